This is an optimization exercise on Yosys and OpenROAD, whose aim is small area, not a production implementation.
Where RTL was checked, it was by simulation tests only, not by an equivalence proof against the original.
The runs stand in the order in which they began. Some may have run side by side, so a run need not build on the results above it, and the first need not be the original design.
Not every run is shown, and edits may drop behaviour that the tests do not exercise.
The RTL of run 2 was laid out without a check of its function.
No activity file was given, so power comes from the tool's default toggle rates.

### flow/run.sh
#!/bin/bash
# synth_recipe.tcl (not shown) runs the flow's synth.tcl, then flattens the netlist and writes it again
# the make line also repeats each setting of config.mk as NAME=value (left out here)
make -C /OpenROAD-flow-scripts/flow DESIGN_CONFIG=/design/flow/config.mk WORK_HOME=/design/flow/orfs CLKGATE_MAP_FILE= SYNTH_SCRIPT=/design/flow/synth_recipe.tcl finish
### flow/config.mk
export PLATFORM = sky130hd
export DESIGN_NAME = lsb_unit
export DESIGN_NICKNAME = lsb_unit
export VERILOG_FILES = /design/flow/design.v
export SDC_FILE = /design/flow/constraint.sdc
export NUM_CORES = 4
export LEC_CHECK = 0
export CAP_MARGIN = 20
export CORE_MARGIN = 2
export CORE_UTILIZATION = 40
export SLEW_MARGIN = 20
### flow/constraint.sdc
create_clock -name core_clock -period 6.0 [get_ports {in_clk}]
set_input_delay 1.2000 -clock core_clock [delete_from_list [all_inputs] [get_ports {in_clk}]]
set_output_delay 1.2000 -clock core_clock [all_outputs]
set_load 0.01 [all_outputs]
### flow/design.v
package lsb_pkg;
    typedef logic [31:0] data_t;
    typedef logic [3:0]  rob_tag_t;    
    typedef enum logic [3:0] {
        LB  = 4'd0,
        LH  = 4'd1,
        LW  = 4'd2,
        LBU = 4'd3,
        LHU = 4'd4,
        SB  = 4'd5,
        SH  = 4'd6,
        SW  = 4'd7
    } mem_op_e;
    typedef enum logic [1:0] {
        RW_BYTE = 2'd0,
        RW_HALF = 2'd1,
        RW_WORD = 2'd2
    } rw_style_e;
    typedef struct packed {
        mem_op_e  op;
        data_t    imm;
        rob_tag_t qj;
        rob_tag_t qk;
        data_t    vj;    
        data_t    vk;    
        rob_tag_t dest;
    } lsb_op_t;
    typedef struct packed {
        logic     valid;
        rob_tag_t tag;
        data_t    data;
    } bcast_t;
    typedef struct packed {
        logic      valid;
        data_t     addr;
        rw_style_e style;
    } load_req_t;
    typedef struct packed {
        logic      valid;
        data_t     addr;
        rw_style_e style;
        data_t     value;
    } store_req_t;
    typedef struct packed {
        logic     valid;
        rob_tag_t dest;
        mem_op_e  op;
    } issued_load_t;
    function automatic logic is_load(input mem_op_e op);
        is_load = op == 4'd0 || op == 4'd1 || op == 4'd2 || op == 4'd3 || op == 4'd4;   
    endfunction
    function automatic logic is_store(input mem_op_e op);
        is_store = op == 4'd5 || op == 4'd6 || op == 4'd7;   
    endfunction
    function automatic rw_style_e style_of(input mem_op_e op);
        case (op)
            4'd0, 4'd3, 4'd5: style_of = lsb_pkg::RW_BYTE;   
            4'd1, 4'd4, 4'd6: style_of = lsb_pkg::RW_HALF;   
            default:          style_of = lsb_pkg::RW_WORD;   
        endcase
    endfunction
endpackage
module lsb_slot (
    input  logic             in_clk,
    input  logic             in_rst,
    input  logic             in_rdy,
    input  logic             in_flush,
    input  logic             alloc,
    input  logic             free,
    input  lsb_pkg::lsb_op_t alloc_op,
    input  lsb_pkg::bcast_t  alu_bcast,
    input  lsb_pkg::bcast_t  cdb_bcast,
    output lsb_pkg::lsb_op_t op
);
    logic             busy;
    lsb_pkg::lsb_op_t op_nxt;
    always_comb begin
        op_nxt = alloc ? alloc_op : op;
        if (alu_bcast.valid && op_nxt.qj != '0 && op_nxt.qj == alu_bcast.tag) begin
            op_nxt.qj = '0;
            op_nxt.vj = alu_bcast.data;
        end
        if (alu_bcast.valid && op_nxt.qk != '0 && op_nxt.qk == alu_bcast.tag) begin
            op_nxt.qk = '0;
            op_nxt.vk = alu_bcast.data;
        end
        if (cdb_bcast.valid && op_nxt.qj != '0 && op_nxt.qj == cdb_bcast.tag) begin
            op_nxt.qj = '0;
            op_nxt.vj = cdb_bcast.data;
        end
        if (cdb_bcast.valid && op_nxt.qk != '0 && op_nxt.qk == cdb_bcast.tag) begin
            op_nxt.qk = '0;
            op_nxt.vk = cdb_bcast.data;
        end
    end
    always_ff @(posedge in_clk) begin
        if (in_rst) begin
            busy <= 1'b0;
        end else if (in_rdy) begin
            if (in_flush) begin
                busy <= 1'b0;
            end else if (alloc) begin
                busy <= 1'b1;
            end else if (free) begin
                busy <= 1'b0;    
            end
        end
    end
    always_ff @(posedge in_clk) begin
        if (in_rdy && (alloc || busy)) begin
            op <= op_nxt;
        end
    end
endmodule
module lsb_ring_ctrl #(
    parameter int LSB_DEPTH = 16
) (
    input  logic                         in_clk,
    input  logic                         in_rst,
    input  logic                         in_rdy,
    input  logic                         in_flush,
    input  logic                         in_alloc,
    input  logic                         pop,
    output logic                         full,
    output logic                         head_valid,
    output logic [$clog2(LSB_DEPTH)-1:0] head_idx,
    output logic [LSB_DEPTH-1:0]         alloc_sel,
    output logic [LSB_DEPTH-1:0]         release_sel
);
    localparam int IDX_W = $clog2(LSB_DEPTH);
    logic [IDX_W-1:0] head;
    logic [IDX_W-1:0] tail;
    logic [IDX_W:0]   count;
    assign full       = (count == (IDX_W + 1)'(LSB_DEPTH));
    assign head_valid = (count != '0);
    assign head_idx   = head;
    always_comb begin
        for (int i = 0; i < LSB_DEPTH; i++) begin
            alloc_sel[i]   = in_alloc && (tail == IDX_W'(i));
            release_sel[i] = pop && (head == IDX_W'(i));
        end
    end
    always_ff @(posedge in_clk) begin
        if (in_rst) begin
            head  <= '0;
            tail  <= '0;
            count <= '0;
        end else if (in_rdy) begin
            if (in_flush) begin
                head  <= '0;
                tail  <= '0;
                count <= '0;
            end else begin
                if (in_alloc) begin
                    tail <= tail + 1'b1;     
                end
                if (pop) begin
                    head <= head + 1'b1;
                end
                case ({in_alloc, pop})
                    2'b10:   count <= count + 1'b1;
                    2'b01:   count <= count - 1'b1;
                    default: count <= count;
                endcase
            end
        end
    end
endmodule
module lsb_head_issue #(
    parameter int LSB_DEPTH = 16
) (
    input  logic                                    in_clk,
    input  logic                                    in_rst,
    input  logic                                    in_rdy,
    input  logic                                    in_flush,
    input  logic [LSB_DEPTH*112-1:0]                slot_ops,   
    input  logic [$clog2(LSB_DEPTH)-1:0]            head_idx,
    input  logic                                    head_valid,
    input  logic                                    in_rob_store_ok,
    input  logic                                    in_store_req_ok,
    input  logic                                    in_load_req_ok,
    input  logic                                    load_pending,
    output logic                                    pop,
    output logic                                    store_done,
    output lsb_pkg::store_req_t                     store_req,
    output lsb_pkg::load_req_t                      load_req,
    output lsb_pkg::issued_load_t                   issued_load
);
    lsb_pkg::lsb_op_t  head_op;
    lsb_pkg::data_t    head_addr;
    lsb_pkg::rw_style_e head_style;
    logic              store_wait;   
    logic              store_go;
    logic              load_go;
    localparam int OP_W = 112;   
    assign head_op    = slot_ops[head_idx*OP_W +: OP_W];
    assign head_addr  = head_op.vj + head_op.imm;
    assign head_style = lsb_pkg::style_of(head_op.op);
    assign store_go = head_valid
                   && lsb_pkg::is_store(head_op.op)
                   && head_op.qj == '0
                   && head_op.qk == '0
                   && in_rob_store_ok
                   && in_store_req_ok;
    assign load_go = head_valid
                  && lsb_pkg::is_load(head_op.op)
                  && head_op.qj == '0
                  && in_load_req_ok
                  && !load_pending;
    assign pop = (store_go && store_wait) || load_go;
    always_comb begin
        issued_load.valid = load_go;
        issued_load.dest  = head_op.dest;
        issued_load.op    = head_op.op;
    end
    always_ff @(posedge in_clk) begin
        if (in_rst) begin
            store_wait      <= 1'b0;
            store_done      <= 1'b0;
            store_req.valid <= 1'b0;
            load_req.valid  <= 1'b0;
        end else if (in_rdy) begin
            store_done      <= 1'b0;
            store_req.valid <= 1'b0;
            load_req.valid  <= 1'b0;
            if (in_flush) begin
                store_wait <= 1'b0;
            end else if (store_go) begin
                if (!store_wait) begin
                    store_wait      <= 1'b1;
                    store_req.valid <= 1'b1;
                end else begin
                    store_wait <= 1'b0;
                    store_done <= 1'b1;      
                end
            end else if (load_go) begin
                load_req.valid <= 1'b1;
            end
        end
    end
    always_ff @(posedge in_clk) begin
        if (in_rdy && store_go && !store_wait) begin
            store_req.addr  <= head_addr;
            store_req.style <= head_style;
            store_req.value <= head_op.vk;
        end
        if (in_rdy && load_go) begin
            load_req.addr  <= head_addr;
            load_req.style <= head_style;
        end
    end
endmodule
module lsb_load_return (
    input  logic                  in_clk,
    input  logic                  in_rst,
    input  logic                  in_rdy,
    input  logic                  in_flush,
    input  lsb_pkg::issued_load_t issued_load,
    input  logic                  in_load_data_valid,
    input  lsb_pkg::data_t        in_load_data,
    output logic                  load_pending,
    output lsb_pkg::bcast_t       cdb
);
    lsb_pkg::rob_tag_t last_dest;
    lsb_pkg::mem_op_e  last_op;
    logic              killed;       
    lsb_pkg::data_t    ext_data;
    always_comb begin
        case (last_op)
            lsb_pkg::LB:  ext_data = {{24{in_load_data[7]}}, in_load_data[7:0]};
            lsb_pkg::LH:  ext_data = {{16{in_load_data[15]}}, in_load_data[15:0]};
            lsb_pkg::LBU: ext_data = {24'd0, in_load_data[7:0]};
            lsb_pkg::LHU: ext_data = {16'd0, in_load_data[15:0]};
            default:      ext_data = in_load_data;
        endcase
    end
    always_ff @(posedge in_clk) begin
        if (in_rst) begin
            load_pending <= 1'b0;
            killed       <= 1'b0;
            cdb.valid    <= 1'b0;
        end else if (in_rdy) begin
            cdb.valid <= 1'b0;
            if (in_load_data_valid) begin
                load_pending <= 1'b0;
                killed       <= 1'b0;
                cdb.valid    <= !killed && !in_flush;
            end else if (in_flush) begin
                killed <= load_pending;
            end else if (issued_load.valid) begin
                load_pending <= 1'b1;
            end
        end
    end
    always_ff @(posedge in_clk) begin
        if (in_rdy && issued_load.valid) begin
            last_dest <= issued_load.dest;
            last_op   <= issued_load.op;
        end
        if (in_rdy && in_load_data_valid) begin
            cdb.tag  <= last_dest;
            cdb.data <= ext_data;
        end
    end
endmodule
module lsb_top #(
    parameter int LSB_DEPTH = 16
) (
    input  logic                in_clk,
    input  logic                in_rst,
    input  logic                in_rdy,
    input  logic                in_flush,
    input  logic                in_alloc,
    input  lsb_pkg::lsb_op_t    in_alloc_op,
    output logic                full,
    input  lsb_pkg::bcast_t     in_alu_bcast,
    input  logic                in_rob_store_ok,
    output logic                store_done,
    output lsb_pkg::load_req_t  load_req,
    input  logic                in_load_req_ok,
    input  logic                in_load_data_valid,
    input  lsb_pkg::data_t      in_load_data,
    output lsb_pkg::store_req_t store_req,
    input  logic                in_store_req_ok,
    output lsb_pkg::bcast_t     cdb
);
    logic [LSB_DEPTH-1:0]              alloc_sel;
    logic [LSB_DEPTH-1:0]              release_sel;
    logic [$clog2(LSB_DEPTH)-1:0]      head_idx;
    logic                              head_valid;
    logic                              pop;
    logic                              load_pending;
    localparam int OP_W = 112;   
    logic [LSB_DEPTH*OP_W-1:0]         slot_ops;     
    lsb_pkg::issued_load_t             issued_load;
    lsb_ring_ctrl #(
        .LSB_DEPTH (LSB_DEPTH)
    ) lsb_ring_ctrl_inst (
        .in_clk      (in_clk),
        .in_rst      (in_rst),
        .in_rdy      (in_rdy),
        .in_flush    (in_flush),
        .in_alloc    (in_alloc),
        .pop         (pop),
        .full        (full),
        .head_valid  (head_valid),
        .head_idx    (head_idx),
        .alloc_sel   (alloc_sel),
        .release_sel (release_sel)
    );
    for (genvar i = 0; i < LSB_DEPTH; i++) begin : g_slot
        lsb_slot lsb_slot_inst (
            .in_clk    (in_clk),
            .in_rst    (in_rst),
            .in_rdy    (in_rdy),
            .in_flush  (in_flush),
            .alloc     (alloc_sel[i]),
            .free      (release_sel[i]),
            .alloc_op  (in_alloc_op),
            .alu_bcast (in_alu_bcast),
            .cdb_bcast (cdb),
            .op        (slot_ops[i*OP_W +: OP_W])
        );
    end
    lsb_head_issue #(
        .LSB_DEPTH (LSB_DEPTH)
    ) lsb_head_issue_inst (
        .in_clk          (in_clk),
        .in_rst          (in_rst),
        .in_rdy          (in_rdy),
        .in_flush        (in_flush),
        .slot_ops        (slot_ops),
        .head_idx        (head_idx),
        .head_valid      (head_valid),
        .in_rob_store_ok (in_rob_store_ok),
        .in_store_req_ok (in_store_req_ok),
        .in_load_req_ok  (in_load_req_ok),
        .load_pending    (load_pending),
        .pop             (pop),
        .store_done      (store_done),
        .store_req       (store_req),
        .load_req        (load_req),
        .issued_load     (issued_load)
    );
    lsb_load_return lsb_load_return_inst (
        .in_clk             (in_clk),
        .in_rst             (in_rst),
        .in_rdy             (in_rdy),
        .in_flush           (in_flush),
        .issued_load        (issued_load),
        .in_load_data_valid (in_load_data_valid),
        .in_load_data       (in_load_data),
        .load_pending       (load_pending),
        .cdb                (cdb)
    );
endmodule
module lsb_unit (
    input  logic         in_clk,
    input  logic         in_rst,
    input  logic         in_rdy,
    input  logic         in_flush,
    input  logic         in_alloc,
    input  logic [111:0] in_alloc_op,
    output logic         full,
    input  logic [36:0]  in_alu_bcast,
    input  logic         in_rob_store_ok,
    output logic         store_done,
    output logic [34:0]  load_req,
    input  logic         in_load_req_ok,
    input  logic         in_load_data_valid,
    input  logic [31:0]  in_load_data,
    output logic [66:0]  store_req,
    input  logic         in_store_req_ok,
    output logic [36:0]  cdb
);
    lsb_pkg::lsb_op_t    alloc_op;
    lsb_pkg::bcast_t     alu_bcast;
    lsb_pkg::load_req_t  load_req_s;
    lsb_pkg::store_req_t store_req_s;
    lsb_pkg::bcast_t     cdb_s;
    assign alloc_op  = in_alloc_op;
    assign alu_bcast = in_alu_bcast;
    assign load_req  = load_req_s;
    assign store_req = store_req_s;
    assign cdb       = cdb_s;
    lsb_top #(
        .LSB_DEPTH (16)
    ) lsb_top_inst (
        .in_clk             (in_clk),
        .in_rst             (in_rst),
        .in_rdy             (in_rdy),
        .in_flush           (in_flush),
        .in_alloc           (in_alloc),
        .in_alloc_op        (alloc_op),
        .full               (full),
        .in_alu_bcast       (alu_bcast),
        .in_rob_store_ok    (in_rob_store_ok),
        .store_done         (store_done),
        .load_req           (load_req_s),
        .in_load_req_ok     (in_load_req_ok),
        .in_load_data_valid (in_load_data_valid),
        .in_load_data       (in_load_data),
        .store_req          (store_req_s),
        .in_store_req_ok    (in_store_req_ok),
        .cdb                (cdb_s)
    );
endmodule
==> results of run 1 <==
## synth_stat cells, types with 36 or more instances
| cell | number |
|---|---|
| a21o_1 | 40 |
| a21oi_1 | 394 |
| a31oi_1 | 678 |
| buf_1 | 159 |
| buf_2 | 57 |
| clkbuf_1 | 906 |
| dfxtp_1 | 36 |
| edfxtp_1 | 1936 |
| ha_1 | 42 |
| inv_1 | 103 |
| mux2_2 | 44 |
| mux2i_1 | 158 |
| mux4_2 | 523 |
| nand2_1 | 1544 |
| nand4_1 | 43 |
| nor2_1 | 1103 |
| nor3_1 | 160 |
| o21ai_0 | 1084 |
| xnor2_1 | 122 |
| xor2_1 | 102 |
## report_power, final
group | switching, mW | leakage (nW) | internal [mW]
Combinational | 1.18 | 16.3 | 0.474
Clock | 5.89 | 3.47 | 7.78
Sequential | 0.0182 | 17.1 | 15.1
## worst register-to-register path, delay by kind of cell, from the launching register on
family | cells | cell delay [ps]
xor gates and xnor gates | 1 | 130
DFF | 1 | 680
muxes | 2 | 990
adders and majority gates | 1 | 380
and+or+nand+nor | 1 | 290
buffers and inverters | 3 | 800
AOI/OAI and AO/OA | 7 | 1920
## how the worst max path moves through the flow
stage / endpoint / startpoint
after global routing: lsb_top_inst.lsb_head_issue_inst.load_req[32]$_DFFE_PP_ / lsb_top_inst.lsb_ring_ctrl_inst.head[0]$_SDFFE_PP0P_
after CTS: lsb_top_inst.lsb_head_issue_inst.load_req[32]$_DFFE_PP_ / lsb_top_inst.lsb_ring_ctrl_inst.head[0]$_SDFFE_PP0P_
after global placement: lsb_top_inst.lsb_head_issue_inst.load_req[32]$_DFFE_PP_ / lsb_top_inst.lsb_ring_ctrl_inst.head[0]$_SDFFE_PP0P_
after floorplan: lsb_top_inst.lsb_head_issue_inst.load_req[32]$_DFFE_PP_ / lsb_top_inst.lsb_ring_ctrl_inst.head[0]$_SDFFE_PP0P_
final: lsb_top_inst.lsb_head_issue_inst.store_req[65]$_DFFE_PP_ / lsb_top_inst.lsb_ring_ctrl_inst.head[0]$_SDFFE_PP0P_
after detailed placement: lsb_top_inst.g_slot[3].lsb_slot_inst.op[30]$_DFFE_PP_ / in_alloc
## metrics by stage
step                cell area, µm²  util (%)  power (mW)  worst slack, ps  hold WS (ps)
floorplan                   105400         -       16.24            198.4         400.3
global placement            113400     43.24       16.96            564.1         410.0
detailed placement          113400     43.24       17.00            455.7         410.9
CTS                         120500     45.96       30.47            498.7         434.2
global route                120600     46.00       31.09            282.5         443.0
finish                      120700     46.00       30.44            499.1         431.8
## registers in the layout, summed over array words and instances (netlist names)
| signal | flops |
|---|---|
| lsb_top_inst.g_slot.lsb_slot_inst.op | 1792 |
| lsb_top_inst.lsb_head_issue_inst.store_req | 67 |
| lsb_top_inst.lsb_load_return_inst.cdb | 37 |
| lsb_top_inst.lsb_head_issue_inst.load_req | 35 |
| lsb_top_inst.g_slot.lsb_slot_inst.busy | 16 |
| lsb_top_inst.lsb_ring_ctrl_inst.count | 5 |
| lsb_top_inst.lsb_load_return_inst.last_dest | 4 |
| lsb_top_inst.lsb_load_return_inst.last_op | 4 |
| lsb_top_inst.lsb_ring_ctrl_inst.head | 4 |
| lsb_top_inst.lsb_ring_ctrl_inst.tail | 4 |
| lsb_top_inst.lsb_head_issue_inst.store_done | 1 |
| lsb_top_inst.lsb_head_issue_inst.store_wait | 1 |
| lsb_top_inst.lsb_load_return_inst.killed | 1 |
| lsb_top_inst.lsb_load_return_inst.load_pending | 1 |
## layout make-up
| class | instances | share of cell area [%] |
|---|---|---|
| antenna | 42 | 0.08711 |
| clock buffer | 271 | 4.730 |
| clock inverter | 130 | 1.188 |
| inverter | 107 | 0.3339 |
| multi-input combinational | 6375 | 35.12 |
| sequential | 1972 | 48.79 |
| tap | 3515 | 3.645 |
| timing repair buffer | 697 | 6.100 |
## cell families after synthesis
family,after synthesis,synth area share (%)
and+or+nand+nor,3076,11.92
DFF,1972,55.86
AOI/OAI and AO/OA,2306,12.20
buffers and inverters,1231,4.469
xor gates and xnor gates,224,1.862
adders and majority gates,44,0.5368
muxes,725,13.15
## routing by layer
metal,global-route usage (%),wire [µm],share of wire (%),vias up
met5,0,178,0.043,-
met2,48.24,190800,46,6408
li1,-,-,-,34830
met3,6.897,50250,12,1606
met4,20.40,30680,7.4,19
met1,37.60,145000,35,40460
==> out/qor.txt, run 1 <==
First-pass GRT wire length: 583700 µm
Mapped Area: 105400 µm²
Filler cells: 23320
Vias in the first global route: 79730
Core ar.: 262300 µm²
Setup Skew: 73.78 ps
LEAKAGE: 36.93 nW
Port buffer count: 330
Top cells by area, synth: edfxtp_1, mux4_2, nand2_1
Fmax: 0.1818 GHz
Share of cells above drive strength 1: 14.49%
Crit path buf inv count: 3
Startpoint class of the critical path: register
Die Height: 517.2 µm
Num ports: 331
Register Area: 58870 µm²
Via count: 83330
Mapped Cells: 9578
Worst Hold Class: reg2reg
Cell variety after synth: 75
CP required: 6580 ps
TritonCTS Buffers: 216
Setup Buffers After CTS: 0
Iteration-0 DRC Markers: 13200
Yosys top cell area share: 55.18%
Worst setup EP type: register
Post-Route Setup TNS: 0 ps
Grt total ovfl: 0
Cells after DPL: 12670
Average wire per standard cell: 31.80 µm
RR Startpoint: lsb_top_inst.lsb_ring_ctrl_inst.head[0]$_SDFFE_PP0P_
Hold Crit Depth: 0
VDD IR-drop max: 318.0 µV
Die area: 267500 µm²
Total track usage: 30.57%
CP max stage delay: 680 ps
Worst Reg2Reg Path Length in Cells: 15
Unrepaired setup endpoints after global routing: no
CP top delay family: compound AO/OA/AOI/OAI gates
Pwr Density: 252.3 nW/µm²
First-pass DRT Iterations: 7
Area delta synth->final: 14.52%
Hpwl dp: 249800 µm
Clk root buf: clkbuf_16
Status: complete, no violations
Top FF cell, synth: edfxtp_1
Clock-pin slew on the worst setup and hold paths: 70 ps
Capture point of the worst reg-to-reg path: lsb_top_inst.lsb_head_issue_inst.store_req[65]$_DFFE_PP_
CP max stage cell: dfxtp_4
Cts hold-fix bufs: 0
Cell depth of the worst setup path: 15
Multi-input gate area: 42380 µm²
Routed Wire Length: 416900 µm
Hold EP: lsb_top_inst.lsb_load_return_inst.cdb[35]$_DFFE_PP_
Post_cts resized: 0
Worst rel slew slack: 17.16%
Die X: 517.2 µm
Final setup fails: 0
Worst-path cell chain: buf_12, buf_4, mux4_2, mux4_2, ha_1, o21ai_0, o21ai_0, a21oi_1, o41ai_1, and2_1, a211o_1, a211oi_1, buf_4, a21oi_1, xnor2_1
Mapped Avg Cell Area: 11.00 µm²
Num rows: 188
Antenna viol nets, final: 0
Register-to-register setup slack: 500 ps
Syn Nets: 9812
Post-synth EDFFs: 1936
H-tree depth: 4
Maxcap violations: 0
Gpl congestion: 0.9491
Minimum clock period: 5501 ps
TritonCTS clock tree: done
Largest net degree at the start of global routing: 81
Measured slew at the worst slew-check pin: 1239 ps
Clk sink count: 1972
HP Start: lsb_top_inst.lsb_load_return_inst.last_dest[3]$_DFFE_PP_
Commonest cells after routing, fill and taps aside: edfxtp_1, nand2_1, nor2_1
Initial core utilization: 40.17%
Clock Path Buffers: 3
#FFs+latches synth: 1972
Final Hold Viols: 0
Max-slew violations: 0
Initial antenna violation count: 62
Crit Path Max Fanout: 30
Fraction of registers with async set/reset: 0%
Setup CP Type: reg2reg
Crit share post-route: 91.68%
Clock latency on the worst-skew pair: 920 ps
DR vias/cell: 6.356
Arrival time at the worst endpoint: 6080 ps
Post-synth top area cell: edfxtp_1
DRC viols: 0
Final #Nets: 9603
Post-synthesis sequential area ratio: 55.86%
Yosys Warn Count: 4
Final Non-Filler Cells: 13110
Commonest non-fill, non-tap cell in the layout: edfxtp_1
==> run 2, diff against run 1 <==
==> flow/design.v (replaced) <==
package lsb_pkg;
    localparam int DEPTH = 16;
    function automatic logic is_store3(input logic [2:0] op);
        is_store3 = op[2] & (op[1] | op[0]);
    endfunction
    function automatic logic [1:0] style3(input logic [2:0] op);
        case (op)
            3'd0, 3'd3, 3'd5: style3 = 2'd0;   
            3'd1, 3'd4, 3'd6: style3 = 2'd1;   
            default:          style3 = 2'd2;   
        endcase
    endfunction
endpackage
module lsb_slot (
    input  logic        in_clk,
    input  logic        in_rdy,
    input  logic        alloc,
    input  logic [2:0]  a_op,
    input  logic [31:0] a_imm,
    input  logic        a_wj,
    input  logic [31:0] a_j,
    input  logic        a_wk,
    input  logic [31:0] a_k,
    input  logic        alu_v,
    input  logic [3:0]  alu_tag,
    input  logic [31:0] alu_data,
    input  logic        cdb_v,
    input  logic [3:0]  cdb_tag,
    input  logic [31:0] cdb_data,
    output logic [2:0]  op,
    output logic [31:0] imm,
    output logic        wj,
    output logic [31:0] j,
    output logic        wk,
    output logic [31:0] k
);
    logic        jalu, jcdb, kalu, kcdb;
    logic        sja, sjc, ska, skc;
    logic [31:0] jn, kn;
    assign j = ~jn;
    assign k = ~kn;
    assign jalu = wj && alu_v && j[3:0] == alu_tag;
    assign jcdb = wj && cdb_v && j[3:0] == cdb_tag;
    assign kalu = wk && alu_v && k[3:0] == alu_tag;
    assign kcdb = wk && cdb_v && k[3:0] == cdb_tag;
    assign sja = !alloc && jalu;
    assign sjc = !alloc && !jalu && jcdb;
    assign ska = !alloc && kalu;
    assign skc = !alloc && !kalu && kcdb;
    always_ff @(posedge in_clk) begin
        if (in_rdy && alloc) begin
            op  <= a_op;
            imm <= a_imm;
        end
        if (in_rdy && (alloc || jalu || jcdb)) begin
            wj <= alloc && a_wj;
            jn <= ~(({32{alloc}} & a_j) | ({32{sja}} & alu_data) | ({32{sjc}} & cdb_data));
        end
        if (in_rdy && (alloc || kalu || kcdb)) begin
            wk <= alloc && a_wk;
            kn <= ~(({32{alloc}} & a_k) | ({32{ska}} & alu_data) | ({32{skc}} & cdb_data));
        end
    end
endmodule
module lsb_ring_ctrl (
    input  logic       in_clk,
    input  logic       in_rst,
    input  logic       in_rdy,
    input  logic       in_flush,
    input  logic       in_alloc,
    input  logic       pop,
    output logic       full,
    output logic       head_valid,
    output logic [3:0] head,
    output logic [3:0] tail
);
    assign head_valid = full || head != tail;
    always_ff @(posedge in_clk) begin
        if (in_rst) begin
            head <= '0;
            tail <= '0;
            full <= 1'b0;
        end else if (in_rdy) begin
            if (in_flush) begin
                head <= '0;
                tail <= '0;
                full <= 1'b0;
            end else begin
                if (in_alloc) tail <= tail + 1'b1;
                if (pop)      head <= head + 1'b1;
                if (in_alloc && !pop)      full <= (tail + 1'b1) == head;
                else if (pop && !in_alloc) full <= 1'b0;
            end
        end
    end
endmodule
module lsb_head_issue (
    input  logic       in_clk,
    input  logic       in_rst,
    input  logic       in_rdy,
    input  logic       in_flush,
    input  logic       head_valid,
    input  logic [2:0] h_op,
    input  logic       h_wj,
    input  logic       h_wk,
    input  logic       in_rob_store_ok,
    input  logic       in_store_req_ok,
    input  logic       in_load_req_ok,
    input  logic       load_pending,
    output logic       pop,
    output logic       load_go,
    output logic       store_done,
    output logic       store_req_v,
    output logic       load_req_v
);
    logic store_wait;
    logic store_go;
    logic h_st;
    assign h_st     = lsb_pkg::is_store3(h_op);
    assign store_go = head_valid && h_st && !h_wj && !h_wk && in_rob_store_ok && in_store_req_ok;
    assign load_go  = head_valid && !h_st && !h_wj && in_load_req_ok && !load_pending;
    assign pop      = (store_go && store_wait) || load_go;
    always_ff @(posedge in_clk) begin
        if (in_rst) begin
            store_wait  <= 1'b0;
            store_done  <= 1'b0;
            store_req_v <= 1'b0;
            load_req_v  <= 1'b0;
        end else if (in_rdy) begin
            store_done  <= 1'b0;
            store_req_v <= 1'b0;
            load_req_v  <= 1'b0;
            if (in_flush) begin
                store_wait <= 1'b0;
            end else if (store_go) begin
                store_wait  <= !store_wait;
                store_req_v <= !store_wait;
                store_done  <= store_wait;
            end else if (load_go) begin
                load_req_v <= 1'b1;
            end
        end
    end
endmodule
module lsb_load_return (
    input  logic        in_clk,
    input  logic        in_rst,
    input  logic        in_rdy,
    input  logic        in_flush,
    input  logic        load_go,
    input  logic        load_take,      
    input  logic [2:0]  take_op,
    input  logic [3:0]  take_dest,
    input  logic        in_load_data_valid,
    input  logic [31:0] in_load_data,
    output logic        load_pending,
    output logic        cdb_v,
    output logic [3:0]  cdb_tag,
    output logic [31:0] cdb_data
);
    logic [2:0]  last_op;
    logic        killed;
    logic [31:0] ext_data;
    always_comb begin
        case (last_op)
            3'd0:    ext_data = {{24{in_load_data[7]}}, in_load_data[7:0]};
            3'd1:    ext_data = {{16{in_load_data[15]}}, in_load_data[15:0]};
            3'd3:    ext_data = {24'd0, in_load_data[7:0]};
            3'd4:    ext_data = {16'd0, in_load_data[15:0]};
            default: ext_data = in_load_data;
        endcase
    end
    always_ff @(posedge in_clk) begin
        if (in_rst) begin
            load_pending <= 1'b0;
            killed       <= 1'b0;
            cdb_v        <= 1'b0;
        end else if (in_rdy) begin
            cdb_v <= 1'b0;
            if (in_load_data_valid) begin
                load_pending <= 1'b0;
                killed       <= 1'b0;
                cdb_v        <= !killed && !in_flush;
            end else if (in_flush) begin
                killed <= load_pending;
            end else if (load_go) begin
                load_pending <= 1'b1;
            end
        end
    end
    always_ff @(posedge in_clk) begin
        if (in_rdy && load_take) begin
            cdb_tag <= take_dest;
            last_op <= take_op;
        end
        if (in_rdy && in_load_data_valid) begin
            cdb_data <= ext_data;
        end
    end
endmodule
module lsb_top (
    input  logic         in_clk,
    input  logic         in_rst,
    input  logic         in_rdy,
    input  logic         in_flush,
    input  logic         in_alloc,
    input  logic [111:0] in_alloc_op,
    output logic         full,
    input  logic [36:0]  in_alu_bcast,
    input  logic         in_rob_store_ok,
    output logic         store_done,
    output logic [34:0]  load_req,
    input  logic         in_load_req_ok,
    input  logic         in_load_data_valid,
    input  logic [31:0]  in_load_data,
    output logic [66:0]  store_req,
    input  logic         in_store_req_ok,
    output logic [36:0]  cdb
);
    localparam int N = lsb_pkg::DEPTH;
    logic [2:0]  n_op;
    logic [31:0] n_imm, n_vj, n_vk;
    logic [3:0]  n_qj, n_qk, n_dest;
    assign n_op   = in_alloc_op[110:108];
    assign n_imm  = in_alloc_op[107:76];
    assign n_qj   = in_alloc_op[75:72];
    assign n_qk   = in_alloc_op[71:68];
    assign n_vj   = in_alloc_op[67:36];
    assign n_vk   = in_alloc_op[35:4];
    assign n_dest = in_alloc_op[3:0];
    logic        alu_v;
    logic [3:0]  alu_tag;
    logic [31:0] alu_data;
    assign alu_v    = in_alu_bcast[36];
    assign alu_tag  = in_alu_bcast[35:32];
    assign alu_data = in_alu_bcast[31:0];
    logic        cdb_v;
    logic [3:0]  cdb_tag;
    logic [31:0] cdb_data;
    logic        a_wj, a_wk, n_st;
    logic [31:0] a_j, a_k;
    always_comb begin
        a_wj = 1'b0;
        a_j  = n_vj;
        if (n_qj != '0) begin
            if (alu_v && n_qj == alu_tag)      a_j = alu_data;
            else if (cdb_v && n_qj == cdb_tag) a_j = cdb_data;
            else begin
                a_wj = 1'b1;
                a_j  = {28'd0, n_qj};
            end
        end
    end
    assign n_st = lsb_pkg::is_store3(n_op);
    always_comb begin
        a_wk = 1'b0;
        a_k  = n_vk;
        if (!n_st) begin
            a_k = {28'd0, n_dest};
        end else if (n_qk != '0) begin
            if (alu_v && n_qk == alu_tag)      a_k = alu_data;
            else if (cdb_v && n_qk == cdb_tag) a_k = cdb_data;
            else begin
                a_wk = 1'b1;
                a_k  = {28'd0, n_qk};
            end
        end
    end
    logic [3:0] head, tail;
    logic       head_valid, pop, load_go, load_pending;
    logic       store_req_v, load_req_v;
    logic [2:0]  s_op  [N];
    logic [31:0] s_imm [N];
    logic        s_wj  [N];
    logic [31:0] s_j   [N];
    logic        s_wk  [N];
    logic [31:0] s_k   [N];
    for (genvar i = 0; i < N; i++) begin : g_slot
        lsb_slot u_slot (
            .in_clk   (in_clk),
            .in_rdy   (in_rdy),
            .alloc    (in_alloc && tail == 4'(i)),
            .a_op     (n_op),
            .a_imm    (n_imm),
            .a_wj     (a_wj),
            .a_j      (a_j),
            .a_wk     (a_wk),
            .a_k      (a_k),
            .alu_v    (alu_v),
            .alu_tag  (alu_tag),
            .alu_data (alu_data),
            .cdb_v    (cdb_v),
            .cdb_tag  (cdb_tag),
            .cdb_data (cdb_data),
            .op       (s_op[i]),
            .imm      (s_imm[i]),
            .wj       (s_wj[i]),
            .j        (s_j[i]),
            .wk       (s_wk[i]),
            .k        (s_k[i])
        );
    end
    lsb_ring_ctrl u_ring (
        .in_clk     (in_clk),
        .in_rst     (in_rst),
        .in_rdy     (in_rdy),
        .in_flush   (in_flush),
        .in_alloc   (in_alloc),
        .pop        (pop),
        .full       (full),
        .head_valid (head_valid),
        .head       (head),
        .tail       (tail)
    );
    lsb_head_issue u_issue (
        .in_clk          (in_clk),
        .in_rst          (in_rst),
        .in_rdy          (in_rdy),
        .in_flush        (in_flush),
        .head_valid      (head_valid),
        .h_op            (s_op[head]),
        .h_wj            (s_wj[head]),
        .h_wk            (s_wk[head]),
        .in_rob_store_ok (in_rob_store_ok),
        .in_store_req_ok (in_store_req_ok),
        .in_load_req_ok  (in_load_req_ok),
        .load_pending    (load_pending),
        .pop             (pop),
        .load_go         (load_go),
        .store_done      (store_done),
        .store_req_v     (store_req_v),
        .load_req_v      (load_req_v)
    );
    logic [3:0]  rsel;
    logic [2:0]  r_op;
    logic [31:0] r_addr, r_k;
    logic [1:0]  r_style;
    assign rsel    = head - {3'd0, load_req_v};
    assign r_op    = s_op[rsel];
    assign r_k     = s_k[rsel];
    assign r_addr  = s_j[rsel] + s_imm[rsel];
    assign r_style = lsb_pkg::style3(r_op);
    assign load_req  = {load_req_v, r_addr, r_style};
    assign store_req = {store_req_v, r_addr, r_style, r_k};
    lsb_load_return u_ret (
        .in_clk             (in_clk),
        .in_rst             (in_rst),
        .in_rdy             (in_rdy),
        .in_flush           (in_flush),
        .load_go            (load_go),
        .load_take          (load_req_v && !in_rst),
        .take_op            (r_op),
        .take_dest          (r_k[3:0]),
        .in_load_data_valid (in_load_data_valid),
        .in_load_data       (in_load_data),
        .load_pending       (load_pending),
        .cdb_v              (cdb_v),
        .cdb_tag            (cdb_tag),
        .cdb_data           (cdb_data)
    );
    assign cdb = {cdb_v, cdb_tag, cdb_data};
endmodule
module lsb_unit (
    input  logic         in_clk,
    input  logic         in_rst,
    input  logic         in_rdy,
    input  logic         in_flush,
    input  logic         in_alloc,
    input  logic [111:0] in_alloc_op,
    output logic         full,
    input  logic [36:0]  in_alu_bcast,
    input  logic         in_rob_store_ok,
    output logic         store_done,
    output logic [34:0]  load_req,
    input  logic         in_load_req_ok,
    input  logic         in_load_data_valid,
    input  logic [31:0]  in_load_data,
    output logic [66:0]  store_req,
    input  logic         in_store_req_ok,
    output logic [36:0]  cdb
);
    lsb_top lsb_top_inst (.*);
endmodule
==> out/qor.txt, run 2 <==
Syn Nets: 7633 (-22%)
Final #Nets: 7970 (-17%)
Layout violations: setup timing
XOR/XNOR Fraction of Synth Area: 2.975% (+1.1 points)
Iteration-0 DRC Markers: 16870 (+28%)
Final setup fails: 55 (+55)
Hpwl dp: 262600 µm (+5.2%)
Core Util, Final: 49.32% (+3.3 points)
Initial core utilization: 40.23% (+0.061 points)
WL met1: 150200 µm (+3.6%)
Maxcap violations: 0 (unchanged)
Clock Path Buffers: 3 (unchanged)
Filler cells: 18800 (-19%)
Mux share of post-synthesis cell area: 0.3191% (-13 points)
Commonest non-fill, non-tap cell in the layout: edfxtp_1
Switching power share of the total: 25.52% (+2.2 points)
Seq pwr share: 48.3% (-1.4 points)
Top cells by area, synth: edfxtp_1, a221o_1, o21ai_0
Fmax: 0.1433 GHz (-21%)
Num ports: 331 (unchanged)
Grt total ovfl: 0 (unchanged)
Main combinational cell family by area after synthesis: compound AO/OA/AOI/OAI gates
Yosys Warn Count: 11 (+7)
Worst setup EP type: output port
Top FF cell, synth: edfxtp_1
Cells after DPL: 10300 (-19%)
Pre-CTS WS: -1412 ps (-1868 ps)
Hold Crit Depth: 2 (+2)
P_sw: 6.798 mW (-4.1%)
Worst rel slew slack: 12.16% (-5.0 points)
Core ar.: 214400 µm² (-18%)
Post-synthesis simple-gate area fraction: 5.831% (-6.1 points)
Antenna viol nets, final: 0 (unchanged)
Area delta synth->final: 22.59%
Overall power: 26.64 mW (-12%)
TritonCTS Buffers: 184 (-15%)
RR Startpoint: lsb_top_inst.u_ret.cdb_tag[1]$_DFFE_PP_
Clk sink count: 1671 (-15%)
H-tree depth: 4 (unchanged)
Post-synth top area cell: edfxtp_1
HP Start: lsb_top_inst.u_ret.killed$_SDFFE_PP0P_
DR top layer: met5
Int Power: 19.84 mW (-15%)
Status: failed layout checks
Crit share post-route: 116.3% (+25 points)
Area post-placement: 96810 µm² (-15%)
Clk root buf: clkbuf_16
Hold WS: 458.8 ps (+26.95 ps)
Most frequent cell after synthesis: edfxtp_1
Capture point of the worst reg-to-reg path: lsb_top_inst.g_slot[3].u_slot.kn[19]$_DFFE_PP_
Minimum clock period: 6976 ps (+1476 ps)
Cell variety after synth: 80 (+6.7%)
Met2 WL: 184900 µm (-3.1%)
Measured slew at the worst slew-check pin: 1314 ps (+75.29 ps)
Arrival time at the worst endpoint: 5780 ps (-300 ps)
TritonCTS clock tree: done
Final Non-Filler Cells: 10750 (-18%)
Worst Hold Class: reg2reg
Die Height: 468.4 µm (-9.4%)
Wire length on met3: 76470 µm (+52%)
Commonest cells after routing, fill and taps aside: edfxtp_1, o21ai_0, a221o_1
Post-synthesis sequential area ratio: 57.99% (+2.1 points)
Post-synthesis compound-gate area fraction: 27.21% (+15 points)
First-pass GRT wire length: 617000 µm (+5.7%)
Cts hold-fix bufs: 0 (unchanged)
Startpoint class of the critical path: register
DRC viols: 0 (unchanged)
Routed Wire Length: 453000 µm (+8.7%)
Setup Skew: 58.47 ps (-15.30 ps)
Top flop regs: lsb_top_inst.g_slot.u_slot.imm x512, lsb_top_inst.g_slot.u_slot.jn x512, lsb_top_inst.g_slot.u_slot.kn x512
Via count: 82500 (-0.99%)
Hold EP: lsb_top_inst.u_ret.killed$_SDFFE_PP0P_
Largest net degree at the start of global routing: 67 (-17%)
Average wire per standard cell: 42.16 µm (+33%)
Clock latency on the worst-skew pair: 900 ps (-20 ps)
Design Area, Final: 105700 µm² (-12%)
Mapped Cells: 7401 (-23%)
First-pass DRT Iterations: 11 (+4)
Max-slew violations: 0 (unchanged)
Post-synth top cells: edfxtp_1, o21ai_0, a221o_1
Port buffer count: 329 (-0.30%)
Total track usage: 39.87% (+9.3 points)
Share of cells above drive strength 1: 20.69% (+6.2 points)
VDD IR-drop max: 280.1 µV (-12%)
Num rows: 170 (-9.6%)
CP required: 4800 ps (-1780 ps)
Clock-pin slew on the worst setup and hold paths: 60 ps (about the same)
Crit Path Max Fanout: 5 (-83%)
Vias in the first global route: 78130 (-2.0%)
Pwr Density: 251.9 nW/µm² (-0.13%)
Worst Reg2Reg Path Length in Cells: 8 (-7)
Die X: 468.4 µm (-9.4%)
Yosys top cell area share: 57.61% (+2.4 points)
Post-synth EDFFs: 1655 (-15%)
Fraction of registers with async set/reset: 0% (unchanged)
Logic pwr share: 9.6% (+4.2 points)
Setup CP Type: reg2out
Mapped Area: 86260 µm² (-18%)
Post-synthesis adder-cell area fraction: 0.6179% (+0.081 points)
#FFs+latches synth: 1671 (-15%)
Clk pwr share: 42.1% (-2.8 points)
LEAKAGE: 33.20 nW (-10%)
Register-to-register setup slack: 1660 ps (+1160 ps)
Initial antenna violation count: 26 (-58%)
Mapped Avg Cell Area: 11.66 µm² (+6.0%)
Die area: 219400 µm² (-18%)
Gpl congestion: 1.006 (+6.0%)
Unrepaired setup endpoints after global routing: yes
Post-Route Setup TNS: -36750 ps (-36750 ps)
DR vias/cell: 7.678 (+21%)
Final Hold Viols: 0 (unchanged)
Final setup margin: -976.5 ps (-1476 ps)
[run 2: changes by cell type after synthesis, moves of 90 or more]
cell,change
a21oi_1,-207
a31oi_1,-667
xnor2_1,+92
o21ai_0,+90
nor2_1,-807
mux2i_1,-144
nand2_1,-1324
mux4_2,-520
a221o_1,+1015
o22ai_1,+413
a22oi_1,+295
buf_1,-118
edfxtp_1,-281
[run 2: critical path: stages, from the launching register on]
cell	delay, ps
dfxtp_2	340
inv_2	50
ha_4	170
ha_4	180
buf_6	120
nor4b_4	350
nor2_2	120
nor2_4	160
buf_12	180
nand2_8	100
buf_6	150
o22ai_2	170
nor4_2	60
and3_4	180
a21oi_4	210
buf_6	160
ha_4	220
a41oi_4	230
o221ai_2	150
a31o_4	250
a31oi_4	270
o21ai_4	90
a211o_1	340
buf_6	150
a21oi_4	130
xnor2_2	140
buf_2	170
[run 2: logic make-up after synthesis]
| family | after synthesis |
|---|---|
| buffers and inverters | 1086 |
| muxes | 23 |
| adders and majority gates | 42 |
| xor gates and xnor gates | 293 |
| AOI/OAI and AO/OA | 3287 |
| DFF | 1671 |
| and+or+nand+nor | 999 |
[run 2: area by class of cell]
type	instances	area [µm²]	share of cell area, %
clock inverter	111	1085	1.026
inverter	30	115.1	0.1089
clock buffer	224	4755	4.496
multi-input combinational	4646	35240	33.32
timing repair buffer	1205	10940	10.34
tap	2838	3551	3.358
sequential	1671	50020	47.30
antenna	20	50.05	0.04733
[run 2: worst max path at each step]
stage                    endpoint  cells past startpoint                                startpoint
floorplan           store_req[63]                     22  lsb_top_inst.u_ring.head[0]$_SDFFE_PP0P_
global placement     load_req[33]                     24  lsb_top_inst.u_ring.head[0]$_SDFFE_PP0P_
detailed placement  store_req[65]                     24  lsb_top_inst.u_ring.head[0]$_SDFFE_PP0P_
CTS                 store_req[61]                     27  lsb_top_inst.u_ring.head[0]$_SDFFE_PP0P_
global route        store_req[56]                     30  lsb_top_inst.u_ring.head[0]$_SDFFE_PP0P_
finish              store_req[61]                     26  lsb_top_inst.u_ring.head[0]$_SDFFE_PP0P_
[run 2: what timing repair did]
action	CTS	global route
setup buffers	52	45
gates cloned	3	1
pin swaps	92	98
endpoints found under the setup margin	94	84
gates resized for setup	501	209
[run 2: power groups by stage]
stage	registers, mW	clock network, mW	logic (mW)
floorplan	13.1	0	0.975
global placement	13.1	0	2.21
detailed placement	13.1	0	2.23
CTS	12.9	11.2	2.33
global route	12.9	11.6	2.62
finish	12.9	11.2	2.56
[run 2: metal layers]
layer,up-vias,GRT usage (%)
met5,-,0.4545
met4,26,27.94
met3,2628,17.08
met2,8964,56.84
met1,40110,48.37
li1,30770,-
==> run 3, diff against run 2 <==
--- a/flow/design.v
+++ b/flow/design.v
@@ -19,6 +19,10 @@
     input  logic [31:0] a_imm,
-    input  logic        a_wj,
-    input  logic [31:0] a_j,
+    input  logic        a_wj,        
+    input  logic [31:0] a_j,         
+    input  logic        a_jalu,      
+    input  logic        a_jcdb,      
     input  logic        a_wk,
     input  logic [31:0] a_k,
+    input  logic        a_kalu,
+    input  logic        a_kcdb,
     input  logic        alu_v,
@@ -37,3 +41,3 @@
     logic        jalu, jcdb, kalu, kcdb;
-    logic        sja, sjc, ska, skc;
+    logic        sja, sjc, sjn, ska, skc, skn;
     logic [31:0] jn, kn;
@@ -41,10 +45,12 @@
     assign k = ~kn;
-    assign jalu = wj && alu_v && j[3:0] == alu_tag;
-    assign jcdb = wj && cdb_v && j[3:0] == cdb_tag;
-    assign kalu = wk && alu_v && k[3:0] == alu_tag;
-    assign kcdb = wk && cdb_v && k[3:0] == cdb_tag;
-    assign sja = !alloc && jalu;
-    assign sjc = !alloc && !jalu && jcdb;
-    assign ska = !alloc && kalu;
-    assign skc = !alloc && !kalu && kcdb;
+    assign jalu = alloc ? a_jalu : wj && alu_v && j[3:0] == alu_tag;
+    assign jcdb = alloc ? a_jcdb : wj && cdb_v && j[3:0] == cdb_tag;
+    assign kalu = alloc ? a_kalu : wk && alu_v && k[3:0] == alu_tag;
+    assign kcdb = alloc ? a_kcdb : wk && cdb_v && k[3:0] == cdb_tag;
+    assign sja = jalu;
+    assign sjc = !jalu && jcdb;
+    assign sjn = alloc && !jalu && !jcdb;
+    assign ska = kalu;
+    assign skc = !kalu && kcdb;
+    assign skn = alloc && !kalu && !kcdb;
     always_ff @(posedge in_clk) begin
@@ -55,8 +61,8 @@
         if (in_rdy && (alloc || jalu || jcdb)) begin
-            wj <= alloc && a_wj;
-            jn <= ~(({32{alloc}} & a_j) | ({32{sja}} & alu_data) | ({32{sjc}} & cdb_data));
+            wj <= sjn && a_wj;
+            jn <= ~(({32{sjn}} & a_j) | ({32{sja}} & alu_data) | ({32{sjc}} & cdb_data));
         end
         if (in_rdy && (alloc || kalu || kcdb)) begin
-            wk <= alloc && a_wk;
-            kn <= ~(({32{alloc}} & a_k) | ({32{ska}} & alu_data) | ({32{skc}} & cdb_data));
+            wk <= skn && a_wk;
+            kn <= ~(({32{skn}} & a_k) | ({32{ska}} & alu_data) | ({32{skc}} & cdb_data));
         end
@@ -65,18 +71,20 @@
 module lsb_ring_ctrl (
-    input  logic       in_clk,
-    input  logic       in_rst,
-    input  logic       in_rdy,
-    input  logic       in_flush,
-    input  logic       in_alloc,
-    input  logic       pop,
-    output logic       full,
-    output logic       head_valid,
-    output logic [3:0] head,
-    output logic [3:0] tail
+    input  logic        in_clk,
+    input  logic        in_rst,
+    input  logic        in_rdy,
+    input  logic        in_flush,
+    input  logic        in_alloc,
+    input  logic        pop,
+    output logic        full,
+    output logic        head_valid,
+    output logic [15:0] head,
+    output logic [15:0] tail
 );
-    assign head_valid = full || head != tail;
+    logic [15:0] tail_nx;
+    assign tail_nx    = {tail[14:0], tail[15]};
+    assign head_valid = full || (head & tail) == '0;
     always_ff @(posedge in_clk) begin
         if (in_rst) begin
-            head <= '0;
-            tail <= '0;
+            head <= 16'd1;
+            tail <= 16'd1;
             full <= 1'b0;
@@ -84,9 +92,9 @@
             if (in_flush) begin
-                head <= '0;
-                tail <= '0;
+                head <= 16'd1;
+                tail <= 16'd1;
                 full <= 1'b0;
             end else begin
-                if (in_alloc) tail <= tail + 1'b1;
-                if (pop)      head <= head + 1'b1;
-                if (in_alloc && !pop)      full <= (tail + 1'b1) == head;
+                if (in_alloc) tail <= tail_nx;
+                if (pop)      head <= {head[14:0], head[15]};
+                if (in_alloc && !pop)      full <= (tail_nx & head) != '0;
                 else if (pop && !in_alloc) full <= 1'b0;
@@ -111,2 +119,4 @@
     output logic       load_go,
+    output logic       store_go,
+    output logic       store_wait,
     output logic       store_done,
@@ -115,4 +125,2 @@
 );
-    logic store_wait;
-    logic store_go;
     logic h_st;
@@ -240,32 +248,15 @@
     logic        a_wj, a_wk, n_st;
+    logic        a_jalu, a_jcdb, a_kalu, a_kcdb;
     logic [31:0] a_j, a_k;
-    always_comb begin
-        a_wj = 1'b0;
-        a_j  = n_vj;
-        if (n_qj != '0) begin
-            if (alu_v && n_qj == alu_tag)      a_j = alu_data;
-            else if (cdb_v && n_qj == cdb_tag) a_j = cdb_data;
-            else begin
-                a_wj = 1'b1;
-                a_j  = {28'd0, n_qj};
-            end
-        end
-    end
-    assign n_st = lsb_pkg::is_store3(n_op);
-    always_comb begin
-        a_wk = 1'b0;
-        a_k  = n_vk;
-        if (!n_st) begin
-            a_k = {28'd0, n_dest};
-        end else if (n_qk != '0) begin
-            if (alu_v && n_qk == alu_tag)      a_k = alu_data;
-            else if (cdb_v && n_qk == cdb_tag) a_k = cdb_data;
-            else begin
-                a_wk = 1'b1;
-                a_k  = {28'd0, n_qk};
-            end
-        end
-    end
-    logic [3:0] head, tail;
-    logic       head_valid, pop, load_go, load_pending;
+    assign n_st   = lsb_pkg::is_store3(n_op);
+    assign a_wj   = n_qj != '0;
+    assign a_wk   = n_st && n_qk != '0;
+    assign a_j    = a_wj ? {28'd0, n_qj} : n_vj;
+    assign a_k    = !n_st ? {28'd0, n_dest} : a_wk ? {28'd0, n_qk} : n_vk;
+    assign a_jalu = a_wj && alu_v && n_qj == alu_tag;
+    assign a_jcdb = a_wj && cdb_v && n_qj == cdb_tag;
+    assign a_kalu = a_wk && alu_v && n_qk == alu_tag;
+    assign a_kcdb = a_wk && cdb_v && n_qk == cdb_tag;
+    logic [15:0] head, tail;
+    logic       head_valid, pop, load_go, store_go, store_wait, load_pending;
     logic       store_req_v, load_req_v;
@@ -281,3 +272,3 @@
             .in_rdy   (in_rdy),
-            .alloc    (in_alloc && tail == 4'(i)),
+            .alloc    (in_alloc && tail[i]),
             .a_op     (n_op),
@@ -286,4 +277,8 @@
             .a_j      (a_j),
+            .a_jalu   (a_jalu),
+            .a_jcdb   (a_jcdb),
             .a_wk     (a_wk),
             .a_k      (a_k),
+            .a_kalu   (a_kalu),
+            .a_kcdb   (a_kcdb),
             .alu_v    (alu_v),
@@ -302,2 +297,18 @@
     end
+    logic [2:0]  h_op;
+    logic        h_wj, h_wk;
+    logic [31:0] h_j, h_imm, h_k;
+    always_comb begin
+        h_op = '0; h_wj = 1'b0; h_wk = 1'b0; h_j = '0; h_imm = '0; h_k = '0;
+        for (int i = 0; i < N; i++) begin
+            if (head[i]) begin
+                h_op  = h_op  | s_op[i];
+                h_wj  = h_wj  | s_wj[i];
+                h_wk  = h_wk  | s_wk[i];
+                h_j   = h_j   | s_j[i];
+                h_imm = h_imm | s_imm[i];
+                h_k   = h_k   | s_k[i];
+            end
+        end
+    end
     lsb_ring_ctrl u_ring (
@@ -320,5 +331,5 @@
         .head_valid      (head_valid),
-        .h_op            (s_op[head]),
-        .h_wj            (s_wj[head]),
-        .h_wk            (s_wk[head]),
+        .h_op            (h_op),
+        .h_wj            (h_wj),
+        .h_wk            (h_wk),
         .in_rob_store_ok (in_rob_store_ok),
@@ -329,2 +340,4 @@
         .load_go         (load_go),
+        .store_go        (store_go),
+        .store_wait      (store_wait),
         .store_done      (store_done),
@@ -333,13 +346,15 @@
     );
-    logic [3:0]  rsel;
-    logic [2:0]  r_op;
-    logic [31:0] r_addr, r_k;
+    logic [31:0] h_addr, r_addr;
     logic [1:0]  r_style;
-    assign rsel    = head - {3'd0, load_req_v};
-    assign r_op    = s_op[rsel];
-    assign r_k     = s_k[rsel];
-    assign r_addr  = s_j[rsel] + s_imm[rsel];
-    assign r_style = lsb_pkg::style3(r_op);
+    logic        addr_we;
+    assign h_addr  = h_j + h_imm;
+    assign addr_we = in_rdy && (load_go || (store_go && !store_wait));
+    always_ff @(posedge in_clk) begin
+        if (addr_we) begin
+            r_addr  <= h_addr;
+            r_style <= lsb_pkg::style3(h_op);
+        end
+    end
     assign load_req  = {load_req_v, r_addr, r_style};
-    assign store_req = {store_req_v, r_addr, r_style, r_k};
+    assign store_req = {store_req_v, r_addr, r_style, h_k};
     lsb_load_return u_ret (
@@ -350,5 +365,5 @@
         .load_go            (load_go),
-        .load_take          (load_req_v && !in_rst),
-        .take_op            (r_op),
-        .take_dest          (r_k[3:0]),
+        .load_take          (load_go),
+        .take_op            (h_op),
+        .take_dest          (h_k[3:0]),
         .in_load_data_valid (in_load_data_valid),
--- a/flow/config.mk
+++ b/flow/config.mk
@@ -10,2 +10,4 @@
 export CORE_UTILIZATION = 40
+export CTS_CLUSTER_DIAMETER = 100
+export CTS_CLUSTER_SIZE = 20
 export SLEW_MARGIN = 20
==> out/qor.txt, run 3 <==
Status: complete, no violations
Gpl congestion: 0.9657 (-4.0%)
Top flop regs: lsb_top_inst.g_slot.u_slot.imm x512, lsb_top_inst.g_slot.u_slot.jn x512, lsb_top_inst.g_slot.u_slot.kn x512
Area post-placement: 87770 µm² (-9.3%)
Clock-pin slew on the worst setup and hold paths: 90 ps (+30 ps)
Setup Buffers After CTS: 0 (-100%)
Top cells by area, synth: edfxtp_1, a222oi_1, o22ai_1
Hpwl dp: 211600 µm (-19%)
Worst rel slew slack: 17.57% (+5.4 points)
Antenna viol nets, final: 0 (unchanged)
Die area: 205100 µm² (-6.5%)
Max-slew violations: 0 (unchanged)
Cts hold-fix bufs: 0 (unchanged)
Pwr Density: 239.7 nW/µm² (-4.9%)
Yosys Warn Count: 11 (unchanged)
Mapped Avg Cell Area: 13.51 µm² (+16%)
Final Non-Filler Cells: 8547 (-20%)
Iteration-0 DRC Markers: 18910 (+12%)
Crit Path Max Fanout: 17 (+12)
Routed Wire Length: 372000 µm (-18%)
Final Hold Viols: 0 (unchanged)
Overall power: 21.72 mW (-18%)
Die Height: 452.9 µm (-3.3%)
Syn Nets: 6189 (-19%)
Post-synth top area cell: edfxtp_1
DR vias/cell: 7.913 (+3.1%)
Vias in the first global route: 64820 (-17%)
Fraction of registers with async set/reset: 0% (unchanged)
DRC viols: 0 (unchanged)
Num ports: 331 (unchanged)
Largest net degree at the start of global routing: 45 (-33%)
Post_cts resized: 0 (-100%)
Most frequent cell after synthesis: edfxtp_1
TritonCTS Buffers: 99 (-46%)
First-pass DRT Iterations: 20 (+9)
Post-synthesis sequential area ratio: 63.92% (+5.9 points)
Final setup fails: 0 (-100%)
Num rows: 164 (-3.5%)
Commonest non-fill, non-tap cell in the layout: edfxtp_1
CP required: 4800 ps (about the same)
Clock latency on the worst-skew pair: 830 ps (-70 ps)
#FFs+latches synth: 1729 (+3.5%)
Grt total ovfl: 0 (unchanged)
Setup CP Type: reg2out
Maxcap violations: 0 (unchanged)
Share of cells above drive strength 1: 11.60% (-9.1 points)
Cells after DPL: 8400 (-18%)
Unrepaired setup endpoints after global routing: no
LEAKAGE: 25.39 nW (-24%)
Worst setup EP type: output port
Switching power share of the total: 23.26% (-2.3 points)
Die X: 452.9 µm (-3.3%)
Crit share post-route: 91.90% (-24 points)
H-tree depth: 3 (-1)
Area delta synth->final: 12.43%
Total track usage: 34.80% (-5.1 points)
Post-Route Setup TNS: 0 ps (+36750 ps)
Arrival time at the worst endpoint: 4310 ps (-1470 ps)
Pre-CTS WS: 864.0 ps (+2276 ps)
Design Area, Final: 90620 µm² (-14%)
Final setup margin: 485.9 ps (+1462 ps)
Seq pwr share: 61.0% (+13 points)
Average wire per standard cell: 43.52 µm (+3.2%)
Mapped Area: 80600 µm² (-6.6%)
Clk sink count: 1729 (+3.5%)
Cell variety after synth: 65 (-19%)
Post-synth EDFFs: 1689 (+2.1%)
TritonCTS clock tree: done
Final #Nets: 6069 (-24%)
Yosys top cell area share: 62.92% (+5.3 points)
VDD IR-drop max: 238.4 µV (-15%)
Initial antenna violation count: 28 (+7.7%)
Mapped Cells: 5967 (-19%)
Int Power: 16.67 mW (-16%)
Core ar.: 200100 µm² (-6.7%)
Clk pwr share: 33.4% (-8.7 points)
Clock Path Buffers: 3 (unchanged)
Minimum clock period: 5514 ps (-1462 ps)
P_sw: 5.053 mW (-26%)
Via count: 67630 (-18%)
Worst Hold Class: reg2reg
Fmax: 0.1814 GHz (+27%)
Initial core utilization: 40.29% (+0.056 points)
Top FF cell, synth: edfxtp_1
Setup Skew: 79.78 ps (+21.31 ps)
Measured slew at the worst slew-check pin: 1234 ps (-80.68 ps)
Clk root buf: clkbuf_16
Startpoint class of the critical path: register
Logic pwr share: 5.6% (-4.0 points)
Port buffer count: 329 (unchanged)
Post-synth top cells: edfxtp_1, a222oi_1, clkbuf_1
First-pass GRT wire length: 508100 µm (-18%)
Commonest cells after routing, fill and taps aside: edfxtp_1, a222oi_1, o22ai_1
-- run 3: cell types whose count changed in the layout (fill, tap and decap cells not counted), moves of 63 or more --
cell / previous run / this run
a222oi_1: 9 / 1028
a221oi_1: 10 / 148
o21ai_0: 1138 / 24
clkbuf_16: 185 / 103
nand2_1: 205 / 141
a22oi_1: 287 / 34
a21oi_1: 124 / 61
buf_6: 104 / 0
o22ai_1: 383 / 517
buf_4: 736 / 337
clkdlybuf4s50_1: 249 / 314
a22o_1: 13 / 163
a221o_1: 1017 / 1
and2_1: 3 / 70
-- run 3: power groups by stage --
stage / clock network (mW) / registers, mW / logic (mW)
2_1_floorplan: 0 / 13.5 / 0.523
3_3_place_gp: 0 / 13.5 / 1.14
3_5_place_dp: 0 / 13.5 / 1.15
4_1_cts: 7.23 / 13.2 / 1.16
5_1_grt: 7.61 / 13.3 / 1.23
6_report: 7.26 / 13.2 / 1.21
-- run 3: final timing paths --
path	cells after the start	start	end	slack, ps
max	6	lsb_top_inst.u_ring.head[8]$_SDFFE_PP0P_	store_req[27]	490
min	2	lsb_top_inst.u_issue.load_req_v$_SDFFE_PP0P_	lsb_top_inst.u_issue.load_req_v$_SDFFE_PP0P_	450
max reg2reg	14	lsb_top_inst.u_ring.head[14]$_SDFFE_PP0P_	lsb_top_inst.r_addr[30]$_DFFE_PP_	550
min reg2reg	2	lsb_top_inst.u_issue.load_req_v$_SDFFE_PP0P_	lsb_top_inst.u_issue.load_req_v$_SDFFE_PP0P_	450
-- run 3: cell families (layout without fill, tap and decap cells) --
family | Yosys count | count (layout) | share of synthesized area, %
adder cells (fa/ha/maj) | 32 | 32 | 0.5061
XOR/XNOR | 284 | 284 | 3.086
AND/OR/NAND/NOR | 873 | 873 | 5.604
multiplexers | 10 | 10 | 0.1242
flip-flops | 1729 | 1729 | 63.92
AO/OA/AOI/OAI | 2099 | 2099 | 22.06
buffers and inverters | 940 | 846 | 4.707
other | 0 | 18 | 0
-- run 3: cell type report --
class / count / area [µm²]
antenna: 18 / 45.04
clock buffer: 116 / 2628
clock inverter: 11 / 137.6
fill: 17780 / 109400
inverter: 36 / 157.7
multi-input combinational: 3298 / 26680
sequential: 1729 / 51540
tap: 2656 / 3323
timing repair buffer: 683 / 6113
-- run 3: worst max-delay path: stages (launching register included) --
cell,delay (ps)
dfxtp_2,420
clkinv_2,550
buf_4,510
o22ai_1,150
nor4_1,700
nand4bb_1,490
clkdlybuf4s50_1,620
-- run 3: routing by layer --
metal | vias to the layer above | track usage (%) | routed length, µm
met3 | 1818 | 11.66 | 59920
met4 | 30 | 22.41 | 30380
li1 | 25470 | - | -
met1 | 33230 | 42.81 | 120900
met2 | 7082 | 52.37 | 160500
met5 | - | 0 | 207
-- run 3: per-stage QoR --
stage | utilization [%] | hold WS, ps
6_report | 45.30 | 454.7
5_1_grt | 45.28 | 481.6
4_1_cts | 45.25 | 458.8
3_5_place_dp | 43.87 | 446.1
3_3_place_gp | 43.84 | 452.9
2_1_floorplan | - | 436.5
==> run 4, diff against run 3 <==
--- a/flow/design.v
+++ b/flow/design.v
@@ -71,20 +71,18 @@
 module lsb_ring_ctrl (
-    input  logic        in_clk,
-    input  logic        in_rst,
-    input  logic        in_rdy,
-    input  logic        in_flush,
-    input  logic        in_alloc,
-    input  logic        pop,
-    output logic        full,
-    output logic        head_valid,
-    output logic [15:0] head,
-    output logic [15:0] tail
+    input  logic       in_clk,
+    input  logic       in_rst,
+    input  logic       in_rdy,
+    input  logic       in_flush,
+    input  logic       in_alloc,
+    input  logic       pop,
+    output logic       full,
+    output logic       head_valid,
+    output logic [3:0] head,
+    output logic [3:0] tail
 );
-    logic [15:0] tail_nx;
-    assign tail_nx    = {tail[14:0], tail[15]};
-    assign head_valid = full || (head & tail) == '0;
+    assign head_valid = full || head != tail;
     always_ff @(posedge in_clk) begin
         if (in_rst) begin
-            head <= 16'd1;
-            tail <= 16'd1;
+            head <= '0;
+            tail <= '0;
             full <= 1'b0;
@@ -92,9 +90,9 @@
             if (in_flush) begin
-                head <= 16'd1;
-                tail <= 16'd1;
+                head <= '0;
+                tail <= '0;
                 full <= 1'b0;
             end else begin
-                if (in_alloc) tail <= tail_nx;
-                if (pop)      head <= {head[14:0], head[15]};
-                if (in_alloc && !pop)      full <= (tail_nx & head) != '0;
+                if (in_alloc) tail <= tail + 1'b1;
+                if (pop)      head <= head + 1'b1;
+                if (in_alloc && !pop)      full <= (tail + 1'b1) == head;
                 else if (pop && !in_alloc) full <= 1'b0;
@@ -259,3 +257,3 @@
     assign a_kcdb = a_wk && cdb_v && n_qk == cdb_tag;
-    logic [15:0] head, tail;
+    logic [3:0]  head, tail;
     logic       head_valid, pop, load_go, store_go, store_wait, load_pending;
@@ -272,3 +270,3 @@
             .in_rdy   (in_rdy),
-            .alloc    (in_alloc && tail[i]),
+            .alloc    (in_alloc && tail == 4'(i)),
             .a_op     (n_op),
@@ -303,3 +301,3 @@
         for (int i = 0; i < N; i++) begin
-            if (head[i]) begin
+            if (head == 4'(i)) begin
                 h_op  = h_op  | s_op[i];
==> flow/flow/run.sh (new file) <==
#!/bin/bash
# The standard layout, with buf_2 cells as the port buffers (every port still gets one).
# make's full output, which holds every tool's output, goes to flow_make.log here;
# ORFS also keeps a log per step under orfs/logs/.
set -euo pipefail
bash standard.sh "BUFFER_PORTS_ARGS=-buffer_cell sky130_fd_sc_hd__buf_2" finish > flow_make.log 2>&1
==> flow/standard.sh (new file) <==
#!/bin/bash
# synth_recipe.tcl (not shown) runs the flow's synth.tcl, then flattens the netlist and writes it again
# the make line also repeats each setting of config.mk as NAME=value (left out here)
make -C /OpenROAD-flow-scripts/flow DESIGN_CONFIG=/design/flow/config.mk WORK_HOME=/design/flow/orfs CLKGATE_MAP_FILE= SYNTH_SCRIPT=/design/flow/synth_recipe.tcl "${@:-finish}"
removed: flow/run.sh
==> out/qor.txt, run 4 <==
Met1 usage: 45.35% (+2.5 points)
Average wire per standard cell: 42.90 µm (-1.4%)
Filler cells: 17930 (+0.82%)
Setup Skew: 59.56 ps (-20.22 ps)
Mapped Area: 80410 µm² (-0.24%)
Global route hottest layer: met2
Fraction of registers with async set/reset: 0% (unchanged)
Mapped Avg Cell Area: 13.26 µm² (-1.8%)
Commonest non-fill, non-tap cell in the layout: edfxtp_1
TritonCTS clock tree: done
XOR/XNOR Fraction of Synth Area: 3.180% (+0.094 points)
Iteration-0 DRC Markers: 20450 (+8.1%)
Area delta synth->final: 11.19%
Post-synthesis simple-gate area fraction: 6.054% (+0.45 points)
Clk sink count: 1705 (-1.4%)
Post-synth EDFFs: 1689 (unchanged)
Hpwl dp: 216000 µm (+2.1%)
Measured slew at the worst slew-check pin: 1231 ps (-3.061 ps)
Die area: 204600 µm² (-0.23%)
Pre-CTS WS: 324.1 ps (-539.9 ps)
First-pass GRT wire length: 510500 µm (+0.48%)
Routed Wire Length: 372400 µm (+0.12%)
Unrepaired setup endpoints after global routing: no
Worst rel slew slack: 17.76% (+0.19 points)
Met3 Resource Use GR: 12.98% (+1.3 points)
Met2 Usage GRT: 49.48% (-2.9 points)
Post-synthesis adder-cell area fraction: 0.6317% (+0.13 points)
Initial core utilization: 40.23% (-0.054 points)
Multi-input gate area: 26980 µm² (+1.1%)
Cts hold-fix bufs: 0 (unchanged)
Mapped Cells: 6063 (+1.6%)
Clock latency on the worst-skew pair: 800 ps (-30 ps)
Final setup fails: 0 (unchanged)
Clock Path Buffers: 3 (unchanged)
Grt total ovfl: 0 (unchanged)
Post-synthesis compound-gate area fraction: 21.75% (-0.30 points)
Yosys top cell area share: 63.07% (+0.15 points)
Register Area: 51040 µm² (-0.97%)
Worst Hold Class: reg2reg
Num rows: 164 (unchanged)
LEAKAGE: 25.89 nW (+2.0%)
#FFs+latches synth: 1705 (-1.4%)
Post-synth top cells: edfxtp_1, a222oi_1, clkbuf_1
DRC viols: 0 (unchanged)
Status: complete, no violations
Core ar.: 199900 µm² (-0.10%)
Overall power: 21.57 mW (-0.72%)
Pwr Density: 241.2 nW/µm² (+0.63%)
Arrival time at the worst endpoint: 4670 ps (+360 ps)
Final setup margin: 127.8 ps (-358.2 ps)
Port buffer count: 329 (unchanged)
Commonest cells after routing, fill and taps aside: edfxtp_1, a222oi_1, o22ai_1
Syn Nets: 6293 (+1.7%)
H-tree depth: 3 (unchanged)
Most frequent cell after synthesis: edfxtp_1
Final #Nets: 6200 (+2.2%)
Num ports: 331 (unchanged)
Final Hold Viols: 0 (unchanged)
Main combinational cell family by area after synthesis: compound AO/OA/AOI/OAI gates
Top FF cell, synth: edfxtp_1
VDD IR-drop max: 243.1 µV (+2.0%)
Total track usage: 34.88% (+0.081 points)
Register-to-register setup slack: 130 ps (-420 ps)
Gpl congestion: 0.9668 (+0.11%)
Cell variety after synth: 83 (+28%)
Top cells by area, synth: edfxtp_1, a222oi_1, o22ai_1
Die Height: 452.4 µm (-0.12%)
Antenna viol nets, final: 0 (unchanged)
Clk root buf: clkbuf_16
Yosys Warn Count: 11 (unchanged)
Post-Route Setup TNS: 0 ps (unchanged)
TritonCTS Buffers: 100 (+1.0%)
Maxcap violations: 0 (unchanged)
CP required: 4800 ps (about the same)
Minimum clock period: 5872 ps (+358.2 ps)
Via count: 68360 (+1.1%)
Share of cells above drive strength 1: 17.42% (+5.8 points)
Initial antenna violation count: 33 (+18%)
First-pass DRT Iterations: 22 (+10%)
Crit Path Max Fanout: 25 (+8)
Mux share of post-synthesis cell area: 0.1587% (+0.035 points)
Die X: 452.4 µm (-0.12%)
DR vias/cell: 7.875 (-0.48%)
Worst setup EP type: output port
Post-synthesis sequential area ratio: 63.47% (-0.45 points)
Clock-pin slew on the worst setup and hold paths: 90 ps (about the same)
Fmax: 0.1703 GHz (-6.1%)
Largest net degree at the start of global routing: 45 (unchanged)
Post-synth top area cell: edfxtp_1
Startpoint class of the critical path: register
Vias in the first global route: 65090 (+0.41%)
Top flop regs: lsb_top_inst.g_slot.u_slot.imm x512, lsb_top_inst.g_slot.u_slot.jn x512, lsb_top_inst.g_slot.u_slot.kn x512
Setup CP Type: reg2out
Crit share post-route: 97.87% (+6.0 points)
Max-slew violations: 0 (unchanged)
==> run 4: cell types whose count changed after synthesis, moves of 35 or more <==
cell	change
clkbuf_1	+86
buf_1	-78
nand3_1	+61
nor2_1	+41
nand2_1	+38
nand4bb_1	-35
==> run 4: final timing paths <==
check	from	end	cells after the start
max reg2reg	lsb_top_inst.u_ring.head[1]$_SDFFE_PP0P_	lsb_top_inst.r_addr[14]$_DFFE_PP_	17
min reg2reg	lsb_top_inst.u_issue.load_req_v$_SDFFE_PP0P_	lsb_top_inst.u_issue.load_req_v$_SDFFE_PP0P_	2
min	lsb_top_inst.u_issue.load_req_v$_SDFFE_PP0P_	lsb_top_inst.u_issue.load_req_v$_SDFFE_PP0P_	2
max	lsb_top_inst.u_ring.head[1]$_SDFFE_PP0P_	store_req[0]	9
==> run 4: cell families (layout without fill, tap and decap cells) <==
family                     count (synthesis)  count (layout)
DFF                                     1705            1705
AOI/OAI and AO/OA                       2068            2068
buffers and inverters                    940             875
muxes                                     11              11
xor gates and xnor gates                 292             292
and+or+nand+nor                         1007            1007
adders and majority gates                 40              40
other                                      0              27
==> run 4: area by class of cell <==
class | count | area share [%]
clock buffer | 112 | 2.932
tap | 2656 | 3.717
sequential | 1705 | 57.08
clock inverter | 18 | 0.2183
multi-input combinational | 3418 | 30.17
antenna | 27 | 0.07556
inverter | 29 | 0.1245
timing repair buffer | 716 | 5.679
==> run 4: repair_timing <==
action,in CTS,in global routing
endpoints found under the setup margin,0,1
setup buffers,0,0
gates resized for setup,0,1
==> run 4: per-stage QoR <==
step / cell area, µm² / utilization, % / hold WS (ps) / instances
final: 89410 / 44.74 / 460.3 / 8681
after detailed placement: 86530 / 43.29 / 450.4 / 8524
after global routing: 89390 / 44.73 / 485.1 / 8673
after global placement: 86530 / 43.29 / 444.1 / 8524
after floorplan: 80410 / - / 436.5 / 6063
after CTS: 89350 / 44.70 / 462.7 / 8654
==> run 4: layer usage <==
layer	up-vias	routed length [µm]
li1	25800	-
met5	-	173
met3	1551	68100
met4	22	27770
met2	7569	153100
met1	33430	123300
==> run 4: power by group <==
part / internal, mW / leakage, nW / switching (mW)
logic: 0.273 / 9.56 / 0.891
clock network: 3.14 / 1.38 / 4.17
registers: 13.0 / 14.9 / 0.0378
==> run 4: worst max-delay path, stage by stage, from the launching register on <==
cell     delay [ps]
dfxtp_1         470
inv_1           140
ha_1            410
buf_4           290
nand2_4         530
buf_4           600
o22ai_1         200
nor4_1          570
nand2_1         370
buf_2           250
==> run 5, diff against run 4 <==
--- a/flow/design.v
+++ b/flow/design.v
@@ -71,18 +71,20 @@
 module lsb_ring_ctrl (
-    input  logic       in_clk,
-    input  logic       in_rst,
-    input  logic       in_rdy,
-    input  logic       in_flush,
-    input  logic       in_alloc,
-    input  logic       pop,
-    output logic       full,
-    output logic       head_valid,
-    output logic [3:0] head,
-    output logic [3:0] tail
+    input  logic        in_clk,
+    input  logic        in_rst,
+    input  logic        in_rdy,
+    input  logic        in_flush,
+    input  logic        in_alloc,
+    input  logic        pop,
+    output logic        full,
+    output logic        head_valid,
+    output logic [15:0] head,
+    output logic [15:0] tail
 );
-    assign head_valid = full || head != tail;
+    logic [15:0] tail_nx;
+    assign tail_nx    = {tail[14:0], tail[15]};
+    assign head_valid = full || (head & tail) == '0;
     always_ff @(posedge in_clk) begin
         if (in_rst) begin
-            head <= '0;
-            tail <= '0;
+            head <= 16'd1;
+            tail <= 16'd1;
             full <= 1'b0;
@@ -90,9 +92,9 @@
             if (in_flush) begin
-                head <= '0;
-                tail <= '0;
+                head <= 16'd1;
+                tail <= 16'd1;
                 full <= 1'b0;
             end else begin
-                if (in_alloc) tail <= tail + 1'b1;
-                if (pop)      head <= head + 1'b1;
-                if (in_alloc && !pop)      full <= (tail + 1'b1) == head;
+                if (in_alloc) tail <= tail_nx;
+                if (pop)      head <= {head[14:0], head[15]};
+                if (in_alloc && !pop)      full <= (tail_nx & head) != '0;
                 else if (pop && !in_alloc) full <= 1'b0;
@@ -162,2 +164,3 @@
     output logic        load_pending,
+    output logic [2:0]  last_op,
     output logic        cdb_v,
@@ -166,3 +169,2 @@
 );
-    logic [2:0]  last_op;
     logic        killed;
@@ -257,3 +259,3 @@
     assign a_kcdb = a_wk && cdb_v && n_qk == cdb_tag;
-    logic [3:0]  head, tail;
+    logic [15:0] head, tail;
     logic       head_valid, pop, load_go, store_go, store_wait, load_pending;
@@ -270,3 +272,3 @@
             .in_rdy   (in_rdy),
-            .alloc    (in_alloc && tail == 4'(i)),
+            .alloc    (in_alloc && tail[i]),
             .a_op     (n_op),
@@ -301,3 +303,3 @@
         for (int i = 0; i < N; i++) begin
-            if (head == 4'(i)) begin
+            if (head[i]) begin
                 h_op  = h_op  | s_op[i];
@@ -345,3 +347,2 @@
     logic [31:0] h_addr, r_addr;
-    logic [1:0]  r_style;
     logic        addr_we;
@@ -352,7 +353,7 @@
             r_addr  <= h_addr;
-            r_style <= lsb_pkg::style3(h_op);
         end
     end
-    assign load_req  = {load_req_v, r_addr, r_style};
-    assign store_req = {store_req_v, r_addr, r_style, h_k};
+    logic [2:0] last_op;
+    assign load_req  = {load_req_v, r_addr, lsb_pkg::style3(last_op)};
+    assign store_req = {store_req_v, r_addr, lsb_pkg::style3(h_op), h_k};
     lsb_load_return u_ret (
@@ -369,2 +370,3 @@
         .load_pending       (load_pending),
+        .last_op            (last_op),
         .cdb_v              (cdb_v),
--- a/flow/config.mk
+++ b/flow/config.mk
@@ -10,4 +10,5 @@
 export CORE_UTILIZATION = 40
-export CTS_CLUSTER_DIAMETER = 100
-export CTS_CLUSTER_SIZE = 20
+export CTS_BUF_LIST = sky130_fd_sc_hd__clkbuf_8
+export CTS_CLUSTER_DIAMETER = 80
+export CTS_CLUSTER_SIZE = 14
 export SLEW_MARGIN = 20
==> out/qor.txt, run 5 <==
Status: complete, no violations
Cells after DPL: 8384 (-1.6%)
Commonest cells after routing, fill and taps aside: edfxtp_1, a222oi_1, o22ai_1
LEAKAGE: 25.36 nW (-2.0%)
Initial core utilization: 40.28% (+0.044 points)
Pwr Density: 237.3 nW/µm² (-1.6%)
Worst rel slew slack: 13.95% (-3.8 points)
Grt total ovfl: 0 (unchanged)
Worst-path cell chain: clkinv_2, buf_4, o22ai_1, nor4_1, nand4bb_1, buf_2
Most frequent cell after synthesis: edfxtp_1
CP top delay family: buffers and inverters
Largest net degree at the start of global routing: 45 (unchanged)
Num rows: 164 (unchanged)
Gpl congestion: 0.9322 (-3.6%)
Clk pwr share: 31.8% (-2.1 points)
Seq pwr share: 62.8% (+2.1 points)
TritonCTS clock tree: done
Setup Skew: 73.01 ps (+13.45 ps)
Maxcap violations: 0 (unchanged)
Share of cells above drive strength 1: 17.17% (-0.26 points)
Port buffer count: 329 (unchanged)
Crit path buf inv count: 3 (-1)
Mapped Avg Cell Area: 13.46 µm² (+1.5%)
Via count: 67760 (-0.88%)
VDD IR-drop max: 255.4 µV (+5.1%)
Area delta synth->final: 10.04%
Commonest non-fill, non-tap cell in the layout: edfxtp_1
Post_cts resized: 0 (unchanged)
Arrival time at the worst endpoint: 4270 ps (-400 ps)
Clk root buf: clkbuf_8
Total track usage: 34.74% (-0.15 points)
Initial antenna violation count: 37 (+12%)
Mapped Area: 80580 µm² (+0.21%)
Multi-input gate area: 26650 µm² (-1.2%)
Filler cells: 17910 (-0.12%)
Vias in the first global route: 64440 (-1.0%)
Crit Path Max Fanout: 23 (-8.0%)
Final Non-Filler Cells: 8593 (-1.0%)
Die Height: 452.8 µm (+0.11%)
Measured slew at the worst slew-check pin: 1288 ps (+57.16 ps)
Worst setup EP type: output port
Mapped Cells: 5986 (-1.3%)
Die area: 205100 µm² (+0.21%)
Final setup fails: 0 (unchanged)
Top FF cell, synth: edfxtp_1
Fraction of registers with async set/reset: 0% (unchanged)
Clock-pin slew on the worst setup and hold paths: 100 ps (about the same)
Post-Route Setup TNS: 0 ps (unchanged)
Final Hold Viols: 0 (unchanged)
Antenna viol nets, final: 0 (unchanged)
Core ar.: 200100 µm² (+0.10%)
Routed Wire Length: 369900 µm (-0.67%)
Worst Hold Class: in2reg
Logic pwr share: 5.3% (about the same)
Post-synth top area cell: edfxtp_1
Top cells by area, synth: edfxtp_1, a222oi_1, o22ai_1
Int Power: 15.90 mW (-3.4%)
Hold WS: 347.0 ps (-113.2 ps)
Final #Nets: 6098 (-1.6%)
Startpoint class of the critical path: register
Die X: 452.8 µm (+0.11%)
Post-synthesis sequential area ratio: 63.86% (+0.39 points)
Register Area: 51480 µm² (+0.86%)
#FFs+latches synth: 1727 (+1.3%)
Setup Buffers After CTS: 0 (unchanged)
Average wire per standard cell: 43.05 µm (+0.35%)
Yosys Warn Count: 11 (unchanged)
DR vias/cell: 7.886 (+0.14%)
Clock Path Buffers: 3 (unchanged)
Crit share post-route: 91.08% (-6.8 points)
CP max stage cell: nor4_1
Cts hold-fix bufs: 0 (unchanged)
Switching power share of the total: 24.43% (+0.78 points)
CP max stage delay: 760 ps (+160 ps)
DRC viols: 0 (unchanged)
TritonCTS Buffers: 146 (+46%)
Hpwl dp: 210100 µm (-2.7%)
P_sw: 5.140 mW (+0.80%)
Setup CP Type: reg2out
Num ports: 331 (unchanged)
Unrepaired setup endpoints after global routing: no
Max-slew violations: 0 (unchanged)
Minimum clock period: 5465 ps (-407.2 ps)
Iteration-0 DRC Markers: 19070 (-6.7%)
Fmax: 0.1830 GHz (+7.5%)
Cell variety after synth: 67 (-19%)
Clock latency on the worst-skew pair: 1020 ps (+220 ps)
Yosys top cell area share: 62.87% (-0.21 points)
H-tree depth: 4 (+1)
Syn Nets: 6208 (-1.4%)
Top flop regs: lsb_top_inst.g_slot.u_slot.imm x512, lsb_top_inst.g_slot.u_slot.jn x512, lsb_top_inst.g_slot.u_slot.kn x512
First-pass DRT Iterations: 22 (unchanged)
Post-synth top cells: edfxtp_1, a222oi_1, clkbuf_1
Clk sink count: 1727 (+1.3%)
CP required: 4800 ps (about the same)
Post-synth EDFFs: 1687 (-0.12%)
First-pass GRT wire length: 506300 µm (-0.83%)
run 5: changes by cell type after synthesis, moves of 21 or more:
cell | previous run | this run
a22o_1 | 134 | 164
buf_1 | 74 | 130
buf_2 | 86 | 109
clkbuf_1 | 706 | 624
dfxtp_1 | 16 | 40
nand2_1 | 181 | 142
nand3_1 | 111 | 64
nand4bb_1 | 0 | 38
nor2_1 | 319 | 298
xnor2_1 | 182 | 155
xor2_1 | 110 | 134
run 5: per-stage QoR:
| stage | total power [mW] | setup WS, ps | area, µm² | util, % |
|---|---|---|---|---|
| floorplan | 14.03 | 1541 | 80580 | - |
| global placement | 14.54 | 1023 | 86160 | 43.06 |
| detailed placement | 14.56 | 991.7 | 86190 | 43.08 |
| CTS | 20.94 | 805.0 | 88620 | 44.29 |
| global route | 21.42 | 620.3 | 88650 | 44.31 |
| finish | 21.04 | 534.9 | 88670 | 44.32 |
run 5: cell families (layout without fill, tap and decap cells):
| family | after synthesis | in the layout | share of synthesized area (%) |
|---|---|---|---|
| buffers and inverters | 938 | 871 | 4.711 |
| and+or+nand+nor | 909 | 909 | 5.793 |
| other | 0 | 18 | 0 |
| AOI/OAI and AO/OA | 2081 | 2081 | 21.86 |
| adders and majority gates | 32 | 32 | 0.5062 |
| DFF | 1727 | 1727 | 63.86 |
| xor gates and xnor gates | 289 | 289 | 3.141 |
| muxes | 10 | 10 | 0.1273 |
run 5: area by class of cell:
type / count / area share (%)
repair buffers: 642 / 5.164
well taps: 2656 / 3.748
diodes: 18 / 0.05080
clock buffers: 147 / 2.282
flip-flops and latches: 1727 / 58.06
clock inverters: 44 / 0.4544
multi-input cells: 3321 / 30.06
inverters: 38 / 0.1877
run 5: power by group through the flow:
stage	sequential, mW	combinational (mW)	clock (mW)
floorplan	13.5	0.522	0
global placement	13.5	1.05	0
detailed placement	13.5	1.06	0
CTS	13.2	1.07	6.65
global route	13.2	1.15	7.04
finish	13.2	1.12	6.70
run 5: routing by layer:
metal  vias to the layer above  track usage [%]  share of wire [%]
met4                        34            22.23                8.1
met2                      7258            51.64                 43
li1                      25490                -                  -
met3                      1766            11.53                 17
met5                         -           0.1166              0.057
met1                     33210            43.39                 33
run 5: worst reg2reg max path, stage by stage (launching register included):
cell      delay, ps
dfxtp_2         820
clkinv_2        690
o22ai_1         320
nor2_1           80
nand4_1         330
ha_1            260
inv_1            70
fa_1            460
nor2b_1         180
o31a_1          210
o221a_2         250
a21oi_1         110
nor4_1          410
o41ai_1         130
buf_4           170
o21ai_1         260
o21ai_0         120
a211oi_1        250
run 5: final timing paths:
| kind | startpoint | to | slack (ps) | depth (start not counted) |
|---|---|---|---|---|
| worst max-delay path | lsb_top_inst.u_ring.head[13]$_SDFFE_PP0P_ | store_req[26] | 530 | 6 |
| worst min-delay path | in_load_data[4] | lsb_top_inst.u_ret.cdb_data[4]$_DFFE_PP_ | 350 | 1 |
| worst max register to register | lsb_top_inst.u_ring.head[13]$_SDFFE_PP0P_ | lsb_top_inst.r_addr[26]$_DFFE_PP_ | 670 | 17 |
| worst min register to register | lsb_top_inst.u_issue.load_req_v$_SDFFE_PP0P_ | lsb_top_inst.u_issue.load_req_v$_SDFFE_PP0P_ | 460 | 2 |
==> run 6, diff against run 5 <==
--- a/flow/design.v
+++ b/flow/design.v
@@ -203,4 +203,4 @@
         end
-        if (in_rdy && in_load_data_valid) begin
-            cdb_data <= ext_data;
+        if (in_rdy) begin
+            cdb_data <= ext_data;    
         end
@@ -253,4 +253,4 @@
     assign a_wk   = n_st && n_qk != '0;
-    assign a_j    = a_wj ? {28'd0, n_qj} : n_vj;
-    assign a_k    = !n_st ? {28'd0, n_dest} : a_wk ? {28'd0, n_qk} : n_vk;
+    assign a_j    = {n_vj[31:4], a_wj ? n_qj : n_vj[3:0]};
+    assign a_k    = {n_vk[31:4], !n_st ? n_dest : a_wk ? n_qk : n_vk[3:0]};
     assign a_jalu = a_wj && alu_v && n_qj == alu_tag;
@@ -346,9 +346,6 @@
     );
-    logic [31:0] h_addr, r_addr;
-    logic        addr_we;
-    assign h_addr  = h_j + h_imm;
-    assign addr_we = in_rdy && (load_go || (store_go && !store_wait));
+    logic [31:0] r_addr;
     always_ff @(posedge in_clk) begin
-        if (addr_we) begin
-            r_addr  <= h_addr;
+        if (in_rdy) begin
+            r_addr <= h_j + h_imm;
         end
==> out/qor.txt, run 6 <==
Status: complete, no violations
Post-synth EDFFs: 1687 (unchanged)
DR vias/cell: 7.931 (+0.57%)
Clock latency on the worst-skew pair: 1020 ps (about the same)
#FFs+latches synth: 1727 (unchanged)
Arrival time at the worst endpoint: 4180 ps (-90 ps)
Die X: 452.9 µm (about the same)
Post-synth top area cell: edfxtp_1
DRC viols: 0 (unchanged)
Startpoint class of the critical path: register
Post_cts resized: 0 (unchanged)
Largest net degree at the start of global routing: 44 (-2.2%)
Unrepaired setup endpoints after global routing: no
Die Height: 452.9 µm (about the same)
Iteration-0 DRC Markers: 19770 (+3.7%)
Clk root buf: clkbuf_8
Antenna viol nets, final: 0 (unchanged)
Average wire per standard cell: 43.61 µm (+1.3%)
Num ports: 331 (unchanged)
H-tree depth: 4 (unchanged)
Yosys Warn Count: 11 (unchanged)
Routed Wire Length: 374000 µm (+1.1%)
Minimum clock period: 5380 ps (-84.96 ps)
Initial antenna violation count: 61 (+65%)
Cts hold-fix bufs: 0 (unchanged)
Top FF cell, synth: edfxtp_1
Initial core utilization: 40.30% (about the same)
Commonest cells after routing, fill and taps aside: edfxtp_1, a222oi_1, o22ai_1
Clock Path Buffers: 3 (unchanged)
Vias in the first global route: 64080 (-0.56%)
Gpl congestion: 0.9530 (+2.2%)
Num rows: 164 (unchanged)
First-pass GRT wire length: 508200 µm (+0.37%)
Pwr Density: 241.4 nW/µm² (+1.7%)
Measured slew at the worst slew-check pin: 1147 ps (-140.5 ps)
Worst Hold Class: in2reg
TritonCTS Buffers: 150 (+2.7%)
Maxcap violations: 0 (unchanged)
TritonCTS clock tree: done
VDD IR-drop max: 215.9 µV (-15%)
Post-synthesis sequential area ratio: 63.83% (about the same)
Mapped Avg Cell Area: 13.53 µm² (+0.48%)
Clk sink count: 1727 (unchanged)
Die area: 205200 µm² (about the same)
Most frequent cell after synthesis: edfxtp_1
Clock-pin slew on the worst setup and hold paths: 90 ps (about the same)
Setup Skew: 81.65 ps (+8.642 ps)
Final #Nets: 6069 (-0.48%)
Fraction of registers with async set/reset: 0% (unchanged)
Worst rel slew slack: 23.31% (+9.4 points)
Share of cells above drive strength 1: 17.16% (about the same)
First-pass DRT Iterations: 22 (unchanged)
Grt total ovfl: 0 (unchanged)
Port buffer count: 329 (unchanged)
Core Util, Final: 44.14% (-0.18 points)
Total track usage: 35.04% (+0.30 points)
Final setup fails: 0 (unchanged)
Top cells by area, synth: edfxtp_1, a222oi_1, o22ai_1
Syn Nets: 6182 (-0.42%)
Crit share post-route: 89.67% (-1.4 points)
Overall power: 21.31 mW (+1.3%)
Worst setup EP type: output port
Core ar.: 200100 µm² (unchanged)
Mapped Cells: 5960 (-0.43%)
Yosys top cell area share: 62.84% (about the same)
CP required: 4800 ps (about the same)
Setup Buffers After CTS: 0 (unchanged)
Area delta synth->final: 9.536%
Top flop regs: lsb_top_inst.g_slot.u_slot.imm x512, lsb_top_inst.g_slot.u_slot.jn x512, lsb_top_inst.g_slot.u_slot.kn x512
Hpwl dp: 207400 µm (-1.3%)
Fmax: 0.1859 GHz (+1.6%)
Crit Path Max Fanout: 17 (-26%)
Final Hold Viols: 0 (unchanged)
Setup CP Type: reg2out
Commonest non-fill, non-tap cell in the layout: edfxtp_1
Post-Route Setup TNS: 0 ps (unchanged)
Max-slew violations: 0 (unchanged)
LEAKAGE: 25.62 nW (+1.0%)
Mapped Area: 80620 µm² (about the same)
Via count: 68010 (+0.36%)
Post-synth top cells: edfxtp_1, a222oi_1, clkbuf_1
Cell variety after synth: 78 (+16%)
[run 6: cell count changes in the layout (fill, tap and decap cells not counted), moves of 16 or more]
cell      change
a22o_1       +32
nand2_1      -21
and3_2       +16
a21oi_1      +29
and2_1       -54
nor2_1       +16
a222oi_1     -31
[run 6: power breakdown]
part | internal [mW] | switching [mW]
clock network | 2.39 | 4.25
logic | 0.324 | 1.05
registers | 13.2 | 0.0642
total | 16.0 | 5.36
[run 6: cell families (layout without fill, tap and decap cells)]
family | after synthesis | after routing | synth area share (%)
xor+xnor | 296 | 296 | 3.216
buf+inv | 932 | 862 | 4.799
fa+ha+maj | 32 | 32 | 0.5060
compound gates | 2120 | 2120 | 22.17
simple gates | 844 | 844 | 5.359
flops | 1727 | 1727 | 63.83
mux | 9 | 9 | 0.1149
other cells | 0 | 29 | 0
[run 6: critical path, stage by stage (launching register included)]
cell and delay, ps:
dfxtp_2 340, clkinv_2 210, buf_4 420, buf_4 440, o22ai_1 150, nor4_1 870
nand4bb_1 460, buf_2 290
[run 6: path summary, 6_finish.rpt]
check	startpoint	to	slack, ps	cells past startpoint
max	lsb_top_inst.u_ring.head[3]$_SDFFE_PP0P_	store_req[20]	620	7
min	in_load_data[0]	lsb_top_inst.u_ret.cdb_data[0]$_DFFE_PP_	390	1
min reg2reg	lsb_top_inst.u_ret.killed$_SDFFE_PP0P_	lsb_top_inst.u_ret.killed$_SDFFE_PP0P_	480	2
max reg2reg	lsb_top_inst.u_ring.head[6]$_SDFFE_PP0P_	lsb_top_inst.r_addr[29]$_DFFE_PP_	1010	14
[run 6: per-layer routing]
metal | part of all wire [%] | GRT usage, % | vias up
li1 | - | - | 25440
met1 | 32 | 43.29 | 33360
met2 | 43 | 51.57 | 7326
met3 | 17 | 12.85 | 1836
met4 | 7.8 | 22.76 | 48
met5 | 0.085 | 0.02332 | -
[run 6: final cells by class]
| class | instances | area [µm²] |
|---|---|---|
| Multi-Input combinational cell | 3301 | 26490 |
| Timing Repair Buffer | 633 | 4352 |
| Tap cell | 2656 | 3323 |
| Fill cell | 17910 | 111800 |
| Sequential cell | 1727 | 51480 |
| Clock buffer | 154 | 2120 |
| Antenna cell | 29 | 72.57 |
| Clock inverter | 41 | 317.8 |
| Inverter | 34 | 150.1 |
[run 6: per-stage QoR]
stage / std cells / instance area, µm² / hold slack (ps) / setup WS, ps
final: 8575 / 88300 / 393.4 / 619.9
after detailed placement: 8349 / 85750 / 462.8 / 1237
after CTS: 8544 / 88190 / 316.2 / 882.3
after floorplan: 5960 / 80620 / 436.5 / 1640
after global placement: 8348 / 85720 / 451.5 / 1359
after global routing: 8563 / 88270 / 367.0 / 810.7

-- separate check: timing with driven ports --
Ports are ideal in the flow. The routed layouts listed here were re-timed in OpenROAD.
Step 1 (the two cells are an assumption about what drives the block):
set clk [get_ports {in_clk}]
set_driving_cell -lib_cell sky130_fd_sc_hd__clkbuf_16 $clk
set_driving_cell -lib_cell sky130_fd_sc_hd__buf_2 [delete_from_list [all_inputs] $clk]
Step 2, shift: input delay + t, output delay - t, t = (earliest + latest rising clock arrival at the registers) / 2. This alone moves slack from input paths to output paths.
a / b / c = ideal / step 1 / step 2; a / b = the first two.
| run | t, ns | setup WS [ns] | clock arrival spread, ns |
|---|---|---|---|
| run 1 | 0.976 | 0.499 / 0.499 / 0.257 | 0.082 / 0.081 |
| run 2 | 0.963 | -0.976 / -1.068 / -0.105 | 0.070 / 0.070 |
| run 3 | 0.891 | 0.486 / 0.387 / 0.550 | 0.080 / 0.080 |
| run 4 | 0.863 | 0.128 / 0.039 / 0.135 | 0.060 / 0.060 |
| run 5 | 1.087 | 0.535 / 0.430 / 0.666 | 0.073 / 0.073 |
| run 6 | 1.071 | 0.620 / 0.521 / 1.013 | 0.085 / 0.086 |
The setup slack of run 1, which loses most, moves by 0.000 ns with the drivers and by -0.242 ns with both steps.
